Context: an optimization exercise on an open-source flow, tuned for small area. The choices shown serve that exercise and are no tape-out recipe. In this exercise RTL edits were held to simulation tests only and were not proved equivalent to the original. The runs stand in the order in which they began. Some may have run side by side, so a run need not build on the results above it, and the first need not be the original design. The series may have gaps, and a smaller design here may also do less where the tests do not look. In runs 6 to 10 the design's own scripts or RTL, not TritonCTS, make the clock network. The clock input has no modelled driver; a real chip could not lean on it and would need a root buffer or a full tree.

[flow/config.mk]
export PLATFORM = sky130hd
export DESIGN_NAME = rhythmGameTop
export DESIGN_NICKNAME = rhythmGameTop
export VERILOG_FILES = /design/flow/design.v
export SDC_FILE = /design/flow/constraint.sdc
export NUM_CORES = 4
export LEC_CHECK = 0
export CAP_MARGIN = 20
export CORE_MARGIN = 2
export CORE_UTILIZATION = 40
export SLEW_MARGIN = 20
[flow/constraint.sdc]
create_clock -name core_clock -period 7.0 [get_ports {DIV_CLK}]
set_input_delay 1.4000 -clock core_clock [delete_from_list [all_inputs] [get_ports {DIV_CLK}]]
set_output_delay 1.4000 -clock core_clock [all_outputs]
set_load 0.01 [all_outputs]
[flow/design.v]
package rhythmPkg;
	localparam int LANE_COUNT = 3;
	localparam int SLOT_COUNT = 5;                   
	localparam int POS_W = 10;                       
	localparam int EXIT_ROW = 490;                   
	localparam int HIT_LOW = 430;
	localparam int HIT_HIGH = 470;
	localparam int NOTE_HALF = 20;
	localparam int BAR_TOP = 410;
	localparam int BAR_BOTTOM = 450;
	localparam logic [LANE_COUNT*POS_W-1:0] LANE_LEFT = {10'd440, 10'd220, 10'd0};
	localparam logic [LANE_COUNT*POS_W-1:0] LANE_RIGHT = {10'd639, 10'd419, 10'd199};
	localparam int SPAWN_INTERVAL_W = 6;             
	localparam int CHART_LEN = 24;
	localparam int CHART_IDX_W = $clog2(CHART_LEN);
	localparam int SCAN_W = 16;
	typedef union packed {
		logic [15:0] count;
		logic [3:0][3:0] digit;                      
	} scoreWord_u;
endpackage
`timescale 1ns/1ps
import rhythmPkg::*;
module noteChart (
	input  logic DIV_CLK,
	input  logic reset,
	input  logic stepEnable,
	output logic [rhythmPkg::LANE_COUNT-1:0] spawnRow
);
	logic [LANE_COUNT-1:0] chartRom [CHART_LEN];
	logic [SPAWN_INTERVAL_W-1:0] spawnCount;
	logic [CHART_IDX_W-1:0] chartIdx;
	initial $readmemb("noteChart.mem", chartRom);  
	assign spawnRow = (stepEnable && spawnCount == '0) ? chartRom[chartIdx] : '0;
	always_ff @(posedge DIV_CLK or posedge reset)
	begin
		if (reset)
		begin
			spawnCount <= '0;
			chartIdx <= '0;
		end
		else if (stepEnable)
		begin
			spawnCount <= spawnCount + 1'b1;
			if (spawnCount == '0)
				chartIdx <= (chartIdx == CHART_IDX_W'(CHART_LEN - 1)) ? '0 : chartIdx + 1'b1;
		end
	end
endmodule
`timescale 1ns/1ps
import rhythmPkg::*;
module laneTracker (
	input  logic DIV_CLK,
	input  logic reset,
	input  logic stepEnable,
	input  logic spawn,
	input  logic button,
	output logic [rhythmPkg::SLOT_COUNT*rhythmPkg::POS_W-1:0] slotPos,
	output logic [rhythmPkg::SLOT_COUNT-1:0] slotActive,
	output logic laneHit
);
	logic [SLOT_COUNT-1:0][POS_W-1:0] pos;
	logic [SLOT_COUNT-1:0] active;
	logic [SLOT_COUNT-1:0] claimSlot;            
	logic [SLOT_COUNT-1:0] inWindow;
	assign slotPos = pos;
	assign slotActive = active;
	assign claimSlot = ~active & (active + 1'b1);
	always_comb
	begin
		for (int i = 0; i < SLOT_COUNT; i++)
			inWindow[i] = active[i] && pos[i] >= HIT_LOW && pos[i] <= HIT_HIGH;
	end
	assign laneHit = stepEnable && button && |inWindow;
	always_ff @(posedge DIV_CLK or posedge reset)
	begin
		if (reset)
		begin
			pos <= '0;
			active <= '0;
		end
		else if (stepEnable)
		begin
			for (int i = 0; i < SLOT_COUNT; i++)
			begin
				if (active[i])
				begin
					if (pos[i] > EXIT_ROW)
					begin
						active[i] <= 1'b0;      
						pos[i] <= '0;
					end
					else
						pos[i] <= pos[i] + 1'b1;
				end
				else if (spawn && claimSlot[i])
					active[i] <= 1'b1;          
			end
		end
	end
endmodule
`timescale 1ns/1ps
import rhythmPkg::*;
module gameControl (
	input  logic DIV_CLK,
	input  logic reset,
	input  logic start,
	input  logic pause,
	input  logic frameTick,
	input  logic [rhythmPkg::LANE_COUNT-1:0] laneHit,
	output logic stepEnable,
	output rhythmPkg::scoreWord_u score
);
	logic playState;                             
	logic [1:0] hitCount;
	assign stepEnable = frameTick && playState && !pause;
	assign hitCount = laneHit[0] + laneHit[1] + laneHit[2];
	always_ff @(posedge DIV_CLK or posedge reset)
	begin
		if (reset)
		begin
			playState <= 1'b0;
			score <= '0;
		end
		else if (!playState)
		begin
			score <= '0;                         
			if (frameTick && start)
				playState <= 1'b1;
		end
		else if (stepEnable)
			score.count <= score.count + hitCount;
	end
endmodule
`timescale 1ns/1ps
import rhythmPkg::*;
module laneRenderer (
	input  logic DIV_CLK,
	input  logic reset,
	input  logic [rhythmPkg::POS_W-1:0] pixelX,
	input  logic [rhythmPkg::POS_W-1:0] pixelY,
	input  logic displayArea,
	input  logic [rhythmPkg::LANE_COUNT-1:0] laneButtons,
	input  logic [rhythmPkg::SLOT_COUNT*rhythmPkg::POS_W-1:0] slotPos0,
	input  logic [rhythmPkg::SLOT_COUNT-1:0] slotActive0,
	input  logic [rhythmPkg::SLOT_COUNT*rhythmPkg::POS_W-1:0] slotPos1,
	input  logic [rhythmPkg::SLOT_COUNT-1:0] slotActive1,
	input  logic [rhythmPkg::SLOT_COUNT*rhythmPkg::POS_W-1:0] slotPos2,
	input  logic [rhythmPkg::SLOT_COUNT-1:0] slotActive2,
	output logic vgaRed,
	output logic vgaGreen,
	output logic vgaBlue
);
	logic [LANE_COUNT-1:0][SLOT_COUNT*POS_W-1:0] lanePos;
	logic [LANE_COUNT-1:0][SLOT_COUNT-1:0] laneActive;
	logic [LANE_COUNT-1:0] noteHit;
	logic [LANE_COUNT-1:0] barHit;
	assign lanePos = {slotPos2, slotPos1, slotPos0};
	assign laneActive = {slotActive2, slotActive1, slotActive0};
	always_comb
	begin
		logic [POS_W-1:0] notePos;
		logic inCols;
		noteHit = '0;
		barHit = '0;
		for (int l = 0; l < LANE_COUNT; l++)
		begin
			inCols = pixelX >= LANE_LEFT[l*POS_W +: POS_W] && pixelX <= LANE_RIGHT[l*POS_W +: POS_W];
			for (int s = 0; s < SLOT_COUNT; s++)
			begin
				notePos = lanePos[l][s*POS_W +: POS_W];
				if (inCols && laneActive[l][s] && pixelY + NOTE_HALF >= notePos
					&& pixelY <= notePos + NOTE_HALF)
					noteHit[l] = 1'b1;
			end
			barHit[l] = inCols && laneButtons[l] && pixelY >= BAR_TOP && pixelY <= BAR_BOTTOM;
		end
	end
	always_ff @(posedge DIV_CLK or posedge reset)
	begin
		if (reset)
		begin
			vgaRed <= 1'b0;
			vgaGreen <= 1'b0;
			vgaBlue <= 1'b0;
		end
		else
		begin
			vgaRed <= displayArea && (noteHit[0] || |barHit);
			vgaGreen <= displayArea && (noteHit[1] || |barHit);
			vgaBlue <= displayArea && (noteHit[2] || |barHit);
		end
	end
endmodule
`timescale 1ns/1ps
import rhythmPkg::*;
module scoreDisplay (
	input  logic DIV_CLK,
	input  logic reset,
	input  rhythmPkg::scoreWord_u score,
	output logic [3:0] anodes,
	output logic [6:0] segments
);
	logic [SCAN_W-1:0] scanCount;
	logic [1:0] digitSel;
	logic [3:0] digit;
	always_ff @(posedge DIV_CLK or posedge reset)
	begin
		if (reset)
			scanCount <= '0;
		else
			scanCount <= scanCount + 1'b1;        
	end
	assign digitSel = scanCount[SCAN_W-1 -: 2];
	assign anodes = ~(4'b0001 << digitSel);      
	assign digit = score.digit[digitSel];
	always_comb
	begin
		case (digit)
			4'h0: segments = 7'b0000001;
			4'h1: segments = 7'b1001111;
			4'h2: segments = 7'b0010010;
			4'h3: segments = 7'b0000110;
			4'h4: segments = 7'b1001100;
			4'h5: segments = 7'b0100100;
			4'h6: segments = 7'b0100000;
			4'h7: segments = 7'b0001111;
			4'h8: segments = 7'b0000000;
			4'h9: segments = 7'b0000100;
			4'hA: segments = 7'b0001000;
			4'hB: segments = 7'b1100000;   
			4'hC: segments = 7'b0110001;
			4'hD: segments = 7'b1000001;   
			4'hE: segments = 7'b0110000;
			default: segments = 7'b0111000;   
		endcase
	end
endmodule
`timescale 1ns/1ps
import rhythmPkg::*;
module rhythmGameTop (
	input  logic DIV_CLK,
	input  logic reset,
	input  logic start,
	input  logic pause,
	input  logic frameTick,
	input  logic [rhythmPkg::LANE_COUNT-1:0] laneButtons,
	input  logic [rhythmPkg::POS_W-1:0] pixelX,
	input  logic [rhythmPkg::POS_W-1:0] pixelY,
	input  logic displayArea,
	output logic vgaRed,
	output logic vgaGreen,
	output logic vgaBlue,
	output logic [3:0] anodes,
	output logic [6:0] segments
);
	logic stepEnable;
	logic [LANE_COUNT-1:0] spawnRow;
	logic [LANE_COUNT-1:0] laneHit;
	rhythmPkg::scoreWord_u score;
	logic [SLOT_COUNT*POS_W-1:0] slotPos0, slotPos1, slotPos2;
	logic [SLOT_COUNT-1:0] slotActive0, slotActive1, slotActive2;
	gameControl gameControl_i (.DIV_CLK, .reset, .start, .pause, .frameTick, .laneHit,
		.stepEnable, .score);
	noteChart noteChart_i (.DIV_CLK, .reset, .stepEnable, .spawnRow);
	laneTracker lane0Tracker (.DIV_CLK, .reset, .stepEnable, .spawn(spawnRow[0]),
		.button(laneButtons[0]), .slotPos(slotPos0), .slotActive(slotActive0),
		.laneHit(laneHit[0]));
	laneTracker lane1Tracker (.DIV_CLK, .reset, .stepEnable, .spawn(spawnRow[1]),
		.button(laneButtons[1]), .slotPos(slotPos1), .slotActive(slotActive1),
		.laneHit(laneHit[1]));
	laneTracker lane2Tracker (.DIV_CLK, .reset, .stepEnable, .spawn(spawnRow[2]),
		.button(laneButtons[2]), .slotPos(slotPos2), .slotActive(slotActive2),
		.laneHit(laneHit[2]));
	laneRenderer laneRenderer_i (.DIV_CLK, .reset, .pixelX, .pixelY, .displayArea,
		.laneButtons, .slotPos0, .slotActive0, .slotPos1, .slotActive1, .slotPos2,
		.slotActive2, .vgaRed, .vgaGreen, .vgaBlue);
	scoreDisplay scoreDisplay_i (.DIV_CLK, .reset, .score, .anodes, .segments);
endmodule
[flow/noteChart.mem]
// one chart row per line, read with $readmemb
// columns from the left: lane 2 (blue), lane 1 (green), lane 0 (red)
001
010
100
011
000
111
101
001
110
001
001
001
010
100
000
111
011
110
101
000
010
001
100
111

[flow/run.sh]
#!/bin/bash
# synth_recipe.tcl (not shown) runs the flow's synth.tcl, then flattens the netlist and writes it again
# the make line also repeats each setting of config.mk as NAME=value (left out here)
make -C /OpenROAD-flow-scripts/flow DESIGN_CONFIG=/design/flow/config.mk WORK_HOME=/design/flow/orfs CLKGATE_MAP_FILE= SYNTH_SCRIPT=/design/flow/synth_recipe.tcl finish
==> reports/qor.yml, run 1 <==
finish:
  insertedDiodeCount: 0
  synthToLayoutAreaGrowth_pct: 10.9
  layout.nets: 2837
  drive_gt1_share_pct: 4.91
cts:
  numCtsBuffers: 29
  cts_resized: 0
  cts-root-buf: "clkbuf_16"
  clk_pin_slew_worst_paths_ns: 0.06
  holdBufCountCts: 0
  cts_htree_levels: 1
  worstSkewPairLatency_ns: 0.59
  cts.path.max_buffers: 3
  post_cts_buffers: 0
  cts_sinks: 212
  cts_tree: "done"
die:
  core_region_area_um2: 50200
  die_h_um: 229
  die_area_um2: 52600
  num_rows: 82
  chipWidth_um: 229
  start_util_pct: 40.5
  io_pins: 43
sta:
  fin_hold_ws_ns: 0.469
  min_period_ns: 4.65
  finClkSkew_ns: 0.0241
  worstMarginPinSlew_ns: 0.920
  setup_viol: 0
  rsz0062_at_grt: "no"
  fmax_mhz: 215
  slew_headroom_pct: 38.6
  maxSlewViolCount: 0
  fin_tns_setup_ns: 0
  hold_viol: 0
  period_share_pct: 66.4
worst_setup_path:
  reg2reg_depth: 16
  cp_common_cell: "buf_4"
  cp_slowest_cell: "clkdlybuf4s50_1"
  crit_path_cell_trace: "clkdlybuf4s50_1 -> buf_4 -> o211a_1 -> nand2_1 -> xnor2_2 -> buf_4 -> ha_1 -> a21o_1 -> a211o_1 -> a22oi_1 -> o32ai_1 -> o311ai_1 -> nand3_1"
  crit_buf_inv: 3
  cp-start-kind: "input pin"
  crit_family: "buffers and inverters"
  worst-path-max-fanout: 20
  end_kind: "flip-flop"
  crit_type: "in -> reg"
  max_stage_delay_ns: 0.60
  crit_cells: 13
  crit_arrival_ns: 5.11
  required_ns: 7.46
detailed_routing:
  drt_iter0_markers: 1320
  firstDrtPassIters: 5
  avgViaCountPerCell: 5.78
  ant_nets: 0
  drc: 0
  wirelength_mm: 57.9
  routedWlPerCell_um: 18.5
  num_vias: 18100
synth:
  synth_nets: 2806
  syn_inst: 2411
  async_flop_share_pct: 100
  synth-seq-cells: 212
  syn_area_per_cell_um2: 8.43
  ys.flop_type: "dfrtp_1"
  synthesis.area_um2: 20300
  synth_edf_count: 0
  synth_warnings: 5
  yosysSeqAreaShare_pct: 26.1
  synthDistinctLibCells: 78
placement:
  dp_hpwl_mm: 41.3
  numPortBuffers: 40
  place_congestion: 0.901
global_routing:
  grt_remaining_overflow: 0
  grt_pass1_wl_mm: 94.2
  antenna_found_initial: 0
  grt.total_usage_pct: 21.9
  grt_max_degree: 122
  grt_pass1_vias: 17800
status:
  status: "finished clean"
worst_hold_path:
  min_path_cells: 1
  min_path_type: "reg -> reg"
run:
  max_cap_violations: 0
worst register-to-register path: stages, from the launching register on:
cell and delay (ns):
dfrtp_1 0.48, ha_1 0.37, o21ai_0 0.22, a211oi_1 0.09, a31oi_1 0.27, o221ai_1 0.24
o311a_1 0.43, fa_1 0.52, ha_1 0.17, inv_1 0.06, fa_1 0.36, nor2b_1 0.19
nand3_1 0.16, nor3_1 0.33, nand3_1 0.16, xnor2_1 0.15, and2_1 0.16
area by class of cell:
type                            instances  area, µm²
Fill cell                            4914      27600
Multi-Input combinational cell       1956      14100
Sequential cell                       212       5310
Tap cell                              672        841
Clock buffer                           35        768
Inverter                              176        664
Timing Repair Buffer                   67        616
Clock inverter                         16        245
registers in the layout, summed over array words and instances (netlist names), 5 cells and up:
register,flops
lane0Tracker.pos,50
lane1Tracker.pos,50
lane2Tracker.pos,50
gameControl_i.score,16
scoreDisplay_i.scanCount,16
noteChart_i.spawnCount,6
lane0Tracker.active,5
lane1Tracker.active,5
lane2Tracker.active,5
noteChart_i.chartIdx,5
final timing paths:
check,to,slack (ns),start
min in group asynchronous,scoreDisplay_i.scanCount[0]$_DFF_PP0_,1.22,reset
max in group asynchronous,lane1Tracker.pos[28]$_DFFE_PP0P_,4.49,reset
worst max-delay path,laneRenderer_i.vgaGreen$_DFF_PP0_,2.35,pixelY[4]
worst min-delay path,scoreDisplay_i.scanCount[6]$_DFF_PP0_,0.47,scoreDisplay_i.scanCount[6]$_DFF_PP0_
worst min register to register,scoreDisplay_i.scanCount[6]$_DFF_PP0_,0.47,scoreDisplay_i.scanCount[6]$_DFF_PP0_
worst max register to register,gameControl_i.score[14]$_DFFE_PP0P_,2.52,lane2Tracker.pos[2]$_DFFE_PP0P_
cells by family after synthesis:
logic type | count (synthesis) | share of synthesized area (%)
AND/OR/NAND/NOR | 749 | 17.7
AO/OA/AOI/OAI | 642 | 20.0
adder cells (fa/ha/maj) | 366 | 22.6
buffers and inverters | 243 | 4.70
flip-flops | 212 | 26.1
XOR/XNOR | 187 | 8.06
multiplexers | 12 | 0.856
per-stage QoR:
stage / setup WS [ns] / area, µm² / cells / util [%]
2_1_floorplan: 2.54 / 20300 / 2411 / -
3_3_place_gp: 1.86 / 21500 / 3083 / 42.9
3_5_place_dp: 1.78 / 21500 / 3083 / 42.9
4_1_cts: 2.39 / 22600 / 3134 / 44.9
5_1_grt: 2.15 / 22600 / 3134 / 44.9
6_report: 2.35 / 22600 / 3134 / 44.9
cell usage in the layout, fill, tap and decap left out, types with 15 or more instances in the layout:
master             n
ha_1             364
nor2_1           220
dfrtp_1          212
o21ai_0          184
nand2_1          177
inv_1            170
xnor2_1          159
a21oi_1          158
nand3_1           72
nand4_1           71
nor3_1            54
a211oi_1          40
clkdlybuf4s50_1   40
nor2b_1           39
o31ai_1           33
clkbuf_16         29
a31oi_1           26
a21o_1            26
buf_4             26
and2_1            22
xor2_1            22
nand2b_1          21
o21a_1            18
o22ai_1           16
o2111ai_1         16
a41oi_1           15
or3_1             15
synth_stat cells (all sizes together), types with 6 or more instances:
cell / count / area [µm²]
xnor2: 163 / 1430
buf: 17 / 106
dfrtp: 212 / 5310
ha: 364 / 4550
a31oi: 26 / 163
a31o: 7 / 61.3
nor2: 220 / 826
clkbuf: 50 / 189
or3: 15 / 93.8
o211ai: 12 / 90.1
and4: 7 / 66.3
o311ai: 6 / 52.6
a2111oi: 9 / 85.1
nand2b: 21 / 131
nand3: 73 / 378
o2111ai: 16 / 140
and3: 12 / 75.1
a211o: 7 / 61.3
nor2b: 39 / 244
xor2: 24 / 210
o31a: 9 / 78.8
inv: 172 / 646
nand4: 71 / 444
a21o: 26 / 195
o21bai: 9 / 67.6
o31ai: 33 / 248
o21a: 18 / 135
and2: 24 / 153
o311a: 7 / 70.1
a21oi: 158 / 791
a211oi: 40 / 300
or2: 15 / 93.8
nand2: 180 / 683
nor4: 7 / 43.8
nor3: 54 / 270
o22ai: 16 / 100
o21ai: 191 / 956
a41oi: 15 / 131
layer usage:
layer / share of wire (%) / wire, µm / global-route usage, % / vias up
met4: 4.1 / 2390 / 8.50 / 0
met1: 46 / 26400 / 29.5 / 8672
met2: 44 / 25700 / 34.9 / 492
met3: 6.0 / 3460 / 3.65 / 156
li1: - / - / - / 8792
met5: 0 / 0 / 0 / -
Power of run 1 is not shown: the default activity estimate is doubtful for this run.
==> inputs of run 2 (changes only) <==
==> flow/design.v (replaced) <==
package rhythmPkg;
	localparam int LANE_COUNT = 3;
	localparam int POS_W = 10;                       
	localparam int PHASE_W = 6;                      
	localparam int CHART_LEN = 24;
	localparam int CHART_IDX_W = $clog2(CHART_LEN);
	localparam int SCAN_W = 16;
endpackage
`timescale 1ns/1ps
import rhythmPkg::*;
module noteChart (
	input  logic DIV_CLK,
	input  logic reset,
	input  logic stepEnable,
	output logic [rhythmPkg::PHASE_W-1:0] phaseDown,     
	output logic [rhythmPkg::CHART_IDX_W-1:0] chartIdx,   
	output logic chartFull                                
);
	always_ff @(posedge DIV_CLK or posedge reset)
	begin
		if (reset)
		begin
			phaseDown <= '0;
			chartIdx <= '0;
			chartFull <= 1'b0;
		end
		else if (stepEnable)
		begin
			phaseDown <= phaseDown - 1'b1;
			if (phaseDown == '0)
			begin
				chartIdx <= (chartIdx == CHART_IDX_W'(CHART_LEN - 1)) ? '0 : chartIdx + 1'b1;
				if (chartIdx == CHART_IDX_W'(7))
					chartFull <= 1'b1;
			end
		end
	end
endmodule
module acceptedRow (
	input  logic [rhythmPkg::CHART_IDX_W-1:0] idx,
	output logic [rhythmPkg::LANE_COUNT-1:0] notes
);
	always_comb
	begin
		case (idx)
			5'd0:  notes = 3'b001;
			5'd1:  notes = 3'b010;
			5'd2:  notes = 3'b100;
			5'd3:  notes = 3'b011;
			5'd4:  notes = 3'b000;
			5'd5:  notes = 3'b111;
			5'd6:  notes = 3'b101;
			5'd7:  notes = 3'b001;
			5'd8:  notes = 3'b110;
			5'd9:  notes = 3'b001;
			5'd10: notes = 3'b000;   
			5'd11: notes = 3'b001;
			5'd12: notes = 3'b010;
			5'd13: notes = 3'b100;
			5'd14: notes = 3'b000;
			5'd15: notes = 3'b111;
			5'd16: notes = 3'b011;
			5'd17: notes = 3'b110;
			5'd18: notes = 3'b101;
			5'd19: notes = 3'b000;
			5'd20: notes = 3'b010;
			5'd21: notes = 3'b001;
			5'd22: notes = 3'b100;
			default: notes = 3'b111;
		endcase
	end
endmodule
module rowsBack (
	input  logic [rhythmPkg::CHART_IDX_W-1:0] chartIdx,
	input  logic chartFull,
	input  logic [3:0] g,
	output logic [rhythmPkg::LANE_COUNT-1:0] notes
);
	logic [CHART_IDX_W:0] diff;
	logic [CHART_IDX_W-1:0] idx;
	logic [LANE_COUNT-1:0] row;
	assign diff = {1'b0, chartIdx} - {2'b0, g};
	assign idx = diff[CHART_IDX_W] ? diff[CHART_IDX_W-1:0] + CHART_IDX_W'(CHART_LEN) : diff[CHART_IDX_W-1:0];
	acceptedRow rom (.idx, .notes(row));
	assign notes = (chartFull || !diff[CHART_IDX_W]) ? row : '0;
endmodule
`timescale 1ns/1ps
import rhythmPkg::*;
module laneTracker (
	input  logic [rhythmPkg::PHASE_W-1:0] phaseDown,
	input  logic [rhythmPkg::CHART_IDX_W-1:0] chartIdx,
	input  logic chartFull,
	input  logic stepEnable,
	input  logic [rhythmPkg::LANE_COUNT-1:0] buttons,
	output logic [rhythmPkg::LANE_COUNT-1:0] laneHit
);
	logic late;                                  
	logic early;                                 
	logic [LANE_COUNT-1:0] notes;
	assign late = phaseDown >= 6'd41;
	assign early = phaseDown <= 6'd17;
	rowsBack back (.chartIdx, .chartFull, .g(late ? 4'd8 : 4'd7), .notes);
	assign laneHit = (stepEnable && (late || early)) ? (buttons & notes) : '0;
endmodule
`timescale 1ns/1ps
import rhythmPkg::*;
module gameControl (
	input  logic DIV_CLK,
	input  logic reset,
	input  logic start,
	input  logic pause,
	input  logic frameTick,
	input  logic [rhythmPkg::LANE_COUNT-1:0] laneHit,
	output logic stepEnable,
	output logic [15:0] score
);
	logic playState;                             
	assign stepEnable = frameTick && playState && !pause;
	always_ff @(posedge DIV_CLK or posedge reset)
	begin
		if (reset)
		begin
			playState <= 1'b0;
			score <= '0;
		end
		else if (!playState)
		begin
			score <= '0;                         
			if (frameTick && start)
				playState <= 1'b1;
		end
		else if (stepEnable)
			score <= score + (laneHit[0] + laneHit[1] + laneHit[2]);
	end
endmodule
`timescale 1ns/1ps
import rhythmPkg::*;
module laneRenderer (
	input  logic DIV_CLK,
	input  logic reset,
	input  logic [rhythmPkg::POS_W-1:0] pixelX,
	input  logic [rhythmPkg::POS_W-1:0] pixelY,
	input  logic displayArea,
	input  logic [rhythmPkg::LANE_COUNT-1:0] laneButtons,
	input  logic [rhythmPkg::PHASE_W-1:0] phaseDown,
	input  logic [rhythmPkg::CHART_IDX_W-1:0] chartIdx,
	input  logic chartFull,
	output logic vgaRed,
	output logic vgaGreen,
	output logic vgaBlue
);
	logic [LANE_COUNT-1:0] inCols;
	logic [LANE_COUNT-1:0] noteHit;
	logic bar;
	logic [POS_W:0] u;                           
	logic [4:0] g;                               
	logic near;
	logic [LANE_COUNT-1:0] notes;
	assign inCols[0] = pixelX <= 10'd199;
	assign inCols[1] = pixelX >= 10'd220 && pixelX <= 10'd419;
	assign inCols[2] = pixelX >= 10'd440 && pixelX <= 10'd639;
	assign u = {1'b0, pixelY} + {5'b0, phaseDown} + 11'd21;
	assign g = u[POS_W:6];
	assign near = u[5:0] <= 6'd40 && g != 5'd0
		&& (g[4:3] == 2'd0 || (g == 5'd8 && phaseDown >= 6'd20));
	rowsBack back (.chartIdx, .chartFull, .g(g[3:0]), .notes);
	assign noteHit = (near ? notes : '0) & inCols;
	assign bar = |(inCols & laneButtons) && pixelY >= 10'd410 && pixelY <= 10'd450;
	always_ff @(posedge DIV_CLK or posedge reset)
	begin
		if (reset)
		begin
			vgaRed <= 1'b0;
			vgaGreen <= 1'b0;
			vgaBlue <= 1'b0;
		end
		else
		begin
			vgaRed <= displayArea && (noteHit[0] || bar);
			vgaGreen <= displayArea && (noteHit[1] || bar);
			vgaBlue <= displayArea && (noteHit[2] || bar);
		end
	end
endmodule
`timescale 1ns/1ps
import rhythmPkg::*;
module scoreDisplay (
	input  logic DIV_CLK,
	input  logic reset,
	input  logic [15:0] score,
	output logic [3:0] anodes,
	output logic [6:0] segments
);
	logic [SCAN_W-1:0] scanCount;
	logic [1:0] digitSel;
	logic [3:0] digit;
	always_ff @(posedge DIV_CLK or posedge reset)
	begin
		if (reset)
			scanCount <= '0;
		else
			scanCount <= scanCount + 1'b1;        
	end
	assign digitSel = scanCount[SCAN_W-1 -: 2];
	assign anodes = ~(4'b0001 << digitSel);      
	assign digit = score[digitSel*4 +: 4];
	always_comb
	begin
		case (digit)
			4'h0: segments = 7'b0000001;
			4'h1: segments = 7'b1001111;
			4'h2: segments = 7'b0010010;
			4'h3: segments = 7'b0000110;
			4'h4: segments = 7'b1001100;
			4'h5: segments = 7'b0100100;
			4'h6: segments = 7'b0100000;
			4'h7: segments = 7'b0001111;
			4'h8: segments = 7'b0000000;
			4'h9: segments = 7'b0000100;
			4'hA: segments = 7'b0001000;
			4'hB: segments = 7'b1100000;   
			4'hC: segments = 7'b0110001;
			4'hD: segments = 7'b1000001;   
			4'hE: segments = 7'b0110000;
			default: segments = 7'b0111000;   
		endcase
	end
endmodule
`timescale 1ns/1ps
import rhythmPkg::*;
module rhythmGameTop (
	input  logic DIV_CLK,
	input  logic reset,
	input  logic start,
	input  logic pause,
	input  logic frameTick,
	input  logic [rhythmPkg::LANE_COUNT-1:0] laneButtons,
	input  logic [rhythmPkg::POS_W-1:0] pixelX,
	input  logic [rhythmPkg::POS_W-1:0] pixelY,
	input  logic displayArea,
	output logic vgaRed,
	output logic vgaGreen,
	output logic vgaBlue,
	output logic [3:0] anodes,
	output logic [6:0] segments
);
	logic stepEnable;
	logic [LANE_COUNT-1:0] laneHit;
	logic [15:0] score;
	logic [PHASE_W-1:0] phaseDown;
	logic [CHART_IDX_W-1:0] chartIdx;
	logic chartFull;
	gameControl gameControl_i (.DIV_CLK, .reset, .start, .pause, .frameTick, .laneHit,
		.stepEnable, .score);
	noteChart noteChart_i (.DIV_CLK, .reset, .stepEnable, .phaseDown, .chartIdx, .chartFull);
	laneTracker laneTracker_i (.phaseDown, .chartIdx, .chartFull, .stepEnable,
		.buttons(laneButtons), .laneHit);
	laneRenderer laneRenderer_i (.DIV_CLK, .reset, .pixelX, .pixelY, .displayArea,
		.laneButtons, .phaseDown, .chartIdx, .chartFull, .vgaRed, .vgaGreen, .vgaBlue);
	scoreDisplay scoreDisplay_i (.DIV_CLK, .reset, .score, .anodes, .segments);
endmodule
removed: flow/noteChart.mem
==> run 2 against run 1 <==
  * Setup slack worse by 0.94 ns
  * Area after synthesis is 79% lower
  * Clock skew is 0.017 ns lower
  * Hold slack worse by 0.00061 ns
  * Register-to-register slack worse by 0.77 ns
  * First-iteration DRC count is 85% lower
  * Synthesized cell count is 80% lower
  * Final cell count is 79% lower
  * Design area is 78% lower
==> reports/qor.yml, run 2 <==
run:
  max_cap_violations: 0  # unchanged
detailed_routing:
  avgViaCountPerCell: 5.34  # -7.6%
  drc: 0  # unchanged
  firstDrtPassIters: 5  # unchanged
  ant_nets: 0  # unchanged
  routedWlPerCell_um: 13.6  # -27%
  num_vias: 3512  # -81%
  wirelength_mm: 8.93  # -85%
  drt_iter0_markers: 204  # -85%
sta:
  fmax_mhz: 179  # -17%
  setup_viol: 0  # unchanged
  finClkSkew_ns: 0.00727  # -0.0168 ns
  min_period_ns: 5.59  # +0.937 ns
  slew_headroom_pct: 45.2  # +6.6 points
  period_share_pct: 79.8  # +13 points
  fin_tns_setup_ns: 0  # unchanged
  worstMarginPinSlew_ns: 0.820  # -0.100 ns
  hold_viol: 0  # unchanged
  maxSlewViolCount: 0  # unchanged
  rsz0062_at_grt: "no"
cts:
  holdBufCountCts: 0  # unchanged
  cts_resized: 0  # unchanged
  cts_tree: "done"
  numCtsBuffers: 5  # -83%
  cts_sinks: 48  # -77%
  post_cts_buffers: 0  # unchanged
  clk_pin_slew_worst_paths_ns: 0.10  # +0.04 ns
  cts.path.max_buffers: 2  # -1
  worstSkewPairLatency_ns: 0.31  # -0.28 ns
  cts_htree_levels: 2  # +1
  cts-root-buf: "clkbuf_8"
worst_setup_path:
  crit_type: "in -> reg"
  crit_arrival_ns: 5.79  # +0.68 ns
  worst-path-max-fanout: 4  # -80%
  required_ns: 7.20  # -0.26 ns
  reg2reg_slack_ns: 1.75  # -0.77 ns
  crit_start: "pixelY[1]"
  cp-start-kind: "input pin"
  reg2reg_depth: 23  # +7
  cp-endpoint: "laneRenderer_i.vgaRed$_DFF_PP0_"
  r2r-start: "noteChart_i.phaseDown[1]$_DFFE_PP0P_"
  end_kind: "flip-flop"
  r2r-end: "gameControl_i.score[10]$_DFFE_PP0P_"
synth:
  ys_top_cells_by_area: "dfrtp_1, ha_1, xnor2_1"
  synth_commonest_cells: "dfrtp_1, nand2_1, ha_1"
  synth_top_cell_by_area: "dfrtp_1"
  synth_edf_count: 0  # unchanged
  synth_nets: 563  # -80%
  synth_warnings: 5  # unchanged
  ys.flop_type: "dfrtp_1"
  async_flop_share_pct: 100  # unchanged
  syn_inst: 486  # -80%
  yosysSeqAreaShare_pct: 28.0  # +1.9 points
  syn_area_per_cell_um2: 8.83  # +4.8%
  synthesis.area_um2: 4290  # -79%
  yosys.area.top_type_share_pct: 28.0  # +1.9 points
  synth-seq-cells: 48  # -77%
  synth.most_common_cell: "dfrtp_1"
  synthDistinctLibCells: 73  # -6.4%
worst_hold_path:
  min_path_type: "reg -> reg"
  min_path_cells: 1  # unchanged
finish:
  layout_common_cells: "dfrtp_1, nand2_1, ha_1"
  top_regs: "gameControl_i.score x16, scoreDisplay_i.scanCount x16, noteChart_i.phaseDown x6"
  ff_latch_area_um2: 1200  # -77%
  synthToLayoutAreaGrowth_pct: 14.9
  insertedDiodeCount: 0  # unchanged
  drive_gt1_share_pct: 5.94  # +1.0 points
  multi_input_area_um2: 2860  # -80%
  fill_cells: 1035  # -79%
  layout.nets: 598  # -79%
  final_common_cell: "dfrtp_1"
die:
  start_util_pct: 41.4  # +0.88 points
  die_area_um2: 11600  # -78%
  num_rows: 37  # -55%
  core_region_area_um2: 10400  # -79%
  io_pins: 43  # unchanged
  die_h_um: 108  # -53%
  chipWidth_um: 108  # -53%
global_routing:
  grt_pass1_wl_mm: 15.6  # -83%
  antenna_found_initial: 0  # unchanged
  grt_remaining_overflow: 0  # unchanged
  grt_pass1_vias: 3435  # -81%
  grt_max_degree: 49  # -60%
  grt.total_usage_pct: 16.4  # -5.4 points
placement:
  place_congestion: 0.815  # -9.6%
  dp_hpwl_mm: 6.93  # -83%
  numPortBuffers: 40  # unchanged
status:
  status: "finished clean"
==> run 2: through the flow <==
stage	utilization, %	setup slack [ns]	hold WS, ns	area, µm²	instances
after floorplan	-	1.97	0.434	4290	486
after global placement	46.2	1.18	0.448	4790	650
after detailed placement	46.2	1.09	0.457	4790	650
after CTS	47.6	1.39	0.474	4930	658
after global routing	47.6	1.08	0.482	4930	658
final	47.6	1.41	0.468	4930	658
==> run 2: layer usage <==
layer / share of wire [%] / GRT usage [%]
met1: 50 / 22.8
met5: 0 / 0
met3: 3.9 / 2.42
met4: 1.3 / 3.75
met2: 44 / 27.2
==> run 2: cells by family after synthesis <==
family | after synthesis | share of synthesized area (%)
DFF | 48 | 28.0
and+or+nand+nor | 175 | 20.6
xor gates and xnor gates | 42 | 8.57
muxes | 15 | 5.10
adders and majority gates | 48 | 14.9
AOI/OAI and AO/OA | 104 | 17.4
buffers and inverters | 54 | 5.48
==> run 2: worst min path at each step <==
stage                                              to                                   start
3_5_place_dp    scoreDisplay_i.scanCount[5]$_DFF_PP0_   scoreDisplay_i.scanCount[5]$_DFF_PP0_
4_1_cts         scoreDisplay_i.scanCount[5]$_DFF_PP0_   scoreDisplay_i.scanCount[5]$_DFF_PP0_
3_3_place_gp   scoreDisplay_i.scanCount[12]$_DFF_PP0_  scoreDisplay_i.scanCount[12]$_DFF_PP0_
5_1_grt         scoreDisplay_i.scanCount[5]$_DFF_PP0_   scoreDisplay_i.scanCount[5]$_DFF_PP0_
2_1_floorplan  scoreDisplay_i.scanCount[12]$_DFF_PP0_  scoreDisplay_i.scanCount[12]$_DFF_PP0_
6_report       scoreDisplay_i.scanCount[12]$_DFF_PP0_  scoreDisplay_i.scanCount[12]$_DFF_PP0_
==> run 2: final cells by class <==
class	instances	area share (%)
repair buffers	42	8.42
multi-input cells	384	57.9
flip-flops and latches	48	24.4
inverters	40	3.07
clock buffers	5	1.40
clock inverters	3	1.40
well taps	136	3.45
==> run 2: critical path, stage by stage <==
cell	delay [ns]
clkdlybuf4s50_1	0.45
ha_1	0.31
ha_1	0.22
fa_1	0.42
a211oi_2	0.32
nor2_1	0.13
o21a_1	0.18
nor2_1	0.11
xor2_1	0.27
fa_1	0.53
ha_1	0.31
mux2_2	0.29
nor3_1	0.19
o21ai_0	0.12
nand3_1	0.11
nand3_1	0.08
o41ai_1	0.33
Power of run 2 is not shown: the default activity estimate is doubtful for this run.
==> inputs of run 3 (changes only) <==
--- a/flow/design.v
+++ b/flow/design.v
@@ -3,7 +3,7 @@
 	localparam int POS_W = 10;                       
 	localparam int PHASE_W = 6;                      
 	localparam int CHART_LEN = 24;
-	localparam int CHART_IDX_W = $clog2(CHART_LEN);
+	localparam int ROWS_W = 5;                       
 	localparam int SCAN_W = 16;
 endpackage
 `timescale 1ns/1ps
@@ -13,44 +13,38 @@
 	input  logic reset,
 	input  logic stepEnable,
 	output logic [rhythmPkg::PHASE_W-1:0] phaseDown,     
-	output logic [rhythmPkg::CHART_IDX_W-1:0] chartIdx,   
-	output logic chartFull                                
+	output logic [rhythmPkg::ROWS_W-1:0] rowCount         
 );
 	always_ff @(posedge DIV_CLK or posedge reset)
 	begin
 		if (reset)
 		begin
 			phaseDown <= '0;
-			chartIdx <= '0;
-			chartFull <= 1'b0;
+			rowCount <= '0;
 		end
 		else if (stepEnable)
 		begin
 			phaseDown <= phaseDown - 1'b1;
 			if (phaseDown == '0)
-			begin
-				chartIdx <= (chartIdx == CHART_IDX_W'(CHART_LEN - 1)) ? '0 : chartIdx + 1'b1;
-				if (chartIdx == CHART_IDX_W'(7))
-					chartFull <= 1'b1;
-			end
+				rowCount <= (rowCount == '1) ? ROWS_W'(32 - CHART_LEN) : rowCount + 1'b1;
 		end
 	end
 endmodule
 module acceptedRow (
-	input  logic [rhythmPkg::CHART_IDX_W-1:0] idx,
+	input  logic [rhythmPkg::ROWS_W-1:0] idx,
 	output logic [rhythmPkg::LANE_COUNT-1:0] notes
 );
 	always_comb
 	begin
 		case (idx)
-			5'd0:  notes = 3'b001;
-			5'd1:  notes = 3'b010;
-			5'd2:  notes = 3'b100;
-			5'd3:  notes = 3'b011;
-			5'd4:  notes = 3'b000;
-			5'd5:  notes = 3'b111;
-			5'd6:  notes = 3'b101;
-			5'd7:  notes = 3'b001;
+			5'd0, 5'd24:  notes = 3'b001;
+			5'd1, 5'd25:  notes = 3'b010;
+			5'd2, 5'd26:  notes = 3'b100;
+			5'd3, 5'd27:  notes = 3'b011;
+			5'd4, 5'd28:  notes = 3'b000;
+			5'd5, 5'd29:  notes = 3'b111;
+			5'd6, 5'd30:  notes = 3'b101;
+			5'd7, 5'd31:  notes = 3'b001;
 			5'd8:  notes = 3'b110;
 			5'd9:  notes = 3'b001;
 			5'd10: notes = 3'b000;   
@@ -71,25 +65,21 @@
 	end
 endmodule
 module rowsBack (
-	input  logic [rhythmPkg::CHART_IDX_W-1:0] chartIdx,
-	input  logic chartFull,
+	input  logic [rhythmPkg::ROWS_W-1:0] rowCount,
 	input  logic [3:0] g,
 	output logic [rhythmPkg::LANE_COUNT-1:0] notes
 );
-	logic [CHART_IDX_W:0] diff;
-	logic [CHART_IDX_W-1:0] idx;
+	logic [ROWS_W:0] diff;
 	logic [LANE_COUNT-1:0] row;
-	assign diff = {1'b0, chartIdx} - {2'b0, g};
-	assign idx = diff[CHART_IDX_W] ? diff[CHART_IDX_W-1:0] + CHART_IDX_W'(CHART_LEN) : diff[CHART_IDX_W-1:0];
-	acceptedRow rom (.idx, .notes(row));
-	assign notes = (chartFull || !diff[CHART_IDX_W]) ? row : '0;
+	assign diff = {1'b0, rowCount} - {2'b0, g};
+	acceptedRow rom (.idx(diff[ROWS_W-1:0]), .notes(row));
+	assign notes = diff[ROWS_W] ? '0 : row;
 endmodule
 `timescale 1ns/1ps
 import rhythmPkg::*;
 module laneTracker (
 	input  logic [rhythmPkg::PHASE_W-1:0] phaseDown,
-	input  logic [rhythmPkg::CHART_IDX_W-1:0] chartIdx,
-	input  logic chartFull,
+	input  logic [rhythmPkg::ROWS_W-1:0] rowCount,
 	input  logic stepEnable,
 	input  logic [rhythmPkg::LANE_COUNT-1:0] buttons,
 	output logic [rhythmPkg::LANE_COUNT-1:0] laneHit
@@ -99,7 +89,7 @@
 	logic [LANE_COUNT-1:0] notes;
 	assign late = phaseDown >= 6'd41;
 	assign early = phaseDown <= 6'd17;
-	rowsBack back (.chartIdx, .chartFull, .g(late ? 4'd8 : 4'd7), .notes);
+	rowsBack back (.rowCount, .g(late ? 4'd8 : 4'd7), .notes);
 	assign laneHit = (stepEnable && (late || early)) ? (buttons & notes) : '0;
 endmodule
 `timescale 1ns/1ps
@@ -143,8 +133,7 @@
 	input  logic displayArea,
 	input  logic [rhythmPkg::LANE_COUNT-1:0] laneButtons,
 	input  logic [rhythmPkg::PHASE_W-1:0] phaseDown,
-	input  logic [rhythmPkg::CHART_IDX_W-1:0] chartIdx,
-	input  logic chartFull,
+	input  logic [rhythmPkg::ROWS_W-1:0] rowCount,
 	output logic vgaRed,
 	output logic vgaGreen,
 	output logic vgaBlue
@@ -163,7 +152,7 @@
 	assign g = u[POS_W:6];
 	assign near = u[5:0] <= 6'd40 && g != 5'd0
 		&& (g[4:3] == 2'd0 || (g == 5'd8 && phaseDown >= 6'd20));
-	rowsBack back (.chartIdx, .chartFull, .g(g[3:0]), .notes);
+	rowsBack back (.rowCount, .g(g[3:0]), .notes);
 	assign noteHit = (near ? notes : '0) & inCols;
 	assign bar = |(inCols & laneButtons) && pixelY >= 10'd410 && pixelY <= 10'd450;
 	always_ff @(posedge DIV_CLK or posedge reset)
@@ -248,14 +237,13 @@
 	logic [LANE_COUNT-1:0] laneHit;
 	logic [15:0] score;
 	logic [PHASE_W-1:0] phaseDown;
-	logic [CHART_IDX_W-1:0] chartIdx;
-	logic chartFull;
+	logic [ROWS_W-1:0] rowCount;
 	gameControl gameControl_i (.DIV_CLK, .reset, .start, .pause, .frameTick, .laneHit,
 		.stepEnable, .score);
-	noteChart noteChart_i (.DIV_CLK, .reset, .stepEnable, .phaseDown, .chartIdx, .chartFull);
-	laneTracker laneTracker_i (.phaseDown, .chartIdx, .chartFull, .stepEnable,
+	noteChart noteChart_i (.DIV_CLK, .reset, .stepEnable, .phaseDown, .rowCount);
+	laneTracker laneTracker_i (.phaseDown, .rowCount, .stepEnable,
 		.buttons(laneButtons), .laneHit);
 	laneRenderer laneRenderer_i (.DIV_CLK, .reset, .pixelX, .pixelY, .displayArea,
-		.laneButtons, .phaseDown, .chartIdx, .chartFull, .vgaRed, .vgaGreen, .vgaBlue);
+		.laneButtons, .phaseDown, .rowCount, .vgaRed, .vgaGreen, .vgaBlue);
 	scoreDisplay scoreDisplay_i (.DIV_CLK, .reset, .score, .anodes, .segments);
 endmodule
==> run 3 against run 2 <==
  * Setup slack got worse by 0.27 ns
  * Design area is 2.8% lower
  * Die area is 3.1% lower
  * Clock-buffer cell count unchanged
  * Register-to-register slack got worse by 0.39 ns
==> reports/qor.yml, run 3 <==
finish:
  multi_input_area_um2: 2770  # -2.9%
  layout_common_cells: "dfrtp_1, clkdlybuf4s50_1, ha_1"
  final_util_pct: 47.1  # -0.47 points
  insertedDiodeCount: 0  # unchanged
  final_common_cell: "dfrtp_1"
  drive_gt1_share_pct: 5.82  # -0.12 points
  top_regs: "gameControl_i.score x16, scoreDisplay_i.scanCount x16, noteChart_i.phaseDown x6"
  fill_cells: 984  # -4.9%
  layout.nets: 570  # -4.7%
  final_cell_area_um2: 4800  # -2.8%
  synthToLayoutAreaGrowth_pct: 15.4
  ff_latch_area_um2: 1180  # -2.1%
synth:
  yosysSeqAreaShare_pct: 28.3  # +0.32 points
  synth-seq-cells: 47  # -2.1%
  synth_top_cell_by_area: "dfrtp_1"
  synth_warnings: 5  # unchanged
  synth_edf_count: 0  # unchanged
  ys.flop_type: "dfrtp_1"
  synth_commonest_cells: "dfrtp_1, ha_1, inv_1"
  synthesis.area_um2: 4160  # -3.2%
  synth.most_common_cell: "dfrtp_1"
  syn_area_per_cell_um2: 8.98  # +1.6%
  syn_inst: 463  # -4.7%
  async_flop_share_pct: 100  # unchanged
  ys_top_cells_by_area: "dfrtp_1, ha_1, xnor2_1"
  synth_nets: 536  # -4.8%
  synthDistinctLibCells: 65  # -11%
  yosys.area.top_type_share_pct: 28.3  # +0.32 points
global_routing:
  grt.total_usage_pct: 15.4  # -1.0 points
  grt_pass1_vias: 3174  # -7.6%
  antenna_found_initial: 0  # unchanged
  grt_max_degree: 48  # -2.0%
  grt_pass1_wl_mm: 14.5  # -7.5%
  grt_remaining_overflow: 0  # unchanged
detailed_routing:
  num_vias: 3331  # -5.2%
  drt_iter0_markers: 160  # -22%
  avgViaCountPerCell: 5.25  # -1.6%
  routedWlPerCell_um: 13.0  # -4.4%
  wirelength_mm: 8.23  # -7.9%
  firstDrtPassIters: 4  # -1
  drc: 0  # unchanged
  ant_nets: 0  # unchanged
cts:
  clk_pin_slew_worst_paths_ns: 0.09  # about the same
  cts_tree: "done"
  cts_sinks: 47  # -2.1%
  cts_htree_levels: 2  # unchanged
  worstSkewPairLatency_ns: 0.31  # about the same
  numCtsBuffers: 5  # unchanged
  cts-root-buf: "clkbuf_8"
  cts.path.max_buffers: 2  # unchanged
  holdBufCountCts: 0  # unchanged
  cts_resized: 0  # unchanged
  post_cts_buffers: 0  # unchanged
sta:
  maxSlewViolCount: 0  # unchanged
  worstMarginPinSlew_ns: 0.898  # +0.0771 ns
  setup_viol: 0  # unchanged
  slew_headroom_pct: 39.4  # -5.8 points
  fin_tns_setup_ns: 0  # unchanged
  fmax_mhz: 171  # -4.6%
  fin_hold_ws_ns: 0.466  # -0.00187 ns
  rsz0062_at_grt: "no"
  period_share_pct: 83.6  # +3.8 points
  min_period_ns: 5.85  # +0.268 ns
  finClkSkew_ns: 0.0181  # +0.0108 ns
  hold_viol: 0  # unchanged
die:
  core_region_area_um2: 10200  # -1.8%
  chipWidth_um: 106  # -1.5%
  num_rows: 37  # unchanged
  io_pins: 43  # unchanged
  die_area_um2: 11200  # -3.1%
  die_h_um: 106  # -1.5%
  start_util_pct: 40.8  # -0.59 points
worst_setup_path:
  worst-path-max-fanout: 11  # +7
  end_kind: "flip-flop"
  crit_type: "in -> reg"
  cp-start-kind: "input pin"
  crit_arrival_ns: 6.06  # +0.27 ns
  required_ns: 7.21  # about the same
worst_hold_path:
  min_path_type: "reg -> reg"
placement:
  dpl_cell_area_um2: 4680  # -2.4%
  numPortBuffers: 40  # unchanged
  dp_hpwl_mm: 6.35  # -8.4%
  place_congestion: 0.784  # -3.7%
status:
  status: "finished clean"
run:
  max_cap_violations: 0  # unchanged
[run 3: cell count changes after synthesis, sizes merged, moves of 3 or more]
cell and change:
and3 +9, nand2 -10, nand4 -7, xor2 +3
or2 -3, nor2 -17, clkbuf +3, o21ai -6
xnor2 +4, ha -4, a21oi +6
[run 3: through the flow]
stage	std cells	worst slack, ns
5_1_grt	634	0.769
6_report	634	1.15
2_1_floorplan	463	1.92
3_5_place_dp	626	0.916
4_1_cts	634	1.22
3_3_place_gp	626	1.01
[run 3: logic make-up after synthesis]
kind of cell,count (synthesis),share of synthesized area (%)
DFF,47,28.3
muxes,14,4.94
adders and majority gates,44,14.1
xor gates and xnor gates,49,10.3
AOI/OAI and AO/OA,101,17.3
and+or+nand+nor,155,20.0
buffers and inverters,53,4.97
[run 3: worst max-delay path, stage by stage]
cell             delay, ns
clkdlybuf4s50_1       0.50
inv_1                 0.05
ha_1                  0.27
inv_1                 0.04
ha_1                  0.40
nand2_1               0.10
o21a_1                0.17
o311ai_0              0.74
ha_1                  0.31
inv_1                 0.06
fa_1                  0.52
a21o_1                0.21
a21oi_1               0.16
xor2_1                0.16
buf_4                 0.20
mux2i_1               0.21
o31a_1                0.12
o21ai_0               0.09
o41ai_2               0.33
[run 3: area by class of cell]
type | instances | area share (%)
flip-flops and latches | 47 | 24.5
clock buffers | 5 | 1.43
multi-input cells | 363 | 57.8
repair buffers | 42 | 8.66
clock inverters | 3 | 0.991
well taps | 136 | 3.55
inverters | 38 | 3.00
[run 3: final timing paths]
kind	to	slack, ns	cells past startpoint	start
min	scoreDisplay_i.scanCount[4]$_DFF_PP0_	0.47	1	scoreDisplay_i.scanCount[4]$_DFF_PP0_
min in group asynchronous	scoreDisplay_i.scanCount[7]$_DFF_PP0_	1.53	2	reset
max	laneRenderer_i.vgaGreen$_DFF_PP0_	1.15	19	pixelY[4]
max in group asynchronous	noteChart_i.rowCount[3]$_DFFE_PP0P_	4.98	2	reset
min reg2reg	scoreDisplay_i.scanCount[4]$_DFF_PP0_	0.47	1	scoreDisplay_i.scanCount[4]$_DFF_PP0_
max reg2reg	gameControl_i.score[14]$_DFFE_PP0P_	1.36	25	noteChart_i.phaseDown[0]$_DFFE_PP0P_
[run 3: routing by layer]
metal	share of wire, %	track usage [%]	up-vias
li1	-	-	1711
met1	52	22.4	1567
met2	45	24.7	48
met3	2.9	2.15	5
met4	0.85	3.10	0
met5	0	0	-
Power of run 3 is not shown: the default activity estimate is doubtful for this run.
==> inputs of run 4 (changes only) <==
==> flow/flow/run.sh (new file) <==
#!/bin/bash
# The standard layout (standard.sh) with an area-oriented synthesis, the
# smallest buffer on the ports and a clock tree without dummy loads.
set -euo pipefail
W=$(pwd)
F=$W/flow
export OWN_ABC_SCRIPT=$F/abc_area.script
export BUFFER_PORTS_ARGS="-buffer_cell sky130_fd_sc_hd__buf_1"
export CTS_ARGS="-sink_clustering_enable -repair_clock_nets -dont_use_dummy_load"
bash standard.sh SYNTH_SCRIPT=$F/synth.tcl finish > $W/standard_flow.log 2>&1
==> flow/flow/abc_area.script (new file) <==
strash
&get -n
&fraig -x
&put
scorr
dc2
strash
&get -n
&dch -f
&nf -a -R 1000
&put
==> flow/flow/synth.tcl (new file) <==
# synth_recipe.tcl with two changes to ORFS's synth.tcl: ABC maps with
# abc_area.script (beside this file), and the adders are left to ABC instead of
# being mapped to half/full adder cells first. Registers are untouched.
proc synth {args} { yosys synth -nofsm -noshare {*}$args }
set f [open $::env(SCRIPTS_DIR)/synth.tcl]
set txt [read $f]
close $f
set old {log_cmd abc {*}$abc_args}
if { [string first $old $txt] < 0 } { error "abc call not found in synth.tcl" }
set txt [string map [list $old {log_cmd abc -script $::env(OWN_ABC_SCRIPT) {*}[lrange $abc_args 2 end]}] $txt]
set ::env(ADDER_MAP_FILE) ""
eval $txt
# left out here: clear keep_hierarchy, flatten, clean up, hide names made inside functions, write 1_2_yosys.v
==> flow/standard.sh (new file) <==
#!/bin/bash
# synth_recipe.tcl (not shown) runs the flow's synth.tcl, then flattens the netlist and writes it again
# the make line also repeats each setting of config.mk as NAME=value (left out here)
make -C /OpenROAD-flow-scripts/flow DESIGN_CONFIG=/design/flow/config.mk WORK_HOME=/design/flow/orfs CLKGATE_MAP_FILE= SYNTH_SCRIPT=/design/flow/synth_recipe.tcl "${@:-finish}"
removed: flow/run.sh
==> run 4 against run 3 <==
  * Critical endpoint is now gameControl_i.score[15]$_DFFE_PP0P_
  * Critical path depth up 6
  * Register-to-register slack worse by 0.26 ns
  * Sequential share of layout area up 9.9 points
  * Core utilization down 0.54 points
  * Global-route usage about the same
  * Sequential cell count unchanged
  * Fmax down 0.70%
  * Wire length down 25%
  * Setup slack worse by 0.041 ns
  * Area after synthesis down 26%
  * Highest routed layer unchanged
  * Still clean
  * Clock-buffer cell count unchanged
  * Non-clock buffer count down 2
==> reports/qor.yml, run 4 <==
cts:
  cts_htree_levels: 2  # unchanged
  cts_resized: 0  # unchanged
  clk_pin_slew_worst_paths_ns: 0.09  # about the same
  cts.path.max_buffers: 2  # unchanged
  post_cts_buffers: 0  # unchanged
  numCtsBuffers: 5  # unchanged
  cts-root-buf: "clkbuf_8"
  cts_sinks: 47  # unchanged
  holdBufCountCts: 0  # unchanged
  cts_tree: "done"
  worstSkewPairLatency_ns: 0.30  # about the same
worst_setup_path:
  end_kind: "flip-flop"
  cp_slowest_cell: "dfrtp_1"
  crit_family: "simple AND/OR/NAND/NOR gates"
  reg2reg_slack_ns: 1.10  # -0.26 ns
  cp-start-kind: "flip-flop"
  crit_type: "reg -> reg"
  worst-path-max-fanout: 7  # -4
  crit_arrival_ns: 6.12  # +0.06 ns
  required_ns: 7.23  # +0.02 ns
  max_stage_delay_ns: 0.47  # -0.27 ns
  crit_buf_inv: 0  # -5
sta:
  fin_hold_ws_ns: 0.475  # +0.00883 ns
  fmax_mhz: 170  # -0.70%
  min_period_ns: 5.90  # +0.0415 ns
  fin_ws_ns: 1.10  # -0.0415 ns
  rsz0062_at_grt: "no"
  finClkSkew_ns: 0.0203  # +0.00221 ns
  slew_headroom_pct: 40.7  # +1.3 points
  fin_tns_setup_ns: 0  # unchanged
  hold_viol: 0  # unchanged
  period_share_pct: 84.2  # +0.59 points
  setup_viol: 0  # unchanged
  worstMarginPinSlew_ns: 0.884  # -0.0134 ns
  maxSlewViolCount: 0  # unchanged
synth:
  synth_commonest_cells: "dfrtp_1, nand2_1, nor2_1"
  async_flop_share_pct: 100  # unchanged
  ys_top_cells_by_area: "dfrtp_1, xnor2_1, xor2_1"
  ys.flop_type: "dfrtp_1"
  synth-seq-cells: 47  # unchanged
  synth_warnings: 5  # unchanged
  synthesis.area_um2: 3070  # -26%
  syn_area_per_cell_um2: 8.29  # -7.6%
  synth_top_cell_by_area: "dfrtp_1"
  yosysSeqAreaShare_pct: 38.3  # +10 points
  syn_inst: 370  # -20%
  yosys.area.top_type_share_pct: 38.3  # +10 points
  synth.most_common_cell: "dfrtp_1"
  synth_nets: 399  # -26%
  synth_edf_count: 0  # unchanged
  synthDistinctLibCells: 42  # -35%
detailed_routing:
  wirelength_mm: 6.17  # -25%
  drt_iter0_markers: 81  # -49%
  firstDrtPassIters: 4  # unchanged
  avgViaCountPerCell: 5.31  # +1.1%
  num_vias: 2729  # -18%
  ant_nets: 0  # unchanged
  routedWlPerCell_um: 12.0  # -7.6%
  drc: 0  # unchanged
die:
  io_pins: 43  # unchanged
  start_util_pct: 41.9  # +1.0 points
  die_h_um: 91.6  # -14%
  core_region_area_um2: 7330  # -28%
  die_area_um2: 8390  # -25%
  chipWidth_um: 91.6  # -14%
  num_rows: 31  # -16%
global_routing:
  grt.total_usage_pct: 15.4  # -0.019 points
  grt_pass1_wl_mm: 11.0  # -24%
  antenna_found_initial: 0  # unchanged
  grt_pass1_vias: 2438  # -23%
  grt_max_degree: 48  # unchanged
  grt_remaining_overflow: 0  # unchanged
placement:
  numPortBuffers: 40  # unchanged
  dp_hpwl_mm: 4.72  # -26%
  dpl_cell_area_um2: 3340  # -29%
  pre_cts_slack_ns: 1.16  # +0.241 ns
  place_congestion: 0.823  # +5.0%
finish:
  final_cell_area_um2: 3410  # -29%
  synthToLayoutAreaGrowth_pct: 11.2
  drive_gt1_share_pct: 1.45  # -4.4 points
  final_common_cell: "dfrtp_1"
  multi_input_area_um2: 1850  # -33%
  fill_cells: 715  # -27%
  layout.nets: 446  # -22%
  top_regs: "gameControl_i.score x16, scoreDisplay_i.scanCount x16, noteChart_i.phaseDown x6"
  layout_common_cells: "dfrtp_1, nand2_1, nor2_1"
  insertedDiodeCount: 0  # unchanged
  ff_latch_area_um2: 1180  # unchanged
run:
  max_cap_violations: 0  # unchanged
worst_hold_path:
  min_path_type: "reg -> reg"
status:
  status: "finished clean"
[run 4: cell types whose count changed after synthesis, moves of 12 or more]
cell,change
nor2_1,+22
clkbuf_1,-12
clkinv_1,+12
o21ai_0,+16
and2_1,-14
inv_1,-36
ha_1,-39
[run 4: layer usage]
layer | share of wire, % | global-route usage [%] | vias up
met2 | 44 | 24.3 | 56
met5 | 0 | 0 | -
met4 | 0.65 | 3.41 | 0
met1 | 51 | 22.1 | 1242
met3 | 4.2 | 2.66 | 4
li1 | - | - | 1427
[run 4: per-stage QoR]
stage	std cells	utilization, %
2_1_floorplan	370	-
3_3_place_gp	509	45.6
3_5_place_dp	509	45.6
4_1_cts	514	46.5
5_1_grt	514	46.5
6_report	514	46.5
[run 4: kinds of logic (layout without fill, tap and decap cells)]
| kind of cell | count (synthesis) | after routing | share of synthesized area [%] |
|---|---|---|---|
| AO/OA/AOI/OAI | 103 | 103 | 20.9 |
| buffers and inverters | 12 | 57 | 1.47 |
| AND/OR/NAND/NOR | 159 | 159 | 25.0 |
| adder cells (fa/ha/maj) | 2 | 2 | 0.653 |
| multiplexers | 2 | 2 | 0.734 |
| XOR/XNOR | 45 | 45 | 12.8 |
| flip-flops | 47 | 47 | 38.3 |
[run 4: area by class of cell]
cell class,count,area share [%]
Clock buffer,5,2.02
Timing Repair Buffer,40,4.40
Multi-Input combinational cell,311,54.1
Inverter,12,1.36
Tap cell,99,3.63
Sequential cell,47,34.5
[run 4: path summary, 6_finish.rpt]
kind	start	to	depth (start not counted)
setup reg to reg	noteChart_i.phaseDown[2]$_DFFE_PP0P_	gameControl_i.score[15]$_DFFE_PP0P_	25
hold / removal	scoreDisplay_i.scanCount[12]$_DFF_PP0_	scoreDisplay_i.scanCount[12]$_DFF_PP0_	1
setup / recovery	noteChart_i.phaseDown[2]$_DFFE_PP0P_	gameControl_i.score[15]$_DFFE_PP0P_	25
max in group asynchronous	reset	gameControl_i.score[5]$_DFFE_PP0P_	2
hold reg to reg	scoreDisplay_i.scanCount[12]$_DFF_PP0_	scoreDisplay_i.scanCount[12]$_DFF_PP0_	1
min in group asynchronous	reset	scoreDisplay_i.scanCount[2]$_DFF_PP0_	2
[run 4: worst register-to-register path, cell delays in order (launching register included)]
cell      delay [ns]
dfrtp_1         0.47
o31a_1          0.32
o21ai_0         0.42
nand2_1         0.20
nor2_1          0.43
xnor2_1         0.29
nand2_1         0.09
o22ai_1         0.23
a21oi_1         0.06
nand4b_1        0.20
nor3_1          0.41
nor2b_1         0.13
xor2_1          0.23
nand2_1         0.12
a21o_1          0.21
nand2_1         0.10
nand2_1         0.09
nor2_1          0.16
and3_1          0.26
and3_1          0.22
and3_1          0.24
and3_1          0.22
and2_0          0.25
and3_1          0.24
o21ai_0         0.09
a21oi_1         0.14
Power of run 4 is not shown: the default activity estimate is doubtful for this run.
==> inputs of run 5 (changes only) <==
--- a/flow/design.v
+++ b/flow/design.v
@@ -113,14 +113,12 @@
 			playState <= 1'b0;
 			score <= '0;
 		end
-		else if (!playState)
-		begin
-			score <= '0;                         
+		else
+		begin
 			if (frameTick && start)
 				playState <= 1'b1;
-		end
-		else if (stepEnable)
 			score <= score + (laneHit[0] + laneHit[1] + laneHit[2]);
+		end
 	end
 endmodule
 `timescale 1ns/1ps
@@ -180,17 +178,26 @@
 	output logic [3:0] anodes,
 	output logic [6:0] segments
 );
-	logic [SCAN_W-1:0] scanCount;
+	logic [SCAN_W-3:0] scanLow;
 	logic [1:0] digitSel;
+	logic lowZero;                               
 	logic [3:0] digit;
-	always_ff @(posedge DIV_CLK or posedge reset)
-	begin
-		if (reset)
-			scanCount <= '0;
+	assign lowZero = scanLow[SCAN_W-4:0] == '0;
+	always_ff @(posedge DIV_CLK or posedge reset)
+	begin
+		if (reset)
+		begin
+			scanLow <= '0;
+			digitSel <= '0;
+		end
 		else
-			scanCount <= scanCount + 1'b1;        
-	end
-	assign digitSel = scanCount[SCAN_W-1 -: 2];
+		begin
+			scanLow <= {scanLow[SCAN_W-4:0],
+				scanLow[13] ^ scanLow[11] ^ scanLow[1] ^ scanLow[0] ^ lowZero};
+			if (lowZero && scanLow[13])
+				digitSel <= digitSel + 1'b1;
+		end
+	end
 	assign anodes = ~(4'b0001 << digitSel);      
 	assign digit = score[digitSel*4 +: 4];
 	always_comb
--- a/flow/flow/run.sh
+++ b/flow/flow/run.sh
@@ -1,5 +1,6 @@
 #!/bin/bash
-# The standard layout (standard.sh) with an area-oriented synthesis, the
+# The standard layout (standard.sh) with an area-oriented synthesis (ABC with
+# deepsyn, adders left to ABC), the
 # smallest buffer on the ports and a clock tree without dummy loads.
 set -euo pipefail
 W=$(pwd)
==> flow/flow/abc_area.script (replaced) <==
strash
&get -n
&fraig -x
&put
scorr
dc2
strash
&get -n
&deepsyn -T 60
&put
strash
&get -n
&dch -f
&nf -a -R 1000
&put
==> run 5 against run 4 <==
  * Area after synthesis fell by 9.9%
  * Final cell count fell by 13%
  * Core utilization fell by 0.91 points
  * Global-route usage rose by 0.85 points
  * Still clean on timing, DRC and antenna
  * Clock-buffer cell count did not move
  * Register-to-register slack improved by 1.2 ns
  * Design area fell by 9.6%
  * Critical path depth fell by 6
  * Critical endpoint is now gameControl_i.score[15]$_DFF_PP0_
  * Die area fell by 9.5%
  * Synthesized cell count fell by 13%
  * Hold slack got worse by 0.097 ns
==> reports/qor.yml, run 5 <==
placement:
  numPortBuffers: 40  # unchanged
  place_congestion: 0.886  # +7.6%
  pre_cts_slack_ns: 1.94  # +0.783 ns
  dp_hpwl_mm: 4.29  # -9.0%
synth:
  synth_top_cell_by_area: "dfrtp_1"
  synthesis.area_um2: 2760  # -9.9%
  synth_nets: 352  # -12%
  synth-seq-cells: 47  # unchanged
  yosysSeqAreaShare_pct: 42.6  # +4.2 points
  ys.flop_type: "dfrtp_1"
  synth.most_common_cell: "dfrtp_1"
  async_flop_share_pct: 100  # unchanged
  synthDistinctLibCells: 46  # +9.5%
  syn_inst: 323  # -13%
  syn_area_per_cell_um2: 8.56  # +3.2%
  synth_edf_count: 0  # unchanged
  synth_warnings: 5  # unchanged
  yosys.area.top_type_share_pct: 42.6  # +4.2 points
  synth_commonest_cells: "dfrtp_1, nor2_1, nand2_1"
  ys_top_cells_by_area: "dfrtp_1, xnor2_1, nor2_1"
cts:
  cts_tree: "done"
  cts.path.max_buffers: 2  # unchanged
  cts_sinks: 47  # unchanged
  cts_htree_levels: 2  # unchanged
  holdBufCountCts: 0  # unchanged
  clk_pin_slew_worst_paths_ns: 0.09  # about the same
  numCtsBuffers: 5  # unchanged
  cts-root-buf: "clkbuf_8"
  cts_resized: 0  # unchanged
  post_cts_buffers: 0  # unchanged
  worstSkewPairLatency_ns: 0.30  # about the same
worst_setup_path:
  crit_buf_inv: 1  # +1
  cp-start-kind: "input pin"
  cp_common_cell: "nor2_1"
  cp_slowest_cell: "o41ai_1"
  end_kind: "flip-flop"
  crit_path_cell_trace: "buf_1 -> nand3b_1 -> o41ai_1 -> a31oi_1 -> o21ai_0 -> a21oi_1 -> a21oi_1 -> nor2_1 -> a21oi_1 -> nand2_1 -> nor3_1 -> nand3_1 -> nor2_1 -> nand3_1 -> nor2_1 -> nand3_1 -> nor2_1 -> nand2_1 -> xnor2_1"
  required_ns: 7.16  # -0.07 ns
  crit_family: "simple AND/OR/NAND/NOR gates"
  crit_type: "in -> reg"
  worst-path-max-fanout: 5  # -2
  max_stage_delay_ns: 0.40  # -0.07 ns
  crit_arrival_ns: 4.93  # -1.19 ns
sta:
  slew_headroom_pct: 35.2  # -5.5 points
  fin_ws_ns: 2.23  # +1.13 ns
  fin_hold_ws_ns: 0.378  # -0.0968 ns
  finClkSkew_ns: 0.0230  # +0.00273 ns
  rsz0062_at_grt: "no"
  hold_viol: 0  # unchanged
  fin_tns_setup_ns: 0  # unchanged
  maxSlewViolCount: 0  # unchanged
  period_share_pct: 68.1  # -16 points
  setup_viol: 0  # unchanged
  min_period_ns: 4.77  # -1.13 ns
  worstMarginPinSlew_ns: 0.948  # +0.0640 ns
  fmax_mhz: 210  # +24%
detailed_routing:
  wirelength_mm: 5.70  # -7.6%
  ant_nets: 0  # unchanged
  routedWlPerCell_um: 12.7  # +6.1%
  drc: 0  # unchanged
  drt_iter0_markers: 62  # -23%
  avgViaCountPerCell: 5.44  # +2.5%
  firstDrtPassIters: 4  # unchanged
  num_vias: 2437  # -11%
status:
  status: "finished clean"
die:
  start_util_pct: 40.9  # -0.94 points
  io_pins: 43  # unchanged
  die_h_um: 87.1  # -4.9%
  core_region_area_um2: 6760  # -7.8%
  num_rows: 30  # -3.2%
  chipWidth_um: 87.1  # -4.9%
  die_area_um2: 7590  # -9.5%
finish:
  insertedDiodeCount: 0  # unchanged
  top_regs: "gameControl_i.score x16, scoreDisplay_i.scanLow x14, noteChart_i.phaseDown x6"
  layout_common_cells: "dfrtp_1, nor2_1, buf_1"
  synthToLayoutAreaGrowth_pct: 11.5
  drive_gt1_share_pct: 1.63  # +0.18 points
  largest_reg_flops: 16
  layout.nets: 399  # -11%
  largest_register: "gameControl_i.score"
  fill_cells: 683  # -4.5%
  final_common_cell: "dfrtp_1"
global_routing:
  grt_remaining_overflow: 0  # unchanged
  grt_max_degree: 48  # unchanged
  grt_pass1_wl_mm: 10.0  # -8.8%
  grt_pass1_vias: 2285  # -6.3%
  grt.total_usage_pct: 16.3  # +0.85 points
  antenna_found_initial: 0  # unchanged
run:
  max_cap_violations: 0  # unchanged
worst_hold_path:
  min_path_type: "reg -> reg"
-- run 5: final timing paths --
check | startpoint | endpoint | slack [ns] | cells past startpoint
setup / recovery | pause | gameControl_i.score[15]$_DFF_PP0_ | 2.23 | 19
setup reg to reg | noteChart_i.rowCount[3]$_DFFE_PP0P_ | gameControl_i.score[15]$_DFF_PP0_ | 2.31 | 23
min in group asynchronous | reset | scoreDisplay_i.scanLow[9]$_DFF_PP0_ | 1.29 | 2
hold reg to reg | scoreDisplay_i.scanLow[4]$_DFF_PP0_ | scoreDisplay_i.scanLow[5]$_DFF_PP0_ | 0.38 | 0
max in group asynchronous | reset | gameControl_i.score[10]$_DFF_PP0_ | 5.11 | 2
hold / removal | scoreDisplay_i.scanLow[4]$_DFF_PP0_ | scoreDisplay_i.scanLow[5]$_DFF_PP0_ | 0.38 | 0
-- run 5: metal layers --
layer | share of wire, % | wire length [µm] | track usage [%]
met1 | 48 | 2730 | 21.1
met2 | 47 | 2670 | 27.5
met3 | 3.7 | 210 | 3.22
met4 | 1.5 | 88 | 5.03
met5 | 0 | 0 | 0
-- run 5: layout make-up --
cell class / count / area [µm²] / share of cell area (%)
clock buffer: 5 / 68.8 / 2.23
tap: 80 / 100 / 3.25
multi-input combinational: 262 / 1540 / 49.8
sequential: 47 / 1180 / 38.1
timing repair buffer: 40 / 150 / 4.87
inverter: 14 / 52.6 / 1.70
-- run 5: stage by stage --
stage / utilization (%) / instance area, µm² / cells
detailed placement: 44.6 / 3010 / 443
finish: 45.6 / 3080 / 448
global placement: 44.6 / 3010 / 443
global route: 45.6 / 3080 / 448
floorplan: - / 2760 / 323
CTS: 45.6 / 3080 / 448
-- run 5: kinds of logic (layout without fill, tap and decap cells) --
group,Yosys count,in the layout,synth area share [%]
AND/OR/NAND/NOR,147,147,25.6
AO/OA/AOI/OAI,78,78,18.2
flip-flops,47,47,42.6
XOR/XNOR,36,36,11.4
buffers and inverters,14,59,1.90
multiplexers,1,1,0.362
-- run 5: worst register-to-register path, cell delays in order, from the launching register on --
cell      delay (ns)
dfrtp_1         0.62
nor2b_1         0.28
nor2b_1         0.20
nand3_1         0.09
o311a_1         0.15
nand2_1         0.07
o311ai_0        0.18
nor2_1          0.19
nor2_1          0.07
o21ai_0         0.23
a21oi_1         0.11
a21oi_1         0.22
nor2_1          0.07
a21oi_1         0.25
nand2_1         0.11
nor3_1          0.38
nand3_1         0.19
nor2_1          0.23
nand3_1         0.16
nor2_1          0.21
nand3_1         0.15
nor2_1          0.18
nand2_1         0.09
xnor2_1         0.12
Power of run 5 is not shown: the default activity estimate is doubtful for this run.
==> inputs of run 6 (changes only) <==
==> flow/flow/run.sh (replaced) <==
#!/bin/bash
# The standard layout (standard.sh) with three changes: an area-oriented
# synthesis (synth.tcl: ABC with deepsyn, adders left to ABC), the smallest
# buffer on the ports, and a few clock buffers in place of the clock tree
# (cts_hook.tcl). Its output goes to standard_flow.log; ORFS's own logs are
# under orfs/logs.
set -euo pipefail
W=$(pwd)
F=$W/flow
export OWN_ABC_SCRIPT=$F/abc_area.script
export BUFFER_PORTS_ARGS="-buffer_cell sky130_fd_sc_hd__buf_1"
export PRE_CTS_TCL=$F/cts_hook.tcl
export OWN_CLK_BUFS=${OWN_CLK_BUFS:-3}
export OWN_CLK_BUF=${OWN_CLK_BUF:-sky130_fd_sc_hd__clkbuf_8}
bash standard.sh SYNTH_SCRIPT=$F/synth.tcl finish > $W/standard_flow.log 2>&1
==> flow/flow/cts_hook.tcl (new file) <==
# Sourced by ORFS's cts.tcl just before it runs clock_tree_synthesis (PRE_CTS_TCL).
# The design has few registers, all close together, so instead of a tree a
# few clock buffers (OWN_CLK_BUFS of cell OWN_CLK_BUF), each at the middle of
# its share of the registers, drive them straight from the clock port. The
# shares are equal in size, made by cutting the registers' spread in two along
# its longer side, again and again.
rename clock_tree_synthesis orfs_clock_tree_synthesis

# sinks: {iterm x y} lists; returns k groups of them
proc split_sinks { sinks k } {
  if { $k <= 1 } { return [list $sinks] }
  set xs [lmap s $sinks { lindex $s 1 }]
  set ys [lmap s $sinks { lindex $s 2 }]
  set dx [expr { [tcl::mathfunc::max {*}$xs] - [tcl::mathfunc::min {*}$xs] }]
  set dy [expr { [tcl::mathfunc::max {*}$ys] - [tcl::mathfunc::min {*}$ys] }]
  set axis [expr { $dx >= $dy ? 1 : 2 }]
  set sorted [lsort -real -index $axis $sinks]
  set k1 [expr { $k / 2 }]
  set n1 [expr { int(round([llength $sorted] * double($k1) / $k)) }]
  return [concat [split_sinks [lrange $sorted 0 [expr { $n1 - 1 }]] $k1] \
    [split_sinks [lrange $sorted $n1 end] [expr { $k - $k1 }]]]
}
proc clock_tree_synthesis { args } {
  set block [ord::get_db_block]
  set dbu [$block getDbUnitsPerMicron]
  set port [get_full_name [lindex [get_property [lindex [all_clocks] 0] sources] 0]]
  set net [[$block findBTerm $port] getNet]
  set k $::env(OWN_CLK_BUFS)
  set sinks {}
  foreach it [$net getITerms] {
    set bb [[$it getInst] getBBox]
    lappend sinks [list $it [expr { ([$bb xMin] + [$bb xMax]) / 2.0 / $dbu }] \
      [expr { ([$bb yMin] + [$bb yMax]) / 2.0 / $dbu }]]
  }
  set groups [split_sinks $sinks $k]
  set centres {}
  foreach g $groups {
    set sx 0
    set sy 0
    foreach s $g {
      set sx [expr { $sx + [lindex $s 1] }]
      set sy [expr { $sy + [lindex $s 2] }]
    }
    set m [expr { max(1, [llength $g]) }]
    lappend centres [list [expr { $sx / $m }] [expr { $sy / $m }]]
  }
  for { set c 0 } { $c < $k } { incr c } {
    set g [lindex $groups $c]
    if { [llength $g] == 0 } { continue }
    set pins {}
    foreach s $g {
      set it [lindex $s 0]
      lappend pins [get_pins "[[$it getInst] getName]/[[$it getMTerm] getName]"]
    }
    set x [lindex $centres $c 0]
    set y [lindex $centres $c 1]
    puts "clock buffer $c: $::env(OWN_CLK_BUF) for [llength $g] registers at ($x, $y)"
    set buf [insert_buffer -buffer_cell $::env(OWN_CLK_BUF) -net [get_nets [$net getName]] \
      -load_pins $pins -location [list $x $y] -buffer_name clkbuf_own_$c -net_name clknet_own_$c]
    foreach it [[$block findInst [get_full_name $buf]] getITerms] {
      if { [$it isOutputSignal] } { [$it getNet] setSigType CLOCK }
    }
  }
  set_propagated_clock [all_clocks]
}
==> run 6 against run 5 <==
  * Design area is 0.89% lower
  * Final cell count fell by 0.45%
  * Core utilization shrank 0.41 points
  * Sequential share of layout area is 0.34 points higher
  * Via count decreased by 1.4%
  * Clock skew decreased by 0.014 ns
  * Fmax down 2.2%
  * Wire length down 1.3%
  * Synthesized cell count is the same
  * First-iteration DRC count is 47% higher
==> reports/qor.yml, run 6 <==
status:
  status: "finished clean"
global_routing:
  antenna_found_initial: 0  # unchanged
  grt_remaining_overflow: 0  # unchanged
  grt_max_degree: 48  # unchanged
  grt_pass1_vias: 2238  # -2.1%
  grt_pass1_wl_mm: 9.92  # -0.83%
  grt.total_usage_pct: 15.3  # -1.0 points
worst_setup_path:
  cp-start-kind: "input pin"
  crit_path_cell_trace: "buf_1 -> o21ai_0 -> a41oi_1 -> o311ai_0 -> nor2_1 -> nor2_1 -> o21ai_0 -> a21oi_1 -> a21oi_1 -> nor2_1 -> a21oi_1 -> nand2_1 -> nor3_1 -> nand3_1 -> nor2_1 -> nand3_1 -> nor2_1 -> nand3_1 -> nor2_1 -> nand2_1 -> xnor2_1"
  max_stage_delay_ns: 0.39  # about the same
  crit_type: "in -> reg"
  required_ns: 7.05  # -0.11 ns
  r2r-start: "noteChart_i.rowCount[3]$_DFFE_PP0P_"
  end_kind: "flip-flop"
  reg2reg_depth: 23  # unchanged
  crit_arrival_ns: 4.92  # about the same
  reg2reg_slack_ns: 2.34  # +0.03 ns
  r2r-end: "gameControl_i.score[15]$_DFF_PP0_"
  worst-path-max-fanout: 4  # -1
  cp_common_cell: "nor2_1"
  cp_slowest_cell: "nor3_1"
placement:
  place_congestion: 0.886  # unchanged
  dp_hpwl_mm: 4.29  # unchanged
  numPortBuffers: 40  # unchanged
finish:
  drive_gt1_share_pct: 1.09  # -0.54 points
  top_regs: "gameControl_i.score x16, scoreDisplay_i.scanLow x14, noteChart_i.phaseDown x6"
  largest_register: "gameControl_i.score"
  layout_common_cells: "dfrtp_1, nor2_1, buf_1"
  largest_reg_flops: 16  # unchanged
  final_common_cell: "dfrtp_1"
  insertedDiodeCount: 0  # unchanged
  synthToLayoutAreaGrowth_pct: 10.5
  layout.nets: 397  # -0.50%
synth:
  synth_edf_count: 0  # unchanged
  syn_inst: 323  # unchanged
  synth_nets: 352  # unchanged
  synth_top_cell_by_area: "dfrtp_1"
  ys_top_cells_by_area: "dfrtp_1, xnor2_1, nor2_1"
  synth-seq-cells: 47  # unchanged
  synthesis.area_um2: 2760  # unchanged
  ys.flop_type: "dfrtp_1"
  yosysSeqAreaShare_pct: 42.6  # unchanged
  synth_commonest_cells: "dfrtp_1, nor2_1, nand2_1"
  yosys.area.top_type_share_pct: 42.6  # unchanged
  synth_warnings: 5  # unchanged
  synthDistinctLibCells: 46  # unchanged
  synth.most_common_cell: "dfrtp_1"
  syn_area_per_cell_um2: 8.56  # unchanged
  async_flop_share_pct: 100  # unchanged
cts:
  post_cts_buffers: 0  # unchanged
  clk_pin_slew_worst_paths_ns: 0.10  # about the same
  holdBufCountCts: 0  # unchanged
  worstSkewPairLatency_ns: 0.15  # -0.15 ns
  cts_resized: 0  # unchanged
die:
  start_util_pct: 40.9  # unchanged
  chipWidth_um: 87.1  # unchanged
  num_rows: 30  # unchanged
  die_area_um2: 7590  # unchanged
  core_region_area_um2: 6760  # unchanged
  io_pins: 43  # unchanged
  die_h_um: 87.1  # unchanged
worst_hold_path:
  min_path_type: "reg -> reg"
  min_path_cells: 0  # unchanged
  worstHoldEndpoint: "scoreDisplay_i.scanLow[11]$_DFF_PP0_"
  hold_start: "scoreDisplay_i.scanLow[10]$_DFF_PP0_"
detailed_routing:
  wirelength_mm: 5.62  # -1.3%
  avgViaCountPerCell: 5.39  # -0.95%
  drc: 0  # unchanged
  routedWlPerCell_um: 12.6  # -0.89%
  drt_iter0_markers: 91  # +47%
  num_vias: 2403  # -1.4%
  ant_nets: 0  # unchanged
  firstDrtPassIters: 4  # unchanged
sta:
  slew_headroom_pct: 37.4  # +2.2 points
  period_share_pct: 69.6  # +1.5 points
  fin_tns_setup_ns: 0  # unchanged
  maxSlewViolCount: 0  # unchanged
  hold_viol: 0  # unchanged
  worstMarginPinSlew_ns: 0.938  # -0.0103 ns
  fmax_mhz: 205  # -2.2%
  setup_viol: 0  # unchanged
  min_period_ns: 4.87  # +0.108 ns
  finClkSkew_ns: 0.00859  # -0.0144 ns
  rsz0062_at_grt: "no"
run:
  max_cap_violations: 0  # unchanged
[run 6: cell counts after synthesis]
No cell type changed its count.
[run 6: kinds of logic (layout without fill, tap and decap cells)]
group                  after synthesis  after routing  share of synthesized area [%]
AO/OA/AOI/OAI                       78             78                           18.2
XOR/XNOR                            36             36                           11.4
buffers and inverters               14             57                           1.90
flip-flops                          47             47                           42.6
multiplexers                         1              1                          0.362
AND/OR/NAND/NOR                    147            147                           25.6
[run 6: per-layer routing]
layer / global-route usage, % / part of all wire (%) / vias up
met5: 0 / 0 / -
met4: 1.40 / 1.0 / 0
met3: 1.04 / 3.8 / 6
met2: 26.4 / 47 / 44
met1: 21.9 / 48 / 1111
li1: - / - / 1242
[run 6: worst max-delay path: cells and delay by family]
family,cells,cell delay [ns]
XOR/XNOR,1,0.12
AO/OA/AOI/OAI,7,1.28
AND/OR/NAND/NOR,12,2.04
buffers and inverters,1,0.09
[run 6: final cells by class, without the clock buffers]
type / count / area (µm²)
inverters: 14 / 52.6
flip-flops and latches: 47 / 1180
repair buffers: 40 / 150
well taps: 80 / 100
fillers: 685 / 3700
multi-input cells: 262 / 1540
[run 6: worst max path at each step]
stage                              start                           endpoint  slack [ns]  cells after the start
after floorplan           laneButtons[1]  gameControl_i.score[15]$_DFF_PP0_        2.56                     20
after global placement             pause  gameControl_i.score[15]$_DFF_PP0_        1.98                     19
after detailed placement           pause  gameControl_i.score[15]$_DFF_PP0_        1.94                     19
after CTS                          pause  gameControl_i.score[15]$_DFF_PP0_        2.12                     19
after global routing      laneButtons[1]  gameControl_i.score[15]$_DFF_PP0_        1.58                     21
final                     laneButtons[1]  gameControl_i.score[15]$_DFF_PP0_        2.13                     21
[run 6: metrics by stage]
stage,cell area [µm²],util (%),setup WS [ns],hold slack [ns],std cells
global placement,3010,44.6,1.98,0.358,443
CTS,3060,45.2,2.12,0.377,446
finish,3060,45.2,2.13,0.374,446
global route,3060,45.2,1.58,0.383,446
detailed placement,3010,44.6,1.94,0.363,443
floorplan,2760,-,2.56,0.354,323
Power of run 6 is not shown: the default activity estimate is doubtful for this run.
==> inputs of run 7 (changes only) <==
--- a/flow/design.v
+++ b/flow/design.v
@@ -140,13 +140,15 @@
 	logic [LANE_COUNT-1:0] noteHit;
 	logic bar;
 	logic [POS_W:0] u;                           
+	logic [7:0] uLow;                            
 	logic [4:0] g;                               
 	logic near;
 	logic [LANE_COUNT-1:0] notes;
 	assign inCols[0] = pixelX <= 10'd199;
 	assign inCols[1] = pixelX >= 10'd220 && pixelX <= 10'd419;
 	assign inCols[2] = pixelX >= 10'd440 && pixelX <= 10'd639;
-	assign u = {1'b0, pixelY} + {5'b0, phaseDown} + 11'd21;
+	assign uLow = {2'b0, pixelY[5:0]} + {2'b0, phaseDown} + 8'd21;
+	assign u = {uLow[7:6] + {1'b0, pixelY[9:6]}, uLow[5:0]};
 	assign g = u[POS_W:6];
 	assign near = u[5:0] <= 6'd40 && g != 5'd0
 		&& (g[4:3] == 2'd0 || (g == 5'd8 && phaseDown >= 6'd20));
==> run 7 against run 6 <==
  * Global-route usage decreased by 0.26 points
  * Still clean on timing, DRC and antenna
  * Hold slack better by 0.0045 ns
  * Register-to-register slack got worse by 0.07 ns
  * Via count increased by 0.17%
  * Core utilization is essentially flat
  * Design area shrank 0.57%
  * First-iteration DRC count rose by 43%
  * Die area down 0.65%
  * Critical endpoint unchanged
  * Setup slack got worse by 0.047 ns
  * Synthesized cell count fell by 1.2%
  * Highest routed layer unchanged
  * Final cell count down 0.90%
  * Sequential share of layout area increased by 0.22 points
==> reports/qor.yml, run 7 <==
worst_hold_path:
  min_path_cells: 0  # unchanged
  min_path_type: "reg -> reg"
synth:
  synth_nets: 348  # -1.1%
  synth_commonest_cells: "dfrtp_1, nand2_1, nor2_1"
  synth.most_common_cell: "dfrtp_1"
  ys_top_cells_by_area: "dfrtp_1, xnor2_1, nand2_1"
  async_flop_share_pct: 100  # unchanged
  ys.flop_type: "dfrtp_1"
  synth_top_cell_by_area: "dfrtp_1"
  yosysSeqAreaShare_pct: 42.8  # +0.29 points
  synth_warnings: 5  # unchanged
  synth-seq-cells: 47  # unchanged
  syn_inst: 319  # -1.2%
  synthesis.area_um2: 2750  # -0.68%
  syn_area_per_cell_um2: 8.61  # +0.57%
  yosys.area.top_type_share_pct: 42.8  # +0.29 points
  synth_edf_count: 0  # unchanged
  synthDistinctLibCells: 44  # -4.3%
cts:
  clk_pin_slew_worst_paths_ns: 0.09  # about the same
  cts_resized: 0  # unchanged
  holdBufCountCts: 0  # unchanged
  worstSkewPairLatency_ns: 0.15  # about the same
  post_cts_buffers: 0  # unchanged
worst_setup_path:
  worst-path-max-fanout: 5  # +1
  crit_arrival_ns: 4.96  # +0.04 ns
  cp_common_cell: "nor2_1"
  required_ns: 7.04  # about the same
  end_kind: "flip-flop"
  crit_path_cell_trace: "buf_1 -> nand3b_1 -> o41ai_1 -> a31oi_1 -> a31oi_1 -> nand2b_1 -> nor2_1 -> nor3_1 -> a31oi_1 -> nor2b_1 -> nand3_1 -> nor2_1 -> nand3_1 -> nor2_1 -> nand3_1 -> nor2_1 -> nand4_1 -> xnor2_1"
  cp_slowest_cell: "o41ai_1"
  crit_family: "simple AND/OR/NAND/NOR gates"
  cp-start-kind: "input pin"
  crit_type: "in -> reg"
  crit_buf_inv: 1  # unchanged
  crit_cells: 18  # -14%
  max_stage_delay_ns: 0.39  # about the same
  reg2reg_depth: 21  # -8.7%
sta:
  fin_tns_setup_ns: 0  # unchanged
  fmax_mhz: 203  # -0.95%
  hold_viol: 0  # unchanged
  fin_ws_ns: 2.08  # -0.0467 ns
  min_period_ns: 4.92  # +0.0467 ns
  finClkSkew_ns: 0.00474  # -0.00386 ns
  setup_viol: 0  # unchanged
  rsz0062_at_grt: "no"
  worstMarginPinSlew_ns: 0.792  # -0.146 ns
  maxSlewViolCount: 0  # unchanged
  slew_headroom_pct: 47.2  # +9.8 points
  period_share_pct: 70.3  # +0.67 points
run:
  max_cap_violations: 0  # unchanged
detailed_routing:
  drt_iter0_markers: 130  # +43%
  routedWlPerCell_um: 12.7  # +0.82%
  avgViaCountPerCell: 5.45  # +1.1%
  wirelength_mm: 5.62  # about the same
  drc: 0  # unchanged
  firstDrtPassIters: 4  # unchanged
  ant_nets: 0  # unchanged
  num_vias: 2407  # +0.17%
die:
  chipWidth_um: 86.8  # -0.33%
  io_pins: 43  # unchanged
  die_area_um2: 7540  # -0.65%
  num_rows: 30  # unchanged
  start_util_pct: 40.9  # -0.051 points
  core_region_area_um2: 6720  # -0.56%
  die_h_um: 86.8  # -0.33%
finish:
  insertedDiodeCount: 0  # unchanged
  largest_register: "gameControl_i.score"
  fill_cells: 645  # -5.8%
  drive_gt1_share_pct: 1.10  # +0.012 points
  instances_no_fill: 442  # -0.90%
  layout_common_cells: "dfrtp_1, nand2_1, buf_1"
  synthToLayoutAreaGrowth_pct: 10.7
  final_cell_area_um2: 3040  # -0.57%
  layout.nets: 393  # -1.0%
  largest_reg_flops: 16  # unchanged
  top_regs: "gameControl_i.score x16, scoreDisplay_i.scanLow x14, noteChart_i.phaseDown x6"
  final_common_cell: "dfrtp_1"
global_routing:
  grt_pass1_wl_mm: 9.72  # -1.9%
  grt_max_degree: 48  # unchanged
  grt_pass1_vias: 2170  # -3.0%
  antenna_found_initial: 0  # unchanged
  grt_remaining_overflow: 0  # unchanged
  grt.total_usage_pct: 15.0  # -0.26 points
placement:
  dp_hpwl_mm: 4.38  # +1.9%
  pre_cts_slack_ns: 1.92  # -0.0226 ns
  place_inst: 439  # -0.90%
  dpl_cell_area_um2: 3000  # -0.62%
  place_congestion: 0.798  # -9.9%
  numPortBuffers: 40  # unchanged
status:
  status: "finished clean"
-- run 7: kinds of logic (layout without fill, tap and decap cells) --
| kind of cell | after synthesis | in the layout | share of synthesized area (%) |
|---|---|---|---|
| simple gates | 135 | 135 | 23.0 |
| buf+inv | 17 | 60 | 2.32 |
| compound gates | 85 | 85 | 20.6 |
| fa+ha+maj | 2 | 2 | 0.729 |
| xor+xnor | 33 | 33 | 10.5 |
| flops | 47 | 47 | 42.8 |
-- run 7: layout make-up, without the clock buffers --
cell class,count,area (µm²),share of cell area (%)
multi-input cells,255,1510,49.5
flip-flops and latches,47,1180,38.7
repair buffers,40,150,4.94
well taps,80,100,3.29
inverters,17,65.1,2.14
-- run 7: worst paths after layout --
| check | startpoint | to | slack (ns) |
|---|---|---|---|
| max in group asynchronous | reset | gameControl_i.score[8]$_DFF_PP0_ | 5.19 |
| hold / removal | scoreDisplay_i.scanLow[9]$_DFF_PP0_ | scoreDisplay_i.scanLow[10]$_DFF_PP0_ | 0.38 |
| hold reg to reg | scoreDisplay_i.scanLow[9]$_DFF_PP0_ | scoreDisplay_i.scanLow[10]$_DFF_PP0_ | 0.38 |
| setup / recovery | pause | gameControl_i.score[15]$_DFF_PP0_ | 2.08 |
| setup reg to reg | noteChart_i.phaseDown[5]$_DFFE_PP0P_ | gameControl_i.score[15]$_DFF_PP0_ | 2.27 |
| min in group asynchronous | reset | noteChart_i.phaseDown[4]$_DFFE_PP0P_ | 1.34 |
-- run 7: routing by layer --
| layer | up-vias | share of wire (%) | global-route usage [%] |
|---|---|---|---|
| met1 | 1103 | 52 | 23.2 |
| met3 | 7 | 3.3 | 0.857 |
| met4 | 0 | 1.1 | 2.27 |
| met2 | 46 | 43 | 23.6 |
| met5 | - | 0 | 0 |
| li1 | 1251 | - | - |
-- run 7: per-stage QoR --
stage	hold slack (ns)	util [%]
6_report	0.379	45.2
5_1_grt	0.392	45.2
4_1_cts	0.381	45.2
3_5_place_dp	0.362	44.6
3_3_place_gp	0.361	44.6
2_1_floorplan	0.354	-
Power of run 7 is not shown: the default activity estimate is doubtful for this run.
==> inputs of run 8 (changes only) <==
--- a/flow/design.v
+++ b/flow/design.v
@@ -3,6 +3,7 @@
 	localparam int POS_W = 10;                       
 	localparam int PHASE_W = 6;                      
 	localparam int CHART_LEN = 24;
+	localparam int PHASE_AT_RESET = 44;              
 	localparam int ROWS_W = 5;                       
 	localparam int SCAN_W = 16;
 endpackage
@@ -19,7 +20,7 @@
 	begin
 		if (reset)
 		begin
-			phaseDown <= '0;
+			phaseDown <= PHASE_AT_RESET;
 			rowCount <= '0;
 		end
 		else if (stepEnable)
@@ -66,12 +67,12 @@
 endmodule
 module rowsBack (
 	input  logic [rhythmPkg::ROWS_W-1:0] rowCount,
-	input  logic [3:0] g,
+	input  logic [2:0] g,
 	output logic [rhythmPkg::LANE_COUNT-1:0] notes
 );
 	logic [ROWS_W:0] diff;
 	logic [LANE_COUNT-1:0] row;
-	assign diff = {1'b0, rowCount} - {2'b0, g};
+	assign diff = {1'b0, rowCount} - {3'b0, g};
 	acceptedRow rom (.idx(diff[ROWS_W-1:0]), .notes(row));
 	assign notes = diff[ROWS_W] ? '0 : row;
 endmodule
@@ -84,13 +85,11 @@
 	input  logic [rhythmPkg::LANE_COUNT-1:0] buttons,
 	output logic [rhythmPkg::LANE_COUNT-1:0] laneHit
 );
-	logic late;                                  
-	logic early;                                 
+	logic inWindow;
 	logic [LANE_COUNT-1:0] notes;
-	assign late = phaseDown >= 6'd41;
-	assign early = phaseDown <= 6'd17;
-	rowsBack back (.rowCount, .g(late ? 4'd8 : 4'd7), .notes);
-	assign laneHit = (stepEnable && (late || early)) ? (buttons & notes) : '0;
+	assign inWindow = phaseDown >= 6'd21 && phaseDown <= 6'd61;
+	rowsBack back (.rowCount, .g(3'd7), .notes);
+	assign laneHit = (stepEnable && inWindow) ? (buttons & notes) : '0;
 endmodule
 `timescale 1ns/1ps
 import rhythmPkg::*;
@@ -140,19 +139,16 @@
 	logic [LANE_COUNT-1:0] noteHit;
 	logic bar;
 	logic [POS_W:0] u;                           
-	logic [7:0] uLow;                            
-	logic [4:0] g;                               
+	logic [4:0] h;                               
 	logic near;
 	logic [LANE_COUNT-1:0] notes;
 	assign inCols[0] = pixelX <= 10'd199;
 	assign inCols[1] = pixelX >= 10'd220 && pixelX <= 10'd419;
 	assign inCols[2] = pixelX >= 10'd440 && pixelX <= 10'd639;
-	assign uLow = {2'b0, pixelY[5:0]} + {2'b0, phaseDown} + 8'd21;
-	assign u = {uLow[7:6] + {1'b0, pixelY[9:6]}, uLow[5:0]};
-	assign g = u[POS_W:6];
-	assign near = u[5:0] <= 6'd40 && g != 5'd0
-		&& (g[4:3] == 2'd0 || (g == 5'd8 && phaseDown >= 6'd20));
-	rowsBack back (.rowCount, .g(g[3:0]), .notes);
+	assign u = {1'b0, pixelY} + {5'b0, phaseDown};
+	assign h = u[POS_W:6];
+	assign near = u[5:0] >= 6'd23 && h <= 5'd7 && (h != 5'd0 || phaseDown <= 6'd43);
+	rowsBack back (.rowCount, .g(h[2:0]), .notes);
 	assign noteHit = (near ? notes : '0) & inCols;
 	assign bar = |(inCols & laneButtons) && pixelY >= 10'd410 && pixelY <= 10'd450;
 	always_ff @(posedge DIV_CLK or posedge reset)
==> run 8 against run 7 <==
  * Via count is 8.3% lower
  * Core utilization grew 0.82 points
  * Area after synthesis shrank 4.0%
  * Design area down 3.8%
  * First-iteration DRC count shrank 40%
  * Sequential share of layout area is 1.7 points higher
  * Die area decreased by 3.8%
  * Wire length shrank 9.3%
  * Hold slack worse by 0.0046 ns
  * Largest cell class unchanged
==> reports/qor.yml, run 8 <==
finish:
  synthToLayoutAreaGrowth_pct: 10.9
  layout_common_cells: "dfrtp_1, buf_1, nor2_1"
  final_common_cell: "dfrtp_1"
  fill_cells: 601  # -6.8%
  drive_gt1_share_pct: 2.11  # +1.0 points
  final_util_pct: 46.0  # +0.82 points
  insertedDiodeCount: 0  # unchanged
  largest_reg_flops: 16  # unchanged
  top_regs: "gameControl_i.score x16, scoreDisplay_i.scanLow x14, noteChart_i.phaseDown x6"
  final_cell_area_um2: 2920  # -3.8%
  largest_register: "gameControl_i.score"
  layout.nets: 362  # -7.9%
synth:
  synth-seq-cells: 47  # unchanged
  synthDistinctLibCells: 47  # +6.8%
  yosysSeqAreaShare_pct: 44.8  # +1.9 points
  ys_top_cells_by_area: "dfrtp_1, xnor2_1, xor2_1"
  synth-compound-area-share_pct: 17.9  # -2.7 points
  synth_top_cell_by_area: "dfrtp_1"
  syn_area_per_cell_um2: 9.15  # +6.3%
  synth_nets: 317  # -8.9%
  synth_warnings: 5  # unchanged
  synth.most_common_cell: "dfrtp_1"
  synth_fa_ha_area_share_pct: 0.380  # -0.35 points
  synth_edf_count: 0  # unchanged
  syn_inst: 288  # -9.7%
  ys.flop_type: "dfrtp_1"
  muxShareOfSynthArea_pct: 0.380  # +0.38 points
  synth_xor_area_share_pct: 12.0  # +1.4 points
  synth_comb_area_leader: "simple AND/OR/NAND/NOR gates"
  synth_commonest_cells: "dfrtp_1, nor2_1, nand2_1"
  synth_simple_gate_area_share_pct: 23.2  # +0.20 points
  async_flop_share_pct: 100  # unchanged
  yosys.area.top_type_share_pct: 41.8  # -1.1 points
  synthesis.area_um2: 2640  # -4.0%
sta:
  finClkSkew_ns: 0.00395  # -0.000787 ns
  period_share_pct: 67.9  # -2.4 points
  fin_tns_setup_ns: 0  # unchanged
  maxSlewViolCount: 0  # unchanged
  fmax_mhz: 210  # +3.5%
  min_period_ns: 4.76  # -0.165 ns
  worstMarginPinSlew_ns: 0.934  # +0.143 ns
  setup_viol: 0  # unchanged
  slew_headroom_pct: 37.6  # -9.5 points
  hold_viol: 0  # unchanged
  fin_hold_ws_ns: 0.374  # -0.00457 ns
  rsz0062_at_grt: "no"
placement:
  place_congestion: 0.835  # +4.6%
  dpl_cell_area_um2: 2880  # -3.8%
  dp_hpwl_mm: 3.91  # -11%
  numPortBuffers: 40  # unchanged
die:
  chipWidth_um: 85.2  # -1.9%
  start_util_pct: 41.5  # +0.64 points
  core_region_area_um2: 6350  # -5.5%
  io_pins: 43  # unchanged
  num_rows: 29  # -3.3%
  die_h_um: 85.2  # -1.9%
  die_area_um2: 7250  # -3.8%
global_routing:
  grt.total_usage_pct: 14.2  # -0.78 points
  grt_max_degree: 48  # unchanged
  grt_pass1_wl_mm: 8.99  # -7.5%
  antenna_found_initial: 0  # unchanged
  grt_pass1_vias: 2011  # -7.3%
  grt_remaining_overflow: 0  # unchanged
detailed_routing:
  routedWlPerCell_um: 12.5  # -1.7%
  drt_iter0_markers: 78  # -40%
  drc: 0  # unchanged
  ant_nets: 0  # unchanged
  num_vias: 2207  # -8.3%
  firstDrtPassIters: 4  # unchanged
  wirelength_mm: 5.10  # -9.3%
  avgViaCountPerCell: 5.41  # -0.67%
cts:
  worstSkewPairLatency_ns: 0.15  # about the same
  clk_pin_slew_worst_paths_ns: 0.09  # about the same
  post_cts_buffers: 0  # unchanged
  holdBufCountCts: 0  # unchanged
  cts_resized: 0  # unchanged
worst_setup_path:
  required_ns: 7.05  # about the same
  worst-path-max-fanout: 4  # -1
  end_kind: "flip-flop"
  crit_type: "in -> reg"
  cp_slowest_cell: "a2111oi_0"
  cp-start-kind: "input pin"
  max_stage_delay_ns: 0.74  # +0.35 ns
  crit_arrival_ns: 4.80  # -0.16 ns
  crit_path_cell_trace: "buf_1 -> nand3b_1 -> a2111oi_0 -> o211ai_1 -> o21bai_1 -> or2_0 -> nor2_1 -> and2_0 -> and3_1 -> nand3_1 -> nor2_1 -> and2_0 -> and3_1 -> nand3_1 -> xnor2_1"
status:
  status: "finished clean"
worst_hold_path:
  min_path_type: "reg -> reg"
run:
  max_cap_violations: 0  # unchanged
==> run 8: changes by cell type after synthesis, moves of 4 or more <==
cell / before / now
nor2_1: 36 / 32
nand2b_1: 7 / 11
xor2_1: 10 / 15
clkinv_1: 17 / 10
nand2_1: 42 / 28
a31oi_1: 10 / 5
nand3_1: 14 / 7
o21ai_0: 21 / 11
==> run 8: path summary, 6_finish.rpt <==
path                       slack (ns)                                endpoint  cells past startpoint                                 from
min in group asynchronous        1.43  scoreDisplay_i.digitSel[1]$_DFFE_PP0P_                      2                                reset
max reg2reg                      2.84       gameControl_i.score[15]$_DFF_PP0_                     18  noteChart_i.rowCount[4]$_DFFE_PP0P_
max in group asynchronous        5.00        gameControl_i.score[4]$_DFF_PP0_                      2                                reset
min reg2reg                      0.37     scoreDisplay_i.scanLow[6]$_DFF_PP0_                      0  scoreDisplay_i.scanLow[5]$_DFF_PP0_
max                              2.24       gameControl_i.score[15]$_DFF_PP0_                     15                                pause
min                              0.37     scoreDisplay_i.scanLow[6]$_DFF_PP0_                      0  scoreDisplay_i.scanLow[5]$_DFF_PP0_
==> run 8: worst max-delay path, delay by kind of cell <==
family / cells / cell delay (ns)
AND/OR/NAND/NOR: 10 / 2.01
AO/OA/AOI/OAI: 3 / 1.19
XOR/XNOR: 1 / 0.13
buffers and inverters: 1 / 0.06
==> run 8: per-layer routing <==
metal	track usage, %	part of all wire (%)	vias up
met5	0	0	-
met4	1.01	0.96	0
met3	0.778	3.3	3
met2	24.1	46	36
met1	21.2	50	1039
li1	-	-	1129
==> run 8: final cells by class, without the clock buffers <==
| cell class | count | area (µm²) | share of cell area (%) |
|---|---|---|---|
| multi-input cells | 231 | 1420 | 48.5 |
| well taps | 77 | 96.3 | 3.30 |
| inverters | 10 | 37.5 | 1.28 |
| flip-flops and latches | 47 | 1180 | 40.4 |
| repair buffers | 40 | 150 | 5.14 |
==> run 8: cell families (layout without fill, tap and decap cells) <==
kind of cell | Yosys count | after routing
flip-flops | 47 | 47
adder cells (fa/ha/maj) | 1 | 1
AO/OA/AOI/OAI | 70 | 70
XOR/XNOR | 36 | 36
multiplexers | 1 | 1
buffers and inverters | 10 | 53
AND/OR/NAND/NOR | 123 | 123
==> run 8: metrics by stage <==
step,setup WS (ns),instances
finish,2.24,408
global route,1.73,408
CTS,2.19,408
detailed placement,2.01,405
global placement,2.11,405
floorplan,2.73,288
Power of run 8 is not shown: the default activity estimate is doubtful for this run.
==> inputs of run 9 (changes only) <==
==> flow/flow/run.sh (replaced) <==
#!/bin/bash
# The standard layout (standard.sh) with three changes: an area-oriented
# synthesis (synth.tcl: the best of several ABC scripts, adders left to ABC), the smallest
# buffer on the ports, and a few clock buffers in place of the clock tree
# (cts_hook.tcl). Its output goes to standard_flow.log; ORFS's own logs are
# under orfs/logs.
set -euo pipefail
W=$(pwd)
F=$W/flow
export OWN_FLOW_DIR=$F
export OWN_ABC_WORK=$W/abc_trials
export BUFFER_PORTS_ARGS="-buffer_cell sky130_fd_sc_hd__buf_1"
export PRE_CTS_TCL=$F/cts_hook.tcl
export OWN_CLK_BUFS=${OWN_CLK_BUFS:-3}
export OWN_CLK_BUF=${OWN_CLK_BUF:-sky130_fd_sc_hd__clkbuf_8}
bash standard.sh SYNTH_SCRIPT=$F/synth.tcl finish > $W/standard_flow.log 2>&1
==> flow/flow/abc_0.script (new file) <==
strash
&get -n
&fraig -x
&put
dc2
strash
&get -n
&deepsyn -T 60 -S 0
&put
strash
&get -n
&dch -f
&nf -a -R 1000
&put
mfs3 -ae
mfs3 -ae -r
mfs3 -aez -H 5
==> flow/flow/abc_1.script (new file) <==
strash
&get -n
&fraig -x
&put
dc2
strash
&get -n
&deepsyn -T 60 -S 1
&put
strash
&get -n
&dch -f
&nf -a -R 1000
&put
mfs3 -ae
mfs3 -ae -r
mfs3 -aez -H 5
==> flow/flow/abc_2.script (new file) <==
strash
&get -n
&fraig -x
&put
dc2
strash
&get -n
&deepsyn -T 60 -S 2
&put
strash
&get -n
&dch -f
&nf -a -R 1000
&put
mfs3 -ae
mfs3 -ae -r
mfs3 -aez -H 5
==> flow/flow/abc_3.script (new file) <==
strash
&get -n
&fraig -x
&put
dc2
strash
&get -n
&deepsyn -T 60 -S 3
&put
strash
&get -n
&dch -f
&nf -a -R 1000
&put
mfs3 -ae
mfs3 -ae -r
mfs3 -aez -H 5
==> flow/flow/abc_4.script (new file) <==
strash
&get -n
&fraig -x
&put
dc2
strash
&get -n
&deepsyn -T 60 -S 4
&put
strash
&get -n
&dch -f
&nf -a -R 1000
&put
mfs3 -ae
mfs3 -ae -r
mfs3 -aez -H 5
==> flow/flow/abc_5.script (new file) <==
strash
&get -n
&fraig -x
&put
dc2
strash
&get -n
&deepsyn -T 60 -S 5
&put
strash
&get -n
&dch -f
&nf -a -R 1000
&put
mfs3 -ae
mfs3 -ae -r
mfs3 -aez -H 5
==> flow/flow/abc_6.script (new file) <==
strash
&get -n
&fraig -x
&put
dc2
strash
&get -n
&deepsyn -T 60 -S 6
&put
strash
&get -n
&dch -f
&nf -a -R 1000
&put
mfs3 -ae
mfs3 -ae -r
mfs3 -aez -H 5
==> flow/flow/abc_7.script (new file) <==
strash
&get -n
&fraig -x
&put
dc2
strash
&get -n
&deepsyn -T 60 -S 7
&put
strash
&get -n
&dch -f
&nf -a -R 1000
&put
mfs3 -ae
mfs3 -ae -r
mfs3 -aez -H 5
==> flow/flow/synth.tcl (replaced) <==
# synth_recipe.tcl with two changes to ORFS's synth.tcl: the adders are left
# to ABC instead of being mapped to half/full adder cells first, and the logic
# is mapped by own_abc below. Registers are untouched.
proc synth {args} { yosys synth -nofsm -noshare {*}$args }

proc own_abc { abc_args } {
  set rest [lrange $abc_args 2 end]
  set dir $::env(OWN_ABC_WORK)
  file mkdir $dir
  set read_lib "read_lib -w"
  set constr ""
  foreach { opt val } $rest {
    switch -- $opt {
      -liberty { set lib $val }
      -dont_use { append read_lib " -X $val" }
      -constr { set constr "read_constr -v $val;" }
    }
  }
  append read_lib " $lib"
  design -save own_pre_abc
  set f [open $dir/dump.script w]
  puts $f "write_blif $dir/given.blif\nstrash\n&get -n\n&nf\n&put"
  close $f
  log_cmd abc -script $dir/dump.script {*}$rest
  design -load own_pre_abc

  set abc [file join [file dirname [info nameofexecutable]] yosys-abc]
  if { ![file executable $abc] } { set abc yosys-abc }
  set jobs {}
  foreach s [lsort [glob $::env(OWN_FLOW_DIR)/abc_*.script]] {
    set name [file rootname [file tail $s]]
    set fh [open $s]
    set lines {}
    foreach l [split [read $fh] "\n"] {
      if { [string trim $l] ne "" } { lappend lines [string trim $l] }
    }
    close $fh
    set body [join $lines "; "]
    set cmd "read_blif $dir/given.blif; $read_lib; $constr $body; print_stats;"
    append cmd " cec $dir/given.blif; write_blif $dir/$name.blif"
    set f [open $dir/$name.cmd w]
    puts $f $cmd
    close $f
    lappend jobs $name
  }
  set n [expr { [info exists ::env(NUM_CORES)] ? $::env(NUM_CORES) : 4 }]
  catch { exec bash -c "printf '%s\\n' $jobs | xargs -P $n -I{} bash -c \
    'timeout 600 $abc -f $dir/{}.cmd > $dir/{}.log 2>&1; true'" } msg
  set best ""
  set best_area 1e30
  foreach name $jobs {
    if { [catch { set fh [open $dir/$name.log]; set log [read $fh]; close $fh }] } { continue }
    if { ![file exists $dir/$name.blif] } { continue }
    if { [string first "Networks are equivalent" $log] < 0 } { continue }
    if { ![regexp {area =\s*([0-9.]+)} $log -> area] } { continue }
    puts "own_abc: $name gives $area"
    if { $area < $best_area } {
      set best_area $area
      set best $name
    }
  }
  if { $best eq "" } { error "own_abc: no ABC script succeeded" }
  puts "own_abc: keeping $best ($best_area)"
  set f [open $dir/keep.script w]
  puts $f "read_blif $dir/$best.blif"
  close $f
  log_cmd abc -script $dir/keep.script {*}$rest
}

set f [open $::env(SCRIPTS_DIR)/synth.tcl]
set txt [read $f]
close $f
set old {log_cmd abc {*}$abc_args}
if { [string first $old $txt] < 0 } { error "abc call not found in synth.tcl" }
set txt [string map [list $old {own_abc $abc_args}] $txt]
set ::env(ADDER_MAP_FILE) ""
eval $txt
# left out here: clear keep_hierarchy, flatten, clean up, hide names made inside functions, write 1_2_yosys.v
removed: flow/flow/abc_area.script
==> run 9 against run 8 <==
  * Wire length decreased by 5.1%
  * Register-to-register slack improved by 0.16 ns
  * Critical path type unchanged
  * Via count decreased by 0.45%
  * Still clean
  * Area after synthesis decreased by 2.6%
  * Design area decreased by 1.6%
  * Setup slack improved by 0.15 ns
  * Global-route usage decreased by 0.53 points
==> reports/qor.yml, run 9 <==
worst_setup_path:
  cp_common_cell: "nand3_1"
  crit_arrival_ns: 4.65  # -0.15 ns
  crit_type: "in -> reg"
  crit_path_cell_trace: "buf_1 -> nand3b_1 -> a2111oi_0 -> nand3_1 -> nor2_1 -> and3_1 -> and2_0 -> and3_1 -> nand3_1 -> nor2b_1 -> nand3_1 -> nor2b_1 -> nand3_1 -> xnor2_1"
  max_stage_delay_ns: 0.79  # +0.05 ns
  worst-path-max-fanout: 4  # unchanged
  r2r-start: "noteChart_i.rowCount[2]$_DFFE_PP0P_"
  cp_slowest_cell: "a2111oi_0"
  r2r-end: "gameControl_i.score[15]$_DFF_PP0_"
  reg2reg_slack_ns: 3.00  # +0.16 ns
  end_kind: "flip-flop"
  cp-start-kind: "input pin"
  required_ns: 7.04  # about the same
  reg2reg_depth: 20  # +2
  crit_start: "pause"
  cp-endpoint: "gameControl_i.score[15]$_DFF_PP0_"
detailed_routing:
  wirelength_mm: 4.84  # -5.1%
  avgViaCountPerCell: 5.31  # -1.9%
  drc: 0  # unchanged
  num_vias: 2197  # -0.45%
  drt_iter0_markers: 108  # +38%
  firstDrtPassIters: 4  # unchanged
  ant_nets: 0  # unchanged
  routedWlPerCell_um: 11.7  # -6.5%
synth:
  synth_edf_count: 0  # unchanged
  synth_warnings: 5  # unchanged
  synthDistinctLibCells: 35  # -26%
  yosysSeqAreaShare_pct: 46.0  # +1.2 points
  synth-seq-cells: 47  # unchanged
  async_flop_share_pct: 100  # unchanged
  synth_nets: 322  # +1.6%
  synth.most_common_cell: "dfrtp_1"
  ys_top_cells_by_area: "dfrtp_1, xnor2_1, nor2_1"
  syn_area_per_cell_um2: 8.76  # -4.2%
  yosys.area.top_type_share_pct: 42.9  # +1.1 points
  synth_top_cell_by_area: "dfrtp_1"
  synthesis.area_um2: 2570  # -2.6%
  syn_inst: 293  # +1.7%
  synth_commonest_cells: "dfrtp_1, nor2_1, nand2_1"
  ys.flop_type: "dfrtp_1"
sta:
  finClkSkew_ns: 0.00192  # -0.00203 ns
  setup_viol: 0  # unchanged
  rsz0062_at_grt: "no"
  slew_headroom_pct: 34.1  # -3.5 points
  min_period_ns: 4.61  # -0.149 ns
  worstMarginPinSlew_ns: 0.963  # +0.0286 ns
  hold_viol: 0  # unchanged
  maxSlewViolCount: 0  # unchanged
  fmax_mhz: 217  # +3.2%
  period_share_pct: 65.8  # -2.1 points
  fin_tns_setup_ns: 0  # unchanged
worst_hold_path:
  min_path_type: "reg -> reg"
cts:
  cts_resized: 0  # unchanged
  worstSkewPairLatency_ns: 0.15  # about the same
  clk_pin_slew_worst_paths_ns: 0.09  # about the same
  holdBufCountCts: 0  # unchanged
  post_cts_buffers: 0  # unchanged
finish:
  insertedDiodeCount: 0  # unchanged
  fill_cells: 615  # +2.3%
  top_regs: "gameControl_i.score x16, scoreDisplay_i.scanLow x14, noteChart_i.phaseDown x6"
  layout_common_cells: "dfrtp_1, buf_1, nor2_1"
  largest_register: "gameControl_i.score"
  ff_latch_area_um2: 1180  # unchanged
  final_common_cell: "dfrtp_1"
  drive_gt1_share_pct: 2.37  # +0.26 points
  multi_input_area_um2: 1340  # -5.3%
  synthToLayoutAreaGrowth_pct: 12.0
  largest_reg_flops: 16  # unchanged
  layout.nets: 368  # +1.7%
global_routing:
  grt_pass1_vias: 1941  # -3.5%
  grt_remaining_overflow: 0  # unchanged
  grt.total_usage_pct: 13.7  # -0.53 points
  grt_max_degree: 48  # unchanged
  antenna_found_initial: 0  # unchanged
  grt_pass1_wl_mm: 8.60  # -4.3%
die:
  io_pins: 43  # unchanged
  die_area_um2: 7080  # -2.5%
  chipWidth_um: 84.1  # -1.2%
  num_rows: 29  # unchanged
  core_region_area_um2: 6280  # -1.1%
  die_h_um: 84.1  # -1.2%
  start_util_pct: 40.9  # -0.60 points
placement:
  dp_hpwl_mm: 3.82  # -2.2%
  place_congestion: 0.854  # +2.3%
  numPortBuffers: 40  # unchanged
status:
  status: "finished clean"
run:
  max_cap_violations: 0  # unchanged
-- run 9: changes by cell type after synthesis, moves of 4 or more --
cell,previous run,this run
a21oi_1,14,18
a22oi_1,1,5
nand2_1,28,36
nand2b_1,11,3
nand3_1,7,16
nor2_1,32,38
nor3_1,12,7
o21ai_0,11,17
-- run 9: worst min path at each step --
stage | cells past startpoint | from | end
after floorplan | 0 | scoreDisplay_i.scanLow[3]$_DFF_PP0_ | scoreDisplay_i.scanLow[4]$_DFF_PP0_
after detailed placement | 0 | scoreDisplay_i.scanLow[7]$_DFF_PP0_ | scoreDisplay_i.scanLow[8]$_DFF_PP0_
final | 0 | scoreDisplay_i.scanLow[5]$_DFF_PP0_ | scoreDisplay_i.scanLow[6]$_DFF_PP0_
after global placement | 0 | scoreDisplay_i.scanLow[2]$_DFF_PP0_ | scoreDisplay_i.scanLow[3]$_DFF_PP0_
after global routing | 0 | scoreDisplay_i.scanLow[4]$_DFF_PP0_ | scoreDisplay_i.scanLow[5]$_DFF_PP0_
after CTS | 0 | scoreDisplay_i.scanLow[5]$_DFF_PP0_ | scoreDisplay_i.scanLow[6]$_DFF_PP0_
-- run 9: cell families (layout without fill, tap and decap cells) --
logic type	after synthesis	in the layout	synth area share [%]
AOI/OAI and AO/OA	73	73	17.9
xor gates and xnor gates	32	32	10.9
and+or+nand+nor	127	127	22.7
adders and majority gates	2	2	0.780
DFF	47	47	46.0
buffers and inverters	12	56	1.75
-- run 9: layout make-up, without the clock buffers --
class / instances / area share, %
multi-input cells: 234 / 46.7
repair buffers: 41 / 5.92
inverters: 12 / 1.57
flip-flops and latches: 47 / 41.0
well taps: 77 / 3.35
-- run 9: metal layers --
metal	vias up	track usage [%]	share of wire, %
li1	1138	-	-
met1	1017	20.6	50
met2	37	23.1	46
met3	5	0.692	3.7
met4	0	0.880	0.83
met5	-	0	0
-- run 9: metrics by stage --
stage | hold WS [ns] | area [µm²] | util [%] | std cells | setup slack (ns)
floorplan | 0.354 | 2570 | - | 293 | 3.03
global placement | 0.361 | 2810 | 44.8 | 410 | 2.34
detailed placement | 0.361 | 2810 | 44.8 | 410 | 2.33
CTS | 0.386 | 2860 | 45.5 | 413 | 2.50
global route | 0.402 | 2880 | 45.8 | 414 | 2.07
finish | 0.384 | 2880 | 45.8 | 414 | 2.39
-- run 9: critical path: cells and delay by family --
kind,cells,cell delay (ns)
AO/OA/AOI/OAI,1,0.79
AND/OR/NAND/NOR,11,2.26
buffers and inverters,1,0.06
XOR/XNOR,1,0.13
Power of run 9 is not shown: the default activity estimate is doubtful for this run.
==> inputs of run 10 (changes only) <==
==> flow/flow/abc_00.script (new file) <==
strash
&get -n
&fraig -x
&put
dc2
strash
&get -n
&deepsyn -T 60 -S 0
&put
strash
&get -n
&dch -f
&nf -a -R 1000
&put
mfs3 -ae
mfs3 -ae -r
mfs3 -aez -H 5
==> flow/flow/abc_01.script (new file) <==
strash
&get -n
&fraig -x
&put
dc2
strash
&get -n
&deepsyn -T 60 -S 1
&put
strash
&get -n
&dch -f
&nf -a -R 1000
&put
mfs3 -ae
mfs3 -ae -r
mfs3 -aez -H 5
==> flow/flow/abc_02.script (new file) <==
strash
&get -n
&fraig -x
&put
dc2
strash
&get -n
&deepsyn -T 60 -S 2
&put
strash
&get -n
&dch -f
&nf -a -R 1000
&put
mfs3 -ae
mfs3 -ae -r
mfs3 -aez -H 5
==> flow/flow/abc_07.script (new file) <==
strash
&get -n
&fraig -x
&put
dc2
strash
&get -n
&deepsyn -T 60 -S 7
&put
strash
&get -n
&dch -f
&nf -a -R 1000
&put
mfs3 -ae
mfs3 -ae -r
mfs3 -aez -H 5
==> flow/flow/abc_08.script (new file) <==
strash
&get -n
&fraig -x
&put
dc2
strash
&get -n
&deepsyn -T 60 -S 7
&put
strash
&get -n
&dch -f
&nf -a -R 1000
&put
mfs3 -ae
mfs3 -ae -r
mfs3 -aez -H 5
strash
&get -n
&dch -f
&nf -a -R 1000
&put
mfs3 -ae
mfs3 -ae -r
mfs3 -aez -H 5
==> flow/flow/abc_09.script (new file) <==
strash
&get -n
&fraig -x
&put
dc2
strash
&get -n
&deepsyn -T 60 -S 0
&put
strash
&get -n
&dch -f
&nf -a -R 1000
&put
mfs3 -ae
mfs3 -ae -r
mfs3 -aez -H 5
strash
&get -n
&dch -f
&nf -a -R 1000
&put
mfs3 -ae
mfs3 -ae -r
mfs3 -aez -H 5
==> flow/flow/abc_10.script (new file) <==
strash
&get -n
&fraig -x
&put
dc2
strash
&get -n
&deepsyn -T 60 -S 1
&put
strash
&get -n
&dch -f
&nf -a -R 1000
&put
mfs3 -ae
mfs3 -ae -r
mfs3 -aez -H 5
strash
&get -n
&dch -f
&nf -a -R 1000
&put
mfs3 -ae
mfs3 -ae -r
mfs3 -aez -H 5
==> flow/flow/abc_11.script (new file) <==
strash
&get -n
&fraig -x
&put
dc2
strash
&get -n
&deepsyn -T 60 -S 2
&put
strash
&get -n
&dch -f
&nf -a -R 1000
&put
mfs3 -ae
mfs3 -ae -r
mfs3 -aez -H 5
strash
&get -n
&dch -f
&nf -a -R 1000
&put
mfs3 -ae
mfs3 -ae -r
mfs3 -aez -H 5
--- a/flow/config.mk
+++ b/flow/config.mk
@@ -5,7 +5,7 @@
 export SDC_FILE = /design/flow/constraint.sdc
 export NUM_CORES = 4
 export LEC_CHECK = 0
-export CAP_MARGIN = 20
+export CAP_MARGIN = 10
 export CORE_MARGIN = 2
 export CORE_UTILIZATION = 40
 export SLEW_MARGIN = 20
removed: flow/flow/abc_0.script
removed: flow/flow/abc_1.script
removed: flow/flow/abc_2.script
removed: flow/flow/abc_3.script
removed: flow/flow/abc_4.script
removed: flow/flow/abc_5.script
removed: flow/flow/abc_6.script
removed: flow/flow/abc_7.script
==> run 10 against run 9 <==
  * Still clean
  * Hold slack improved by 0.0019 ns
  * Setup slack worse by 0.14 ns
  * Critical path depth grew 6
  * Synthesized cell count unchanged
  * Sequential cell count is the same
  * Final cell count fell by 0.24%
  * Largest cell class unchanged
  * Highest routed layer unchanged
==> reports/qor.yml, run 10 <==
sta:
  setup_viol: 0  # unchanged
  rsz0062_at_grt: "no"
  hold_viol: 0  # unchanged
  worstMarginPinSlew_ns: 0.923  # -0.0404 ns
  slew_headroom_pct: 38.4  # +4.3 points
  finClkSkew_ns: 0.00404  # +0.00212 ns
  fmax_mhz: 211  # -2.9%
  maxSlewViolCount: 0  # unchanged
  fin_hold_ws_ns: 0.386  # +0.00194 ns
  fin_tns_setup_ns: 0  # unchanged
  period_share_pct: 67.8  # +2.0 points
  min_period_ns: 4.74  # +0.139 ns
worst_setup_path:
  cp_slowest_cell: "xnor2_1"
  required_ns: 7.05  # about the same
  crit_type: "in -> reg"
  worst-path-max-fanout: 7  # +3
  cp-start-kind: "input pin"
  crit_arrival_ns: 4.79  # +0.14 ns
  crit_path_cell_trace: "buf_1 -> nor2_1 -> a21o_1 -> a21oi_1 -> nor2_1 -> nand2_1 -> a21oi_1 -> nor2_1 -> o21ai_0 -> xnor2_1 -> xnor2_1 -> nor2b_1 -> a21oi_1 -> nand2_1 -> o211ai_1 -> nor2_1 -> or3_1 -> a21oi_1 -> or3b_1 -> a31o_1"
  max_stage_delay_ns: 0.48  # -0.31 ns
  crit_family: "simple AND/OR/NAND/NOR gates"
  end_kind: "flip-flop"
  crit_buf_inv: 1  # unchanged
global_routing:
  grt_max_degree: 48  # unchanged
  grt_pass1_wl_mm: 9.18  # +6.7%
  grt_remaining_overflow: 0  # unchanged
  grt.total_usage_pct: 14.7  # +1.0 points
  antenna_found_initial: 0  # unchanged
  grt_pass1_vias: 2149  # +11%
finish:
  fill_cells: 624  # +1.5%
  final_common_cell: "dfrtp_1"
  top_regs: "gameControl_i.score x16, scoreDisplay_i.scanLow x14, noteChart_i.phaseDown x6"
  instances_no_fill: 413  # -0.24%
  synthToLayoutAreaGrowth_pct: 11.3
  largest_reg_flops: 16  # unchanged
  final_util_pct: 45.5  # -0.34 points
  insertedDiodeCount: 0  # unchanged
  layout.nets: 367  # -0.27%
  largest_register: "gameControl_i.score"
  layout_common_cells: "dfrtp_1, buf_1, nand2_1, nor2_1, a21oi_1"
  drive_gt1_share_pct: 2.08  # -0.29 points
synth:
  ys_top_cells_by_area: "dfrtp_1, xnor2_1, nand2_1"
  ys.flop_type: "dfrtp_1"
  syn_area_per_cell_um2: 8.70  # -0.68%
  synth_fa_ha_area_share_pct: 0  # -0.78 points
  synthDistinctLibCells: 37  # +5.7%
  synth-compound-area-share_pct: 20.1  # +2.2 points
  synth_comb_area_leader: "simple AND/OR/NAND/NOR gates"
  synth_xor_area_share_pct: 8.93  # -2.0 points
  async_flop_share_pct: 100  # unchanged
  synth_nets: 322  # unchanged
  synth-seq-cells: 47  # unchanged
  syn_inst: 293  # unchanged
  yosys.area.top_type_share_pct: 43.2  # +0.29 points
  synthesis.area_um2: 2550  # -0.68%
  synth_edf_count: 0  # unchanged
  synth_simple_gate_area_share_pct: 22.6  # -0.041 points
  synth_commonest_cells: "dfrtp_1, nand2_1, nor2_1"
  yosysSeqAreaShare_pct: 46.3  # +0.32 points
  synth_warnings: 5  # unchanged
  synth.most_common_cell: "dfrtp_1"
  synth_top_cell_by_area: "dfrtp_1"
  muxShareOfSynthArea_pct: 0.442  # +0.44 points
worst_hold_path:
  min_path_type: "reg -> reg"
die:
  num_rows: 29  # unchanged
  chipWidth_um: 83.8  # -0.33%
  core_region_area_um2: 6240  # -0.58%
  die_area_um2: 7030  # -0.65%
  die_h_um: 83.8  # -0.33%
  start_util_pct: 40.9  # -0.043 points
  io_pins: 43  # unchanged
cts:
  clk_pin_slew_worst_paths_ns: 0.09  # about the same
  holdBufCountCts: 0  # unchanged
  cts_resized: 0  # unchanged
  post_cts_buffers: 0  # unchanged
  worstSkewPairLatency_ns: 0.15  # about the same
run:
  max_cap_violations: 0  # unchanged
placement:
  place_inst: 410  # unchanged
  dp_hpwl_mm: 3.81  # -0.25%
  place_congestion: 0.787  # -7.8%
  numPortBuffers: 40  # unchanged
detailed_routing:
  wirelength_mm: 5.04  # +4.3%
  routedWlPerCell_um: 12.2  # +4.5%
  num_vias: 2257  # +2.7%
  ant_nets: 0  # unchanged
  drc: 0  # unchanged
  firstDrtPassIters: 5  # +1
  drt_iter0_markers: 127  # +18%
  avgViaCountPerCell: 5.46  # +3.0%
status:
  status: "finished clean"
-- run 10: changes by cell type in the layout (fill, tap and decap cells not counted), moves of 3 or more --
cell	previous run	this run
a21oi_1	18	25
nand3_1	16	11
nor2b_1	7	4
o21ai_0	17	21
xor2_1	14	9
-- run 10: cell type report, without the clock buffers --
cell class / instances / area [µm²] / share of cell area, %
multi-input cells: 235 / 1330 / 46.8
flip-flops and latches: 47 / 1180 / 41.6
repair buffers: 40 / 150 / 5.29
well taps: 77 / 96.3 / 3.40
inverters: 11 / 41.3 / 1.46
-- run 10: routing by layer --
layer / up-vias / global-route usage, % / share of wire, %
met5: - / 0 / 0
met4: 0 / 1.91 / 1.5
met3: 7 / 0.791 / 4.3
met2: 53 / 25.3 / 45
met1: 1051 / 21.3 / 49
li1: 1146 / - / -
-- run 10: cells by family after synthesis --
logic type	count (synthesis)
and+or+nand+nor	125
AOI/OAI and AO/OA	83
DFF	47
xor gates and xnor gates	26
buffers and inverters	11
muxes	1
-- run 10: through the flow --
stage / setup WS, ns / area, µm²
after floorplan: 2.68 / 2550
after global placement: 2.18 / 2800
after detailed placement: 2.14 / 2800
after CTS: 2.29 / 2840
after global routing: 1.64 / 2840
final: 2.26 / 2840
-- run 10: worst paths after layout --
check                                                     from                                    to  slack [ns]  cells past startpoint
max                                                  pixelY[5]      laneRenderer_i.vgaBlue$_DFF_PP0_        2.26                     20
min                        scoreDisplay_i.scanLow[8]$_DFF_PP0_   scoreDisplay_i.scanLow[9]$_DFF_PP0_        0.39                      0
max reg2reg                noteChart_i.rowCount[2]$_DFFE_PP0P_     gameControl_i.score[15]$_DFF_PP0_        3.07                     19
min reg2reg                scoreDisplay_i.scanLow[8]$_DFF_PP0_   scoreDisplay_i.scanLow[9]$_DFF_PP0_        0.39                      0
max in group asynchronous                                reset      gameControl_i.score[6]$_DFF_PP0_        5.00                      2
min in group asynchronous                                reset  scoreDisplay_i.scanLow[11]$_DFF_PP0_        1.42                      2
Power of run 10 is not shown: the default activity estimate is doubtful for this run.

==> static timing again, ports no longer ideal <==
No port has a modelled driver above. Below, the same layouts with a new extraction and two added sets of constraints. Step 1: set_driving_cell puts a clkbuf_16 on DIV_CLK and a buf_2 on each other input, an assumption about the parent block. Step 2 times the ports against the registers' clock, not the clock port: input delays grow and output delays shrink by t, the midpoint of the rising clock arrivals with the driver on. a / b / c = ideal / step 1 / step 2; a / b = the first two.
run	shift t [ns]	setup WS [ns]	worst setup path after step 2	worst register clock-pin slew, ns	cell pins on the clock port's net
run 1	0.633	2.351 / 2.377 / 1.744	input to register	0.06 / 0.06	1
run 2	0.340	1.414 / 1.423 / 1.084	input to register	0.10 / 0.10	1
run 3	0.334	1.146 / 1.151 / 0.817	input to register	0.10 / 0.10	1
run 4	0.315	1.105 / 1.105 / 1.105	register to register	0.09 / 0.09	1
run 5	0.310	2.235 / 2.239 / 1.928	input to register	0.09 / 0.09	1
run 6	0.197	2.127 / 2.142 / 1.945	input to register	0.10 / 0.10	3
run 7	0.195	2.080 / 2.106 / 1.911	input to register	0.09 / 0.09	3
run 8	0.195	2.245 / 2.269 / 2.074	input to register	0.09 / 0.09	3
run 9	0.192	2.394 / 2.418 / 2.226	input to register	0.09 / 0.09	3
run 10	0.194	2.255 / 2.279 / 2.085	input to register	0.09 / 0.09	3
After both steps every run listed still meets setup and hold. The setup slack of run 1, which loses most, moves by +0.026 ns with the drivers and by -0.607 ns with both steps.
